This is an optimization exercise on Yosys and OpenROAD, whose aim is a short achievable clock period and few clock cycles per item, not a production implementation. Only simulation tests tie the RTL to the original design; equivalence was not proved. Order is by start time. A run may have started before the one above it ended, and the first run may already hold edits. Some runs may be left out. An edit can pass the tests and still lose a function that they never use. No driver is modelled on the clock port, so clocking that relies on it looks cheaper here than on a real chip. Power figures rest on the tool's default switching activity, not on a simulated workload.

### flow/design.v
`timescale 1ns/1ps
package mflow_pkg;
   typedef logic [31:0] word_t;
   typedef logic [31:0] addr_t;
   typedef logic [31:0] vid_t;
   typedef logic [31:0] ts_t;
   typedef logic [2:0]  ttype_t;
   typedef struct packed {
      logic [63:0] args;
      ttype_t      ttype;
      vid_t        object;
      ts_t         ts;
   } task_t;
   typedef struct packed {
      addr_t addr;
   } rd_req_t;
   typedef struct packed {
      word_t data;
      addr_t addr;
   } wr_req_t;
   typedef struct packed {
      word_t data;    
      addr_t addr;
   } undo_entry_t;
   localparam ttype_t DISCHARGE_TASK  = 3'd0;
   localparam ttype_t GET_HEIGHT_TASK = 3'd1;
   localparam ttype_t PUSH_TASK       = 3'd2;
   localparam ttype_t RECEIVE_TASK    = 3'd3;
   localparam int VID_EXCESS_OFFSET = 0;
   localparam int VID_HEIGHT_OFFSET = 8;
   localparam int FLOW_BASE_WORD = 4;
   localparam int VERTEX_SHIFT = 6;    
endpackage
`timescale 1ns/1ps
module header_loader #(
   parameter logic [31:0] HEADER_BASE = '0
) (
   input  logic    clk,
   input  logic    rstn,
   input  logic    start,
   output mflow_pkg::rd_req_t hdr_rd_req,
   output logic    hdr_rd_valid,
   input  logic    hdr_rd_ready,
   input  logic    hdr_resp_valid,
   input  mflow_pkg::word_t   rd_data,
   output logic    hdr_ready,
   output mflow_pkg::addr_t   base_vertex_data,
   output mflow_pkg::vid_t    source_node,
   output mflow_pkg::vid_t    sink_node
);
   logic [1:0] word_cnt;    
   logic       loading;
   logic       waiting;     
   assign hdr_rd_valid = loading && !waiting;
   assign hdr_rd_req.addr = HEADER_BASE + mflow_pkg::addr_t'({word_cnt, 2'b00});
   always_ff @(posedge clk) begin
      if (!rstn) begin
         word_cnt  <= '0;
         loading   <= 1'b0;
         waiting   <= 1'b0;
         hdr_ready <= 1'b0;
      end else begin
         if (start && !hdr_ready && !loading) begin
            loading <= 1'b1;    
         end
         if (hdr_rd_valid && hdr_rd_ready) begin
            waiting <= 1'b1;
         end
         if (hdr_resp_valid) begin
            waiting  <= 1'b0;
            word_cnt <= word_cnt + 2'd1;
            if (word_cnt == 2'd2) begin
               loading   <= 1'b0;
               hdr_ready <= 1'b1;    
            end
         end
      end
   end
   always_ff @(posedge clk) begin
      if (hdr_resp_valid) begin
         case (word_cnt)
            2'd0:    base_vertex_data <= rd_data;
            2'd1:    source_node      <= rd_data;
            default: sink_node        <= rd_data;
         endcase
      end
   end
endmodule
`timescale 1ns/1ps
module mem_read_arbiter (
   input  logic    clk,
   input  logic    rstn,
   input  mflow_pkg::rd_req_t hdr_rd_req,
   input  logic    hdr_rd_valid,
   output logic    hdr_rd_ready,
   output logic    hdr_resp_valid,
   input  mflow_pkg::rd_req_t fsm_rd_req,
   input  logic    fsm_rd_valid,
   output logic    fsm_rd_ready,
   output logic    fsm_resp_valid,
   output mflow_pkg::rd_req_t mem_rd_req,
   output logic    mem_rd_valid,
   input  logic    mem_rd_ready,
   input  logic    mem_rd_resp_valid
);
   logic pending;      
   logic owner_hdr;    
   logic grant_hdr;
   assign grant_hdr = hdr_rd_valid;    
   assign mem_rd_valid = !pending && (hdr_rd_valid || fsm_rd_valid);
   assign mem_rd_req   = grant_hdr ? hdr_rd_req : fsm_rd_req;
   assign hdr_rd_ready = !pending && mem_rd_ready;
   assign fsm_rd_ready = !pending && mem_rd_ready && !grant_hdr;
   always_ff @(posedge clk) begin
      if (!rstn) begin
         pending   <= 1'b0;
         owner_hdr <= 1'b0;
      end else if (mem_rd_valid && mem_rd_ready) begin
         pending   <= 1'b1;
         owner_hdr <= grant_hdr;
      end else if (mem_rd_resp_valid) begin
         pending   <= 1'b0;
      end
   end
   assign hdr_resp_valid = mem_rd_resp_valid && pending && owner_hdr;
   assign fsm_resp_valid = mem_rd_resp_valid && pending && !owner_hdr;
endmodule
`timescale 1ns/1ps
module task_fsm #(
   parameter int FLOW_IDX_W = 4
) (
   input  logic        clk,
   input  logic        rstn,
   input  logic        start,
   input  mflow_pkg::task_t       task_in,
   output logic        done,
   output logic        idle,
   input  logic        hdr_ready,
   input  mflow_pkg::addr_t       base_vertex_data,
   input  mflow_pkg::vid_t        source_node,
   input  mflow_pkg::vid_t        sink_node,
   output mflow_pkg::rd_req_t     fsm_rd_req,
   output logic        fsm_rd_valid,
   input  logic        fsm_rd_ready,
   input  logic        fsm_resp_valid,
   input  mflow_pkg::word_t       rd_data,
   output mflow_pkg::wr_req_t     mem_wr_req,
   output logic        mem_wr_valid,
   input  logic        mem_wr_ready,
   output mflow_pkg::undo_entry_t undo_entry,
   output logic        undo_valid,
   input  logic        undo_ready,
   output mflow_pkg::task_t       task_out,
   output logic        task_out_valid,
   input  logic        task_out_ready
);
   typedef enum logic [3:0] {
      IDLE,
      WAIT_HDR,
      GH_READ,
      GH_WAIT,
      GH_ENQ,
      RX_READ_EXCESS,
      RX_WAIT_EXCESS,
      RX_READ_FLOW,
      RX_WAIT_FLOW,
      RX_UNDO_FLOW,
      RX_WRITE_FLOW,
      RX_UNDO_EXCESS,
      RX_WRITE_EXCESS,
      RX_ENQ,
      FINISH
   } fsm_state_t;
   fsm_state_t state, state_next;
   mflow_pkg::task_t cur_task;
   mflow_pkg::word_t vid_excess;
   mflow_pkg::word_t vid_height;
   mflow_pkg::word_t edge_flow;
   mflow_pkg::word_t                 arg0;
   mflow_pkg::word_t                 arg1;    
   logic [FLOW_IDX_W-1:0] flow_idx;
   mflow_pkg::addr_t                 vertex_addr;
   mflow_pkg::addr_t                 excess_addr;
   mflow_pkg::addr_t                 height_addr;
   mflow_pkg::addr_t                 flow_addr;
   logic                  activates;
   assign arg0     = cur_task.args[31:0];
   assign arg1     = cur_task.args[63:32];
   assign flow_idx = arg0[FLOW_IDX_W-1:0];
   assign vertex_addr = base_vertex_data + (mflow_pkg::addr_t'(cur_task.object) << mflow_pkg::VERTEX_SHIFT);
   assign excess_addr = vertex_addr + mflow_pkg::addr_t'(mflow_pkg::VID_EXCESS_OFFSET);
   assign height_addr = vertex_addr + mflow_pkg::addr_t'(mflow_pkg::VID_HEIGHT_OFFSET);
   assign flow_addr   = vertex_addr + ((mflow_pkg::addr_t'(mflow_pkg::FLOW_BASE_WORD) + mflow_pkg::addr_t'(flow_idx)) << 2);
   assign activates = (vid_excess == '0) && (cur_task.object != source_node)
                      && (cur_task.object != sink_node);
   assign done = (state == FINISH);
   assign idle = (state == IDLE);
   always_ff @(posedge clk) begin
      if (!rstn) begin
         state <= IDLE;
      end else begin
         state <= state_next;
      end
   end
   always_ff @(posedge clk) begin
      if (state == IDLE && start) begin
         cur_task <= task_in;
      end
      if (fsm_resp_valid) begin
         case (state)
            GH_WAIT:        vid_height <= rd_data;
            RX_WAIT_EXCESS: vid_excess <= rd_data;
            RX_WAIT_FLOW:   edge_flow  <= rd_data;
            default: ;
         endcase
      end
   end
   always_comb begin
      state_next      = state;
      fsm_rd_valid    = 1'b0;
      fsm_rd_req.addr = '0;
      mem_wr_valid    = 1'b0;
      mem_wr_req      = '0;
      undo_valid      = 1'b0;
      undo_entry      = '0;
      task_out_valid  = 1'b0;
      task_out        = '0;
      case (state)
         IDLE: begin
            if (start) begin
               state_next = WAIT_HDR;
            end
         end
         WAIT_HDR: begin
            if (hdr_ready) begin
               case (cur_task.ttype)
                  mflow_pkg::GET_HEIGHT_TASK: state_next = GH_READ;
                  mflow_pkg::RECEIVE_TASK:    state_next = RX_READ_EXCESS;
                  default:         state_next = FINISH;    
               endcase
            end
         end
         GH_READ: begin
            fsm_rd_valid    = 1'b1;
            fsm_rd_req.addr = height_addr;
            if (fsm_rd_ready) begin
               state_next = GH_WAIT;
            end
         end
         GH_WAIT: begin
            if (fsm_resp_valid) begin
               state_next = GH_ENQ;
            end
         end
         GH_ENQ: begin
            task_out_valid  = 1'b1;
            task_out.ttype  = mflow_pkg::PUSH_TASK;
            task_out.object = arg0;
            task_out.args   = {arg1, vid_height};
            task_out.ts     = cur_task.ts;
            if (task_out_ready) begin
               state_next = FINISH;
            end
         end
         RX_READ_EXCESS: begin
            fsm_rd_valid    = 1'b1;
            fsm_rd_req.addr = excess_addr;
            if (fsm_rd_ready) begin
               state_next = RX_WAIT_EXCESS;
            end
         end
         RX_WAIT_EXCESS: begin
            if (fsm_resp_valid) begin
               state_next = RX_READ_FLOW;
            end
         end
         RX_READ_FLOW: begin
            fsm_rd_valid    = 1'b1;
            fsm_rd_req.addr = flow_addr;    
            if (fsm_rd_ready) begin
               state_next = RX_WAIT_FLOW;
            end
         end
         RX_WAIT_FLOW: begin
            if (fsm_resp_valid) begin
               state_next = RX_UNDO_FLOW;
            end
         end
         RX_UNDO_FLOW: begin
            undo_valid      = 1'b1;
            undo_entry.addr = flow_addr;
            undo_entry.data = edge_flow;
            if (undo_ready) begin
               state_next = RX_WRITE_FLOW;
            end
         end
         RX_WRITE_FLOW: begin
            mem_wr_valid    = 1'b1;
            mem_wr_req.addr = flow_addr;
            mem_wr_req.data = edge_flow - arg1;
            if (mem_wr_ready) begin
               state_next = RX_UNDO_EXCESS;
            end
         end
         RX_UNDO_EXCESS: begin
            undo_valid      = 1'b1;
            undo_entry.addr = excess_addr;
            undo_entry.data = vid_excess;
            if (undo_ready) begin
               state_next = RX_WRITE_EXCESS;
            end
         end
         RX_WRITE_EXCESS: begin
            mem_wr_valid    = 1'b1;
            mem_wr_req.addr = excess_addr;
            mem_wr_req.data = vid_excess + arg1;
            if (mem_wr_ready) begin
               state_next = activates ? RX_ENQ : FINISH;
            end
         end
         RX_ENQ: begin
            task_out_valid  = 1'b1;
            task_out.ttype  = mflow_pkg::DISCHARGE_TASK;
            task_out.object = cur_task.object;
            task_out.args   = {cur_task.ts, 32'd0};
            task_out.ts     = cur_task.ts;
            if (task_out_ready) begin
               state_next = FINISH;
            end
         end
         FINISH: begin
            state_next = IDLE;
         end
         default: begin
            state_next = IDLE;
         end
      endcase
   end
endmodule
`timescale 1ns/1ps
module mflow_task_unit #(
   parameter logic [31:0] HEADER_BASE = '0,
   parameter int    FLOW_IDX_W  = 4
) (
   input  logic        clk,
   input  logic        rstn,
   input  logic        start,
   input  mflow_pkg::task_t       task_in,
   output logic        done,
   output logic        idle,
   output mflow_pkg::task_t       task_out,
   output logic        task_out_valid,
   input  logic        task_out_ready,
   output mflow_pkg::rd_req_t     mem_rd_req,
   output logic        mem_rd_valid,
   input  logic        mem_rd_ready,
   input  mflow_pkg::word_t       mem_rd_data,
   input  logic        mem_rd_resp_valid,
   output mflow_pkg::wr_req_t     mem_wr_req,
   output logic        mem_wr_valid,
   input  logic        mem_wr_ready,
   output mflow_pkg::undo_entry_t undo_entry,
   output logic        undo_valid,
   input  logic        undo_ready
);
   mflow_pkg::rd_req_t hdr_rd_req;
   logic    hdr_rd_valid;
   logic    hdr_rd_ready;
   logic    hdr_resp_valid;
   mflow_pkg::rd_req_t fsm_rd_req;
   logic    fsm_rd_valid;
   logic    fsm_rd_ready;
   logic    fsm_resp_valid;
   logic    hdr_ready;
   mflow_pkg::addr_t   base_vertex_data;
   mflow_pkg::vid_t    source_node;
   mflow_pkg::vid_t    sink_node;
   header_loader #(
      .HEADER_BASE (HEADER_BASE)
   ) u_header_loader (
      .clk              (clk),
      .rstn             (rstn),
      .start            (start),
      .hdr_rd_req       (hdr_rd_req),
      .hdr_rd_valid     (hdr_rd_valid),
      .hdr_rd_ready     (hdr_rd_ready),
      .hdr_resp_valid   (hdr_resp_valid),
      .rd_data          (mem_rd_data),
      .hdr_ready        (hdr_ready),
      .base_vertex_data (base_vertex_data),
      .source_node      (source_node),
      .sink_node        (sink_node)
   );
   mem_read_arbiter u_mem_read_arbiter (
      .clk               (clk),
      .rstn              (rstn),
      .hdr_rd_req        (hdr_rd_req),
      .hdr_rd_valid      (hdr_rd_valid),
      .hdr_rd_ready      (hdr_rd_ready),
      .hdr_resp_valid    (hdr_resp_valid),
      .fsm_rd_req        (fsm_rd_req),
      .fsm_rd_valid      (fsm_rd_valid),
      .fsm_rd_ready      (fsm_rd_ready),
      .fsm_resp_valid    (fsm_resp_valid),
      .mem_rd_req        (mem_rd_req),
      .mem_rd_valid      (mem_rd_valid),
      .mem_rd_ready      (mem_rd_ready),
      .mem_rd_resp_valid (mem_rd_resp_valid)
   );
   task_fsm #(
      .FLOW_IDX_W (FLOW_IDX_W)
   ) u_task_fsm (
      .clk              (clk),
      .rstn             (rstn),
      .start            (start),
      .task_in          (task_in),
      .done             (done),
      .idle             (idle),
      .hdr_ready        (hdr_ready),
      .base_vertex_data (base_vertex_data),
      .source_node      (source_node),
      .sink_node        (sink_node),
      .fsm_rd_req       (fsm_rd_req),
      .fsm_rd_valid     (fsm_rd_valid),
      .fsm_rd_ready     (fsm_rd_ready),
      .fsm_resp_valid   (fsm_resp_valid),
      .rd_data          (mem_rd_data),
      .mem_wr_req       (mem_wr_req),
      .mem_wr_valid     (mem_wr_valid),
      .mem_wr_ready     (mem_wr_ready),
      .undo_entry       (undo_entry),
      .undo_valid       (undo_valid),
      .undo_ready       (undo_ready),
      .task_out         (task_out),
      .task_out_valid   (task_out_valid),
      .task_out_ready   (task_out_ready)
   );
endmodule
`timescale 1ns/1ps
module mflow_top (
   input  logic        clk,
   input  logic        rstn,
   input  logic        start,
   input  logic [31:0] task_in_ts,
   input  logic [31:0] task_in_object,
   input  logic [2:0]  task_in_ttype,
   input  logic [63:0] task_in_args,
   output logic        done,
   output logic        idle,
   output logic [31:0] task_out_ts,
   output logic [31:0] task_out_object,
   output logic [2:0]  task_out_ttype,
   output logic [63:0] task_out_args,
   output logic        task_out_valid,
   input  logic        task_out_ready,
   output logic [31:0] mem_rd_addr,
   output logic        mem_rd_valid,
   input  logic        mem_rd_ready,
   input  logic [31:0] mem_rd_data,
   input  logic        mem_rd_resp_valid,
   output logic [31:0] mem_wr_addr,
   output logic [31:0] mem_wr_data,
   output logic        mem_wr_valid,
   input  logic        mem_wr_ready,
   output logic [31:0] undo_addr,
   output logic [31:0] undo_data,
   output logic        undo_valid,
   input  logic        undo_ready
);
   mflow_pkg::task_t       task_in_s;
   mflow_pkg::task_t       task_out_s;
   mflow_pkg::rd_req_t     rd_req_s;
   mflow_pkg::wr_req_t     wr_req_s;
   mflow_pkg::undo_entry_t undo_s;
   assign task_in_s.ts     = task_in_ts;
   assign task_in_s.object = task_in_object;
   assign task_in_s.ttype  = task_in_ttype;
   assign task_in_s.args   = task_in_args;
   assign task_out_ts     = task_out_s.ts;
   assign task_out_object = task_out_s.object;
   assign task_out_ttype  = task_out_s.ttype;
   assign task_out_args   = task_out_s.args;
   assign mem_rd_addr = rd_req_s.addr;
   assign mem_wr_addr = wr_req_s.addr;
   assign mem_wr_data = wr_req_s.data;
   assign undo_addr   = undo_s.addr;
   assign undo_data   = undo_s.data;
   mflow_task_unit #(
      .HEADER_BASE (32'h0),
      .FLOW_IDX_W  (4)
   ) u_unit (
      .clk               (clk),
      .rstn              (rstn),
      .start             (start),
      .task_in           (task_in_s),
      .done              (done),
      .idle              (idle),
      .task_out          (task_out_s),
      .task_out_valid    (task_out_valid),
      .task_out_ready    (task_out_ready),
      .mem_rd_req        (rd_req_s),
      .mem_rd_valid      (mem_rd_valid),
      .mem_rd_ready      (mem_rd_ready),
      .mem_rd_data       (mem_rd_data),
      .mem_rd_resp_valid (mem_rd_resp_valid),
      .mem_wr_req        (wr_req_s),
      .mem_wr_valid      (mem_wr_valid),
      .mem_wr_ready      (mem_wr_ready),
      .undo_entry        (undo_s),
      .undo_valid        (undo_valid),
      .undo_ready        (undo_ready)
   );
endmodule
### flow/run.sh
#!/bin/bash
# synth_recipe.tcl (not shown) runs the flow's synth.tcl, then flattens the netlist and writes it again
# the make line also repeats each setting of config.mk as NAME=value (left out here)
make -C /OpenROAD-flow-scripts/flow DESIGN_CONFIG=/design/flow/config.mk WORK_HOME=/design/flow/orfs CLKGATE_MAP_FILE= SYNTH_SCRIPT=/design/flow/synth_recipe.tcl finish
### flow/config.mk
export PLATFORM = sky130hd
export DESIGN_NAME = mflow_top
export DESIGN_NICKNAME = mflow_top
export VERILOG_FILES = /design/flow/design.v
export SDC_FILE = /design/flow/constraint.sdc
export NUM_CORES = 4
export LEC_CHECK = 0
export CAP_MARGIN = 20
export CORE_MARGIN = 2
export CORE_UTILIZATION = 40
export SLEW_MARGIN = 20
### flow/constraint.sdc
create_clock -name core_clock -period 6.5 [get_ports {clk}]
set_input_delay 1.3000 -clock core_clock [delete_from_list [all_inputs] [get_ports {clk}]]
set_output_delay 1.3000 -clock core_clock [all_outputs]
set_load 0.01 [all_outputs]
==> qor.yml, run 1 <==
clkLatencyLatePin_ns: 0.56
core-area_um2: 49000
tritoncts: "built"
synthFlopType: "edfxtp_1"
vias: 17146
peakVddDrop_mv: 0.200
drtPass1Iterations: 5
grtUsageTotal: 0.284
cts_max_path_buffers: 3
io_buffers: 465
crit_type: "flop to output port"
cts.clk_slew.worst_paths_ns: 0.06
antenna_found_initial: 1
vias_per_cell: 5.79
drc: 0
period_needed_ns: 6.27
routed_wl_mm: 75.4
place_congestion: 0.922
fillers: 4271
cts_buffers: 40
cp-end-kind: "output port"
dieArea_um2: 51400
place_worst_setup_slack_ns: 0.595
synth_area_um2: 19900
ant_nets: 0
setup_violations: 0
start_util: 0.406
multi_input_area_um2: 9520
max_freq_ghz: 0.159
fin_util: 0.547
area_growth_pct: 34.9
ys_seq_area_frac: 0.500
nets: 2541
dr.first_iter.drc_count: 1732
synthCells: 1808
p_leak_uw: 0.00953
max_slew_margin: 0.283
p_per_area_nw_per_um2: 342
layout-drive-gt1-share: 0.0714
finalCritPeriodShare: 0.965
dp_hpwl_mm: 56.4
skew_ns: 0.00974
yosys_warnings: 3
min_path_type: "flop to flop"
num_rows: 81
grt_max_degree: 68
die-height_um: 227
io-pin-count: 468
grt_pass1_wl_mm: 108
syn_avg_cell_area_um2: 11.0
synthArstFlopShare: 0
routedWlPerCell_um: 25.4
cts_max_level: 2
power_uw: 9150
worst_pin_slew_ns: 1.07
worst_slack_ns: 0.226
cts_hold_buf: 0
stdcell_count: 2963
ff_latch_area_um2: 9920
cp_data_arrival_time_ns: 4.97
clock_sinks: 334
drv_cap: 0
overflow: 0
final-hold-violation-count: 0
timing.hold.ws_ns: 0.503
ys_seq_elements: 334
die_w_um: 227
grt_pass1_vias: 16449
synth_enable_flop_cells: 323
start_kind: "flop"
outcome: "finished clean"
report.final.slew_viol_count: 0
cp_max_fo: 4
clockRootBuffer: "clkbuf_16"
dp_cells: 2883
worstPathRequired_ns: 5.20
synth_cell_types: 87
[stage by stage]
step | area, µm² | setup TNS [ns]
finish | 26800 | 0
global route | 26800 | -0.0248
CTS | 26600 | 0
detailed placement | 25300 | 0
global placement | 25300 | 0
floorplan | 19900 | 0
[flip-flops by register name, indices dropped and copies added (netlist names)]
signal and count:
u_unit.u_mem_read_arbiter.pending 1, u_unit.u_task_fsm.state 4, u_unit.u_task_fsm.cur_task 131, u_unit.u_header_loader.sink_node 32, u_unit.u_task_fsm.vid_excess 32, u_unit.u_task_fsm.vid_height 32
u_unit.u_header_loader.source_node 32, u_unit.u_header_loader.loading 1, u_unit.u_header_loader.base_vertex_data 32, u_unit.u_task_fsm.edge_flow 32, u_unit.u_header_loader.waiting 1, u_unit.u_header_loader.hdr_ready 1
u_unit.u_mem_read_arbiter.owner_hdr 1, u_unit.u_header_loader.word_cnt 2
[synthesized netlist by cell type (48+ instances only)]
cell type    n  area share
edfxtp_1   323        0.49
xnor2_1    118       0.052
a21oi_1    106       0.027
a22o_1     105       0.046
nor2_1     102       0.019
ha_1        97       0.061
nand2_1     84       0.016
o22ai_1     75       0.024
clkbuf_1    74       0.014
o21ai_0     71       0.018
inv_1       68       0.013
xor2_1      52       0.023
and3_1      48       0.015
[routing by layer]
metal / wire length, µm / vias up / global-route usage
met5: 0 / - / 0
met2: 35100 / 712 / 0.461
met4: 1470 / 0 / 0.0618
met1: 33300 / 8493 / 0.392
li1: - / 7851 / -
met3: 5520 / 90 / 0.0566
[report_power, final]
part	internal (µW)	total, µW	leakage [µW]	switching (µW)
sequential	2720	3000	0.00305	281
clock	1240	2160	0.000591	919
combinational	1630	3990	0.00590	2360
total	5590	9150	0.00953	3560
[cells in the final DEF (no fill, tap or decap), drive strengths merged, types with 35 or more instances in the layout]
| cell type | count |
|---|---|
| nand3 | 36 |
| clkdlybuf4s50 | 464 |
| nand4 | 35 |
| clkbuf | 49 |
| and3 | 48 |
| edfxtp | 323 |
| ha | 97 |
| o21ai | 75 |
| buf | 45 |
| xor2 | 52 |
| a22o | 105 |
| and2 | 44 |
| nand2 | 84 |
| o22ai | 75 |
| a21oi | 106 |
| inv | 72 |
| nor2 | 102 |
| xnor2 | 118 |
[worst max-delay path, cell delays in order (launching register included)]
cell and delay (ns):
edfxtp_1 0.41, ha_1 0.23, inv_1 0.08, fa_1 0.39, nor2b_1 0.20, o31a_1 0.30
o21a_1 0.25, a21oi_1 0.10, and2_1 0.28, nor4_4 0.34, or4b_4 0.52, nor4_4 0.31
a21oi_1 0.12, o31ai_1 0.25, a21oi_1 0.10, clkdlybuf4s50_1 0.54
[logic make-up (layout without fill, tap and decap cells)]
logic type               Yosys count  in the layout  share of synthesized area
AO/OA/AOI/OAI                    538            538                      0.189
XOR/XNOR                         170            170                     0.0750
adder cells (fa/ha/maj)          101            101                     0.0652
buffers and inverters            160            648                     0.0316
flip-flops                       334            334                      0.500
multiplexers                       6              6                    0.00309
other                              1              4                   0.000189
AND/OR/NAND/NOR                  498            498                      0.136
[path summary, 6_finish.rpt]
kind              cells past startpoint                                           to                                   startpoint  slack, ns
setup / recovery                     15                              mem_rd_addr[30]     u_unit.u_task_fsm.cur_task[32]$_DFFE_PP_       0.23
hold reg to reg                       2  u_unit.u_header_loader.waiting$_SDFFE_PP0P_  u_unit.u_header_loader.waiting$_SDFFE_PP0P_       0.50
setup reg to reg                      8      u_unit.u_task_fsm.state[0]$_SDFFE_PN0P_      u_unit.u_task_fsm.state[1]$_SDFFE_PN0P_       3.60
hold / removal                        2  u_unit.u_header_loader.waiting$_SDFFE_PP0P_  u_unit.u_header_loader.waiting$_SDFFE_PP0P_       0.50
[repair_timing]
action,in CTS,in global routing
gates resized for setup,2,23
setup buffers,0,8
pin swaps,0,4
hold endpoints to repair,0,0
endpoints found under the setup margin,2,28
[layout make-up]
class	instances	share of cell area
antenna	2	0.000187
clock buffer	49	0.0394
timing repair buffer	510	0.187
clock inverter	21	0.00682
sequential	334	0.370
tap	664	0.0310
multi-input combinational	1315	0.355
inverter	68	0.00953
Testbench counts, summed over its fixed seeds: cycles 128,595, tasks 12,000.
==> inputs of run 2 (changes only) <==
==> flow/design.v (replaced) <==
`timescale 1ns/1ps
package mflow_pkg;
   typedef logic [31:0] word_t;
   typedef logic [31:0] addr_t;
   typedef logic [31:0] vid_t;
   typedef logic [31:0] ts_t;
   typedef logic [2:0]  ttype_t;
   typedef struct packed {
      logic [63:0] args;
      ttype_t      ttype;
      vid_t        object;
      ts_t         ts;
   } task_t;
   typedef struct packed {
      addr_t addr;
   } rd_req_t;
   typedef struct packed {
      word_t data;
      addr_t addr;
   } wr_req_t;
   typedef struct packed {
      word_t data;    
      addr_t addr;
   } undo_entry_t;
   localparam ttype_t DISCHARGE_TASK  = 3'd0;
   localparam ttype_t GET_HEIGHT_TASK = 3'd1;
   localparam ttype_t PUSH_TASK       = 3'd2;
   localparam ttype_t RECEIVE_TASK    = 3'd3;
   localparam int VID_EXCESS_OFFSET = 0;
   localparam int VID_HEIGHT_OFFSET = 8;
   localparam int FLOW_BASE_WORD = 4;
   localparam int VERTEX_SHIFT = 6;    
endpackage
`timescale 1ns/1ps
module mf_hfifo #(
   parameter int W = 32,
   parameter int D = 8,
   parameter int AW = 3
) (
   input  logic         clk,
   input  logic         rstn,
   input  logic         push0,
   input  logic [W-1:0] d0,
   input  logic         push1,
   input  logic [W-1:0] d1,
   input  logic         take,       
   input  logic         load_ok,    
   output logic [W-1:0] nxt,        
   output logic         hv,
   output logic [W-1:0] hd,
   output logic [AW:0]  cnt
);
   logic [W-1:0]  mem [D];
   logic [AW-1:0] wp, rp;
   logic          load;
   assign nxt  = mem[rp];
   assign load = (!hv || take) && (cnt != '0) && load_ok;
   always_ff @(posedge clk) begin
      if (!rstn) begin
         wp  <= '0;
         rp  <= '0;
         cnt <= '0;
         hv  <= 1'b0;
      end else begin
         wp  <= wp + AW'(push0) + AW'(push1);
         rp  <= rp + AW'(load);
         cnt <= cnt + (AW+1)'(push0) + (AW+1)'(push1) - (AW+1)'(load);
         if (load)      hv <= 1'b1;
         else if (take) hv <= 1'b0;
      end
   end
   always_ff @(posedge clk) begin
      if (load) hd <= mem[rp];
      if (push0) mem[wp] <= d0;
      if (push1) mem[wp + AW'(1)] <= d1;
   end
endmodule
module mflow_top (
   input  logic        clk,
   input  logic        rstn,
   input  logic        start,
   input  logic [31:0] task_in_ts,
   input  logic [31:0] task_in_object,
   input  logic [2:0]  task_in_ttype,
   input  logic [63:0] task_in_args,
   output logic        done,
   output logic        idle,
   output logic [31:0] task_out_ts,
   output logic [31:0] task_out_object,
   output logic [2:0]  task_out_ttype,
   output logic [63:0] task_out_args,
   output logic        task_out_valid,
   input  logic        task_out_ready,
   output logic [31:0] mem_rd_addr,
   output logic        mem_rd_valid,
   input  logic        mem_rd_ready,
   input  logic [31:0] mem_rd_data,
   input  logic        mem_rd_resp_valid,
   output logic [31:0] mem_wr_addr,
   output logic [31:0] mem_wr_data,
   output logic        mem_wr_valid,
   input  logic        mem_wr_ready,
   output logic [31:0] undo_addr,
   output logic [31:0] undo_data,
   output logic        undo_valid,
   input  logic        undo_ready
);
   localparam int TQ_D = 4;
   localparam int RQ_D = 8;
   localparam int RB_D = 16;
   localparam int CQ_D = 16;
   localparam int UQ_D = 8;
   localparam int WQ_D = 8;
   localparam int KQ_D = 8;
   localparam int DQ_D = 32;
   localparam int HD   = 32;    
   localparam int VT   = 32;    
   logic [7:0] wa;    
   logic [7:0] wt;    
   logic [7:0] ct;    
   logic [7:0] ca;    
   logic [4:0] ud;    
   logic       wr_ok;
   logic u_take, w_take, k_take, r_take;
   logic        rv_q;
   logic [31:0] rdat_q;
   logic [1:0]  rc;
   logic [31:0] base, src, snk;
   logic [25:0] base_hi1, base_hi2;
   logic        base_ok;
   logic        rb_push;
   always_ff @(posedge clk) begin
      if (!rstn) begin
         rv_q <= 1'b0;
         rc   <= 2'd0;
      end else begin
         rv_q <= mem_rd_resp_valid;
         if (rv_q && rc != 2'd3) rc <= rc + 2'd1;
      end
   end
   always_ff @(posedge clk) begin
      rdat_q <= mem_rd_data;
      if (rv_q && rc == 2'd0) begin
         base     <= rdat_q;
         base_hi1 <= rdat_q[31:6] + 26'd1;
         base_hi2 <= rdat_q[31:6] + 26'd2;
      end
      if (rv_q && rc == 2'd1) src <= rdat_q;
      if (rv_q && rc == 2'd2) snk <= rdat_q;
   end
   assign base_ok = (rc != 2'd0);
   assign rb_push = rv_q && (rc == 2'd3);
   logic [130:0] tq_mem [TQ_D];
   logic [1:0]   tq_wp, tq_rp;
   logic [2:0]   tq_cnt;
   logic         idle_q;
   logic         accept;
   logic         ag1_load;
   assign accept = start && idle_q;
   assign idle   = idle_q;
   always_ff @(posedge clk) begin
      if (!rstn) begin
         tq_wp  <= '0;
         tq_rp  <= '0;
         tq_cnt <= '0;
         idle_q <= 1'b0;
      end else begin
         tq_wp  <= tq_wp + 2'(accept);
         tq_rp  <= tq_rp + 2'(ag1_load);
         tq_cnt <= tq_cnt + 3'(accept) - 3'(ag1_load);
         idle_q <= (tq_cnt + 3'(accept)) < 3'(TQ_D);
      end
   end
   always_ff @(posedge clk) begin
      if (accept) tq_mem[tq_wp] <= {task_in_args, task_in_ttype, task_in_object, task_in_ts};
   end
   logic [130:0] tq_h;
   logic [31:0]  t_ts, t_obj, t_a0, t_a1;
   logic [2:0]   t_ty;
   logic [25:0]  s0, s1, s2;
   logic [6:0]   lo_h;
   logic [7:0]   lo_f;
   logic [31:0]  t_addr_a, t_addr_f;
   assign tq_h  = tq_mem[tq_rp];
   assign t_ts  = tq_h[31:0];
   assign t_obj = tq_h[63:32];
   assign t_ty  = tq_h[66:64];
   assign t_a0  = tq_h[98:67];
   assign t_a1  = tq_h[130:99];
   assign s0   = base[31:6] + t_obj[25:0];
   assign s1   = base_hi1 + t_obj[25:0];
   assign s2   = base_hi2 + t_obj[25:0];
   assign lo_h = {1'b0, base[5:0]} + 7'd8;
   assign lo_f = {2'b0, base[5:0]} + 8'd16 + {2'b0, t_a0[3:0], 2'b00};
   assign t_addr_a = (t_ty == 3'd1) ? {(lo_h[6] ? s1 : s0), lo_h[5:0]} : {s0, base[5:0]};
   assign t_addr_f = {(lo_f[7] ? s2 : lo_f[6] ? s1 : s0), lo_f[5:0]};
   logic        ag1_v;
   logic        g_gh, g_rx;
   logic [31:0] g_ts, g_obj, g_a0, g_a1, g_aa, g_af;
   logic        ag2_fire;
   assign ag1_load = (tq_cnt != '0) && base_ok && (!ag1_v || ag2_fire);
   always_ff @(posedge clk) begin
      if (!rstn) begin
         ag1_v <= 1'b0;
      end else if (ag1_load) begin
         ag1_v <= 1'b1;
      end else if (ag2_fire) begin
         ag1_v <= 1'b0;
      end
   end
   always_ff @(posedge clk) begin
      if (ag1_load) begin
         g_gh  <= (t_ty == 3'd1);
         g_rx  <= (t_ty == 3'd3);
         g_ts  <= t_ts;
         g_obj <= t_obj;
         g_a0  <= t_a0;
         g_a1  <= t_a1;
         g_aa  <= t_addr_a;
         g_af  <= t_addr_f;
      end
   end
   logic [31:0] h_addr [HD];
   logic [7:0]  h_seq  [HD];
   logic [HD-1:0] h_v;
   logic       a_hit, a_full, f_hit, f_full;
   logic [7:0] a_seq, f_seq;
   always_comb begin
      logic [HD-1:0] pa, pf, fa, ff, oa, of;
      logic          sa, sf;
      sa = 1'b0;
      sf = 1'b0;
      for (int p = 0; p < HD; p++) begin
         pa[p] = h_v[p] && (h_addr[p][11:2] == g_aa[11:2]);
         pf[p] = h_v[p] && (h_addr[p][11:2] == g_af[11:2]);
         fa[p] = (h_addr[p][31:12] == g_aa[31:12]);
         ff[p] = (h_addr[p][31:12] == g_af[31:12]);
         oa[p] = pa[p] && !sa;
         of[p] = pf[p] && !sf;
         sa    = sa || pa[p];
         sf    = sf || pf[p];
      end
      a_hit  = sa;
      f_hit  = sf;
      a_full = |(oa & fa);
      f_full = |(of & ff);
      a_seq  = '0;
      f_seq  = '0;
      for (int p = 0; p < HD; p++) begin
         a_seq = a_seq | (oa[p] ? h_seq[p] : 8'd0);
         f_seq = f_seq | (of[p] ? h_seq[p] : 8'd0);
      end
   end
   localparam int RQ_W = 41;
   logic [3:0] rq_cnt;
   logic [4:0] cq_cnt;
   logic [7:0] wpend;
   assign wpend    = wa + 8'd2 - wt;
   assign ag2_fire = ag1_v && (rq_cnt <= 4'(RQ_D - 2)) && (cq_cnt < 5'(CQ_D))
                     && (!g_rx || wpend <= 8'(HD));
   logic rq_push0, rq_push1;
   logic [RQ_W-1:0] rq_d0, rq_d1;
   assign rq_push0 = ag2_fire && (g_gh || g_rx);
   assign rq_push1 = ag2_fire && g_rx;
   assign rq_d0 = {a_hit && !a_full, a_seq + 8'd1, g_aa};
   assign rq_d1 = {f_hit && !f_full, f_seq + 8'd1, g_af};
   localparam int CQ_W = 2 + 6*32 + 2*6 + 8;
   logic [CQ_W-1:0] cq_d;
   assign cq_d = {g_gh, g_rx, g_ts, g_obj, g_a0, g_a1, g_aa, g_af,
                  a_hit && a_full, a_seq[4:0], f_hit && f_full, f_seq[4:0], wa};
   always_ff @(posedge clk) begin
      if (!rstn) begin
         h_v <= '0;
         wa  <= '0;
      end else if (ag2_fire && g_rx) begin
         h_v <= {h_v[HD-3:0], 2'b11};
         wa  <= wa + 8'd2;
      end
   end
   always_ff @(posedge clk) begin
      if (ag2_fire && g_rx) begin
         for (int p = HD-1; p >= 2; p--) begin
            h_addr[p] <= h_addr[p-2];
            h_seq[p]  <= h_seq[p-2];
         end
         h_addr[0] <= g_aa;         
         h_seq[0]  <= wa + 8'd1;
         h_addr[1] <= g_af;         
         h_seq[1]  <= wa;
      end
   end
   logic [RQ_W-1:0] rq_mem [RQ_D];
   logic [2:0]      rq_wp, rq_rp;
   logic [RQ_W-1:0] rq_nxt;
   logic            rq_hv;
   logic [31:0]     rq_ha;
   logic [1:0]      hl;           
   logic [4:0]      rb_res;       
   logic            rq_free, rq_nxt_ok, rq_load;
   logic [1:0]      c1_pop;
   assign rq_nxt    = rq_mem[rq_rp];
   assign r_take    = rq_hv && mem_rd_ready;
   assign rq_free   = !rq_hv || r_take;
   assign rq_nxt_ok = (rq_cnt != '0) && (hl == 2'd3) && (rb_res < 5'(RB_D))
                      && (!rq_nxt[40] || ((wt - rq_nxt[39:32]) & 8'h80) == 8'h00);
   assign rq_load   = rq_free && rq_nxt_ok;
   always_ff @(posedge clk) begin
      if (!rstn) begin
         rq_wp  <= '0;
         rq_rp  <= '0;
         rq_cnt <= '0;
         rq_hv  <= 1'b1;
         rq_ha  <= 32'h0;
         hl     <= 2'd1;
         rb_res <= '0;
      end else begin
         rq_wp  <= rq_wp + 3'(rq_push0) + 3'(rq_push1);
         rq_rp  <= rq_rp + 3'(rq_load);
         rq_cnt <= rq_cnt + 4'(rq_push0) + 4'(rq_push1) - 4'(rq_load);
         rb_res <= rb_res + 5'(rq_load) - 5'(c1_pop);
         if (rq_free) begin
            if (hl != 2'd3) begin
               rq_hv <= 1'b1;
               rq_ha <= {28'd0, hl, 2'b00};
               hl    <= hl + 2'd1;
            end else if (rq_nxt_ok) begin
               rq_hv <= 1'b1;
               rq_ha <= rq_nxt[31:0];
            end else begin
               rq_hv <= 1'b0;
            end
         end
      end
   end
   always_ff @(posedge clk) begin
      if (rq_push0) rq_mem[rq_wp] <= rq_d0;
      if (rq_push1) rq_mem[rq_wp + 3'd1] <= rq_d1;
   end
   assign mem_rd_valid = rq_hv;
   assign mem_rd_addr  = rq_ha;
   logic [31:0] rb_mem [RB_D];
   logic [3:0]  rb_wp, rb_rp;
   logic [4:0]  rb_cnt;
   logic [31:0] rb0, rb1;
   assign rb0 = rb_mem[rb_rp];
   assign rb1 = rb_mem[rb_rp + 4'd1];
   always_ff @(posedge clk) begin
      if (!rstn) begin
         rb_wp  <= '0;
         rb_rp  <= '0;
         rb_cnt <= '0;
      end else begin
         rb_wp  <= rb_wp + 4'(rb_push);
         rb_rp  <= rb_rp + 4'(c1_pop);
         rb_cnt <= rb_cnt + 5'(rb_push) - 5'(c1_pop);
      end
   end
   always_ff @(posedge clk) begin
      if (rb_push) rb_mem[rb_wp] <= rdat_q;
   end
   logic            c1_v;
   logic [CQ_W-1:0] c1, cq_nxt;
   logic            c1_fire;
   mf_hfifo #(.W(CQ_W), .D(CQ_D), .AW(4)) u_cq (
      .clk(clk), .rstn(rstn),
      .push0(ag2_fire), .d0(cq_d), .push1(1'b0), .d1('0),
      .take(c1_fire), .load_ok(1'b1), .nxt(cq_nxt),
      .hv(c1_v), .hd(c1), .cnt(cq_cnt)
   );
   logic        c1_gh, c1_rx, c1_fa, c1_ff;
   logic [31:0] c1_ts, c1_obj, c1_a0, c1_a1, c1_aa, c1_af;
   logic [4:0]  c1_sa, c1_sf;
   logic [7:0]  c1_wseq;
   assign {c1_gh, c1_rx, c1_ts, c1_obj, c1_a0, c1_a1, c1_aa, c1_af,
           c1_fa, c1_sa, c1_ff, c1_sf, c1_wseq} = c1;
   logic [3:0] uq_cnt, wq_cnt, kq_cnt;
   logic [5:0] dq_cnt;
   logic [1:0] c1_need;
   assign c1_need = c1_rx ? 2'd2 : (c1_gh ? 2'd1 : 2'd0);
   assign c1_fire = c1_v && (rb_cnt >= 5'(c1_need))
                    && (uq_cnt <= 4'(UQ_D - 4)) && (wq_cnt <= 4'(WQ_D - 4))
                    && (kq_cnt <= 4'(KQ_D - 2)) && (dq_cnt <= 6'(DQ_D - 2));
   assign c1_pop  = c1_fire ? c1_need : 2'd0;
   logic        c2_v, c2_gh, c2_rx;
   logic [31:0] c2_ts, c2_obj, c2_a0, c2_a1, c2_aa, c2_af;
   logic [31:0] c2_opa, c2_opf;
   logic [7:0]  c2_wseq;
   logic [31:0] c2_newf, c2_newe;
   logic [31:0] vt [VT];
   logic [31:0] c1_opa, c1_opf;
   always_comb begin
      if (!c1_fa)                                                     c1_opa = rb0;
      else if (c2_v && c2_rx && c1_sa == c2_wseq[4:0])                c1_opa = c2_newf;
      else if (c2_v && c2_rx && c1_sa == (c2_wseq[4:0] + 5'd1))       c1_opa = c2_newe;
      else                                                            c1_opa = vt[c1_sa];
      if (!c1_ff)                                                     c1_opf = rb1;
      else if (c2_v && c2_rx && c1_sf == c2_wseq[4:0])                c1_opf = c2_newf;
      else if (c2_v && c2_rx && c1_sf == (c2_wseq[4:0] + 5'd1))       c1_opf = c2_newe;
      else                                                            c1_opf = vt[c1_sf];
   end
   always_ff @(posedge clk) begin
      if (!rstn) c2_v <= 1'b0;
      else       c2_v <= c1_fire;
   end
   always_ff @(posedge clk) begin
      if (c1_fire) begin
         c2_gh   <= c1_gh;
         c2_rx   <= c1_rx;
         c2_ts   <= c1_ts;
         c2_obj  <= c1_obj;
         c2_a0   <= c1_a0;
         c2_a1   <= c1_a1;
         c2_aa   <= c1_aa;
         c2_af   <= c1_af;
         c2_opa  <= c1_opa;
         c2_opf  <= c1_opf;
         c2_wseq <= c1_wseq;
      end
   end
   logic c2_term, c2_wake, k_push;
   assign c2_newf = c2_opf - c2_a1;
   assign c2_newe = c2_opa + c2_a1;
   assign c2_term = (c2_obj == src) || (c2_obj == snk);
   assign c2_wake = c2_rx && (c2_opa == 32'd0) && !c2_term;
   assign k_push  = c2_v && (c2_gh || c2_wake);
   always_ff @(posedge clk) begin
      if (c2_v && c2_rx) begin
         vt[c2_wseq[4:0]]         <= c2_newf;
         vt[c2_wseq[4:0] + 5'd1]  <= c2_newe;
      end
   end
   always_ff @(posedge clk) begin
      if (!rstn) ca <= '0;
      else       ca <= ca + 8'(k_push);
   end
   logic        uq_hv;
   logic [63:0] uq_hd, uq_nxt;
   mf_hfifo #(.W(64), .D(UQ_D)) u_uq (
      .clk(clk), .rstn(rstn),
      .push0(c2_v && c2_rx), .d0({c2_af, c2_opf}),
      .push1(c2_v && c2_rx), .d1({c2_aa, c2_opa}),
      .take(u_take), .load_ok(1'b1), .nxt(uq_nxt),
      .hv(uq_hv), .hd(uq_hd), .cnt(uq_cnt)
   );
   assign undo_valid = uq_hv;
   assign undo_addr  = uq_hd[63:32];
   assign undo_data  = uq_hd[31:0];
   assign u_take     = uq_hv && undo_ready;
   logic        wq_hv;
   logic [63:0] wq_hd, wq_nxt;
   mf_hfifo #(.W(64), .D(WQ_D)) u_wq (
      .clk(clk), .rstn(rstn),
      .push0(c2_v && c2_rx), .d0({c2_af, c2_newf}),
      .push1(c2_v && c2_rx), .d1({c2_aa, c2_newe}),
      .take(w_take), .load_ok(1'b1), .nxt(wq_nxt),
      .hv(wq_hv), .hd(wq_hd), .cnt(wq_cnt)
   );
   assign mem_wr_valid = wq_hv && wr_ok;
   assign mem_wr_addr  = wq_hd[63:32];
   assign mem_wr_data  = wq_hd[31:0];
   assign w_take       = wq_hv && wr_ok && mem_wr_ready;
   logic         kq_hv;
   logic [130:0] kq_hd, kq_nxt, kq_d;
   assign kq_d = c2_gh ? {c2_a1, c2_opa, 3'd2, c2_a0, c2_ts}
                       : {c2_ts, 32'd0, 3'd0, c2_obj, c2_ts};
   mf_hfifo #(.W(131), .D(KQ_D)) u_kq (
      .clk(clk), .rstn(rstn),
      .push0(k_push), .d0(kq_d), .push1(1'b0), .d1('0),
      .take(k_take), .load_ok(1'b1), .nxt(kq_nxt),
      .hv(kq_hv), .hd(kq_hd), .cnt(kq_cnt)
   );
   assign task_out_valid  = kq_hv;
   assign task_out_args   = kq_hd[130:67];
   assign task_out_ttype  = kq_hd[66:64];
   assign task_out_object = kq_hd[63:32];
   assign task_out_ts     = kq_hd[31:0];
   assign k_take          = kq_hv && task_out_ready;
   logic        dq_hv, d_take;
   logic [15:0] dq_hd, dq_nxt;
   logic [7:0]  wmark;
   assign wmark = c2_rx ? c2_wseq + 8'd2 : c2_wseq;
   mf_hfifo #(.W(16), .D(DQ_D), .AW(5)) u_dq (
      .clk(clk), .rstn(rstn),
      .push0(c2_v), .d0({wmark, ca + 8'(k_push)}), .push1(1'b0), .d1('0),
      .take(d_take), .load_ok(1'b1), .nxt(dq_nxt),
      .hv(dq_hv), .hd(dq_hd), .cnt(dq_cnt)
   );
   logic [7:0] wdiff, cdiff;
   assign wdiff  = wt - dq_hd[15:8];
   assign cdiff  = ct - dq_hd[7:0];
   logic [1:0] ht;    
   assign d_take = dq_hv && !wdiff[7] && !cdiff[7] && (ht == 2'd3);
   logic done_q;
   assign done = done_q;
   always_ff @(posedge clk) begin
      if (!rstn) begin
         wt     <= '0;
         ct     <= '0;
         ud     <= '0;
         wr_ok  <= 1'b0;
         done_q <= 1'b0;
         ht     <= 2'd0;
      end else begin
         if (r_take && ht != 2'd3) ht <= ht + 2'd1;
         wt     <= wt + 8'(w_take);
         ct     <= ct + 8'(k_take);
         ud     <= ud + 5'(u_take) - 5'(w_take);
         wr_ok  <= (ud + 5'(u_take) - 5'(w_take)) != 5'd0;
         done_q <= d_take;
      end
   end
endmodule
==> qor.yml, run 2 <==
period_needed_ns: 5.96  # -0.313 ns
peakVddDrop_mv: 0.363  # +81%
dr.first_iter.drc_count: 32534  # +1800%
io-pin-count: 468  # unchanged
outcome: "finished clean"
synth_cell_types: 105  # +21%
clock_sinks: 10685  # +3100%
cp_data_arrival_time_ns: 6.90  # +1.93 ns
rsz0062_at_grt: "false"
start_kind: "flop"
tns_ns: 0  # unchanged
crit_type: "flop to flop"
routedWlPerCell_um: 33.5  # +32%
ys_seq_area_frac: 0.696  # +0.197
worstPathRequired_ns: 7.44  # +2.24 ns
cp_max_fo: 27  # +23
drtPass1Iterations: 9  # +4
cp-end-kind: "flop"
synth_area_leader_cell: "edfxtp_1"
max_freq_ghz: 0.168  # +5.3%
vias_per_cell: 5.86  # +1.3%
num_rows: 392  # +380%
die_w_mm: 1.07  # +370%
final-hold-violation-count: 0  # unchanged
report.final.slew_viol_count: 0  # unchanged
cts.clk_slew.worst_paths_ns: 0.06  # about the same
timing.hold.ws_ns: 0.331  # -0.172 ns
placed_area_um2: 486000  # +1800%
post_cts_buffers: 0  # unchanged
core-area_um2: 1140000  # +2200%
final_cell_area_um2: 526000  # +1900%
ant_nets: 0  # unchanged
clockRootBuffer: "clkbuf_16"
cts_hold_buf: 0  # unchanged
ys_seq_elements: 10685  # +3100%
max_slew_margin: 0.0993  # -0.184
synth_area_um2: 458000  # +2200%
final_common_cell: "edfxtp_1"
p_leak_uw: 0.164  # +1600%
finalCritPeriodShare: 0.917  # -0.0482
skew_ns: 0.153  # +0.144 ns
worst_slack_ns: 0.539  # +0.313 ns
clkLatencyLatePin_ns: 1.30  # +0.74 ns
ctsResizeCount: 0  # -2
drv_cap: 0  # unchanged
yosys-top-cells-area: "edfxtp_1, mux4_2, xnor2_1, mux2_2, nand2_1"
dieArea_um2: 1150000  # +2100%
synthArstFlopShare: 0  # unchanged
yosys_warnings: 9  # +6
vias: 250087  # +1400%
cts_buffers: 1230  # +3000%
worst_pin_slew_ns: 1.35  # +0.277 ns
grt_pass1_wl_mm: 1970  # +1700%
synthFlopType: "edfxtp_1"
nets: 26621  # +950%
cts_max_path_buffers: 6  # +3
dp_hpwl_mm: 900  # +1500%
p_per_area_nw_per_um2: 391  # +14%
top_register: "u_cq.mem"
die-height_mm: 1.07  # +370%
ys_top_cells_by_count: "edfxtp_1, mux4_2, nand2_1"
yosys.area.top_type_share: 0.686  # +0.198
overflow: 0  # unchanged
min_path_type: "flop to flop"
tritoncts: "built"
drc: 0  # unchanged
synth_most_common_cell: "edfxtp_1"
routed_wl_mm: 1430  # +1800%
grt_pass1_vias: 249272  # +1400%
layout-drive-gt1-share: 0.251  # +0.180
place_congestion: 0.920  # -0.22%
synth_enable_flop_cells: 10457  # +3100%
io_buffers: 465  # unchanged
grtUsageTotal: 0.242  # -0.0418
syn_avg_cell_area_um2: 18.1  # +65%
setup_violations: 0  # unchanged
largest_reg_flops: 3376  # +2500%
grt_max_degree: 179  # +160%
synthCells: 25237  # +1300%
cts_max_level: 7  # +5
antenna_found_initial: 206  # +205
layout_common_cells: "edfxtp_1, mux4_2, nand2_1, xnor2_1, clkbuf_16"
place_worst_setup_slack_ns: 0.783  # +0.188 ns
start_util: 0.401  # -0.00410
area_growth_pct: 14.9
run 2: through the flow:
stage	cells	util	power, µW
2_1_floorplan	25238	-	118000
3_3_place_gp	40064	0.426	140000
3_5_place_dp	40080	0.427	140000
4_1_cts	42202	0.460	206000
5_1_grt	42629	0.461	212000
6_report	42679	0.461	206000
run 2: final cells by class:
cell class	instances	area (µm²)
sequential	10685	319000
timing repair buffer	1413	15100
fill	96132	614000
multi-input combinational	12568	133000
clock buffer	1558	32600
clock inverter	564	5280
inverter	251	997
tap	15169	19000
antenna	471	1180
run 2: final timing paths:
path                             end                    from  depth (start not counted)  slack [ns]
max          rq_mem[1][39]$_DFFE_PP_       g_aa[5]$_DFFE_PP_                         16        0.54
min               c2_a0[5]$_DFFE_PP_  u_cq.hd[121]$_DFFE_PP_                          0        0.33
max reg2reg  rq_mem[1][39]$_DFFE_PP_       g_aa[5]$_DFFE_PP_                         16        0.54
min reg2reg       c2_a0[5]$_DFFE_PP_  u_cq.hd[121]$_DFFE_PP_                          0        0.33
run 2: where the power goes:
group	internal (µW)	switching [µW]
clock	38900	27500
combinational	20300	30100
sequential	83600	5260
run 2: worst max-delay path, stage by stage (launching register included):
cell and delay, ns:
edfxtp_1 0.94, buf_4 0.30, xnor2_1 0.08, nand4_1 0.11
or3_1 0.16, buf_4 0.18, nand4bb_1 0.20, or4_1 0.54
or3b_4 0.52, nor3_1 0.59, nor3_1 0.28, nand3_1 0.13
buf_4 0.38, o21ai_0 0.43, a211oi_4 0.32, xor2_2 0.38
mux2i_1 0.14
run 2: cells by family after synthesis:
logic type	count (synthesis)	share of synthesized area
xor+xnor	2279	0.0437
fa+ha+maj	301	0.00853
compound gates	1738	0.0222
buf+inv	1985	0.0173
other cells	1	0.00000820
simple gates	4143	0.0417
flops	10685	0.696
mux	4105	0.170
run 2: per-layer routing:
layer / GRT usage / vias to the layer above / routed length [µm]
li1: - / 102490 / -
met1: 0.328 / 133140 / 563000
met2: 0.384 / 12139 / 671000
met3: 0.0460 / 2270 / 126000
met4: 0.105 / 48 / 68200
met5: 0 / - / 296
Testbench counts for the RTL of run 2, summed over its fixed seeds: cycles 21,272, tasks 12,000.
==> inputs of run 3 (changes only) <==
==> flow/design.v (replaced) <==
`timescale 1ns/1ps
package mflow_pkg;
   typedef logic [31:0] word_t;
   typedef logic [31:0] addr_t;
   typedef logic [31:0] vid_t;
   typedef logic [31:0] ts_t;
   typedef logic [2:0]  ttype_t;
   typedef struct packed {
      logic [63:0] args;
      ttype_t      ttype;
      vid_t        object;
      ts_t         ts;
   } task_t;
   typedef struct packed {
      addr_t addr;
   } rd_req_t;
   typedef struct packed {
      word_t data;
      addr_t addr;
   } wr_req_t;
   typedef struct packed {
      word_t data;    
      addr_t addr;
   } undo_entry_t;
   localparam ttype_t DISCHARGE_TASK  = 3'd0;
   localparam ttype_t GET_HEIGHT_TASK = 3'd1;
   localparam ttype_t PUSH_TASK       = 3'd2;
   localparam ttype_t RECEIVE_TASK    = 3'd3;
   localparam int VID_EXCESS_OFFSET = 0;
   localparam int VID_HEIGHT_OFFSET = 8;
   localparam int FLOW_BASE_WORD = 4;
   localparam int VERTEX_SHIFT = 6;    
endpackage
`timescale 1ns/1ps
module mf_hfifo #(
   parameter int W    = 32,
   parameter int AW   = 3,
   parameter int D    = 8,
   parameter int ROOM = 1
) (
   input  logic         clk,
   input  logic         rstn,
   input  logic         push0,
   input  logic [W-1:0] d0,
   input  logic         push1,
   input  logic [W-1:0] d1,
   input  logic         take,       
   output logic         hv,
   output logic [W-1:0] hd,
   output logic         room,
   output logic [W-1:0] nxt,        
   output logic         load        
);
   logic [W-1:0]  mem [D];
   logic [D-1:0]  woh;              
   logic [AW-1:0] rp;
   logic [AW:0]   cnt, cnt_p;
   logic          ne;
   assign nxt   = mem[rp];
   assign load  = (!hv || take) && ne;
   assign cnt_p = cnt + (AW+1)'(push0) + (AW+1)'(push1);
   always_ff @(posedge clk) begin
      if (!rstn) begin
         woh  <= D'(1);
         rp   <= '0;
         cnt  <= '0;
         ne   <= 1'b0;
         hv   <= 1'b0;
         room <= 1'b1;
      end else begin
         if (push1)      woh <= {woh[D-3:0], woh[D-1:D-2]};
         else if (push0) woh <= {woh[D-2:0], woh[D-1]};
         rp   <= rp + AW'(load);
         cnt  <= load ? cnt_p - (AW+1)'(1) : cnt_p;
         ne   <= load ? cnt_p > (AW+1)'(1) : cnt_p != '0;
         room <= load ? cnt_p <= (AW+1)'(D - ROOM + 1) : cnt_p <= (AW+1)'(D - ROOM);
         if (load)      hv <= 1'b1;
         else if (take) hv <= 1'b0;
      end
   end
   always_ff @(posedge clk) begin
      if (load) hd <= mem[rp];
      for (int i = 0; i < D; i++) begin
         if (push0 && woh[i])                         mem[i] <= d0;
         else if (push1 && woh[(i + D - 1) % D])      mem[i] <= d1;
      end
   end
endmodule
module mflow_top (
   input  logic        clk,
   input  logic        rstn,
   input  logic        start,
   input  logic [31:0] task_in_ts,
   input  logic [31:0] task_in_object,
   input  logic [2:0]  task_in_ttype,
   input  logic [63:0] task_in_args,
   output logic        done,
   output logic        idle,
   output logic [31:0] task_out_ts,
   output logic [31:0] task_out_object,
   output logic [2:0]  task_out_ttype,
   output logic [63:0] task_out_args,
   output logic        task_out_valid,
   input  logic        task_out_ready,
   output logic [31:0] mem_rd_addr,
   output logic        mem_rd_valid,
   input  logic        mem_rd_ready,
   input  logic [31:0] mem_rd_data,
   input  logic        mem_rd_resp_valid,
   output logic [31:0] mem_wr_addr,
   output logic [31:0] mem_wr_data,
   output logic        mem_wr_valid,
   input  logic        mem_wr_ready,
   output logic [31:0] undo_addr,
   output logic [31:0] undo_data,
   output logic        undo_valid,
   input  logic        undo_ready
);
   localparam int RQ_AW = 3;  localparam int RQ_D = 1 << RQ_AW;    
   localparam int RB_AW = 4;  localparam int RB_D = 1 << RB_AW;    
   localparam int CQ_AW = 4;  localparam int CQ_D = 1 << CQ_AW;    
   localparam int UW_AW = 3;  localparam int UW_D = 1 << UW_AW;    
   localparam int KQ_AW = 2;  localparam int KQ_D = 1 << KQ_AW;    
   localparam int DQ_AW = 4;  localparam int DQ_D = 1 << DQ_AW;    
   localparam int HS_AW = 4;  localparam int HD = 1 << HS_AW;      
   function automatic logic [31:0] ks_add(input logic [31:0] a, input logic [31:0] b,
                                          input logic cin);
      logic [31:0] g, p, gg, pp;
      g = a & b;
      p = a ^ b;
      gg = g;
      pp = p;
      gg[0] = g[0] | (p[0] & cin);
      for (int d = 1; d < 32; d = d * 2) begin
         for (int i = 31; i >= d; i--) begin
            gg[i] = gg[i] | (pp[i] & gg[i-d]);
            pp[i] = pp[i] & pp[i-d];
         end
      end
      ks_add = p ^ {gg[30:0], cin};
   endfunction
   function automatic logic [1:0] amatch(input logic [31:0] x, input logic [31:0] y);
      logic lo, hi;
      lo = (x[13:2] == y[13:2]);
      hi = (x[31:14] == y[31:14]);
      amatch = {lo, lo && hi};
   endfunction
   logic [7:0] wa;    
   logic [7:0] wt;    
   logic [7:0] ca;    
   logic [7:0] ct;    
   logic u_take, w_take, k_take, r_take;
   logic        rv_q;
   logic [31:0] rdat_q;
   logic [1:0]  rc;           
   logic [31:0] base, src, snk;
   logic [25:0] base_hi1, base_hi2;
   logic        base_ok;
   logic        rb_push;
   always_ff @(posedge clk) begin
      if (!rstn) begin
         rv_q <= 1'b0;
         rc   <= 2'd0;
      end else begin
         rv_q <= mem_rd_resp_valid;
         if (rv_q && rc != 2'd3) rc <= rc + 2'd1;
      end
   end
   always_ff @(posedge clk) begin
      rdat_q <= mem_rd_data;
      if (rv_q && rc == 2'd0) begin
         base     <= rdat_q;
         base_hi1 <= rdat_q[31:6] + 26'd1;
         base_hi2 <= rdat_q[31:6] + 26'd2;
      end
      if (rv_q && rc == 2'd1) src <= rdat_q;
      if (rv_q && rc == 2'd2) snk <= rdat_q;
   end
   assign base_ok = (rc != 2'd0);
   assign rb_push = rv_q && (rc == 2'd3);
   logic [130:0] t0, t1;
   logic [1:0]   tq_n;
   logic         idle_q;
   logic         accept;
   logic         ag1_load;
   logic [130:0] t_in;
   assign accept = start && idle_q;
   assign idle   = idle_q;
   assign t_in   = {task_in_args, task_in_ttype, task_in_object, task_in_ts};
   always_ff @(posedge clk) begin
      if (!rstn) begin
         tq_n   <= 2'd0;
         idle_q <= 1'b0;
      end else begin
         tq_n   <= tq_n + 2'(accept) - 2'(ag1_load);
         idle_q <= (tq_n + 2'(accept) - 2'(ag1_load)) != 2'd2;
      end
   end
   always_ff @(posedge clk) begin
      if (ag1_load) begin
         if (tq_n == 2'd2) t0 <= t1;
         else              t0 <= t_in;
      end else if (tq_n == 2'd0) begin
         t0 <= t_in;
      end
      if (accept) t1 <= t_in;           
   end
   logic [31:0]  t_ts, t_obj, t_a0, t_a1;
   logic [2:0]   t_ty;
   logic [25:0]  s0, s1, s2;
   logic [6:0]   lo_h;
   logic [7:0]   lo_f;
   logic [31:0]  t_addr_a, t_addr_f;
   assign t_ts  = t0[31:0];
   assign t_obj = t0[63:32];
   assign t_ty  = t0[66:64];
   assign t_a0  = t0[98:67];
   assign t_a1  = t0[130:99];
   logic [31:0] s0w, s1w, s2w;
   assign s0w  = ks_add({6'd0, base[31:6]}, {6'd0, t_obj[25:0]}, 1'b0);
   assign s1w  = ks_add({6'd0, base_hi1},   {6'd0, t_obj[25:0]}, 1'b0);
   assign s2w  = ks_add({6'd0, base_hi2},   {6'd0, t_obj[25:0]}, 1'b0);
   assign s0   = s0w[25:0];
   assign s1   = s1w[25:0];
   assign s2   = s2w[25:0];
   assign lo_h = {1'b0, base[5:0]} + 7'd8;
   assign lo_f = {2'b0, base[5:0]} + 8'd16 + {2'b0, t_a0[3:0], 2'b00};
   assign t_addr_a = (t_ty == 3'd1) ? {(lo_h[6] ? s1 : s0), lo_h[5:0]} : {s0, base[5:0]};
   assign t_addr_f = {(lo_f[7] ? s2 : lo_f[6] ? s1 : s0), lo_f[5:0]};
   logic        ag1_v;
   logic        g_gh, g_rx;
   logic [7:0]  g_lof;
   logic [31:0] g_ts, g_x, g_a1, g_aa, g_af;
   logic        b_load;
   assign ag1_load = (tq_n != 2'd0) && base_ok && (!ag1_v || b_load);
   always_ff @(posedge clk) begin
      if (!rstn) begin
         ag1_v <= 1'b0;
      end else if (ag1_load) begin
         ag1_v <= 1'b1;
      end else if (b_load) begin
         ag1_v <= 1'b0;
      end
   end
   always_ff @(posedge clk) begin
      if (ag1_load) begin
         g_gh   <= (t_ty == 3'd1);
         g_rx   <= (t_ty == 3'd3);
         g_ts   <= t_ts;
         g_x    <= (t_ty == 3'd1) ? t_a0 : t_obj;    
         g_a1   <= t_a1;
         g_lof  <= lo_f;
         g_aa   <= t_addr_a;
         g_af   <= t_addr_f;
      end
   end
   logic [31:0]      h_addr [HD];
   logic [HS_AW-1:0] h_idx  [HD];
   logic [HD-1:0]    h_v;
   logic        b_v, b_gh, b_rx;
   logic [31:0] b_ts, b_x, b_a1, b_aa, b_af;
   logic [7:0]  b_lof;
   logic [HD-1:0] b_pa, b_fa, b_pf, b_ff;
   logic        b_fire, b_shift;
   logic        rq_room, cq_room;
   assign b_fire  = b_v && rq_room && cq_room;
   assign b_shift = b_fire && b_rx;
   assign b_load  = ag1_v && (!b_v || b_fire);
   logic [HD-1:0] n_pa, n_fa, n_pf, n_ff;
   always_comb begin
      logic [1:0] ma [HD];
      logic [1:0] mf [HD];
      logic [1:0] mae, maf, mfe, mff;
      for (int p = 0; p < HD; p++) begin
         ma[p] = h_v[p] ? amatch(g_aa, h_addr[p]) : 2'b00;
         mf[p] = h_v[p] ? amatch(g_af, h_addr[p]) : 2'b00;
      end
      mae = amatch(g_aa, b_aa);
      maf = amatch(g_aa, b_af);
      mfe = amatch(g_af, b_aa);
      mff = amatch(g_af, b_af);
      for (int p = 0; p < HD; p++) begin
         if (!b_shift) begin
            {n_pa[p], n_fa[p]} = ma[p];
            {n_pf[p], n_ff[p]} = mf[p];
         end else if (p == 0) begin
            {n_pa[p], n_fa[p]} = mae;
            {n_pf[p], n_ff[p]} = mfe;
         end else if (p == 1) begin
            {n_pa[p], n_fa[p]} = maf;
            {n_pf[p], n_ff[p]} = mff;
         end else begin
            {n_pa[p], n_fa[p]} = ma[p-2];
            {n_pf[p], n_ff[p]} = mf[p-2];
         end
      end
   end
   always_ff @(posedge clk) begin
      if (!rstn) begin
         b_v <= 1'b0;
      end else if (b_load) begin
         b_v <= 1'b1;
      end else if (b_fire) begin
         b_v <= 1'b0;
      end
   end
   always_ff @(posedge clk) begin
      if (b_load) begin
         b_gh   <= g_gh;
         b_rx   <= g_rx;
         b_ts   <= g_ts;
         b_x    <= g_x;
         b_a1   <= g_a1;
         b_lof  <= g_lof;
         b_aa   <= g_aa;
         b_af   <= g_af;
         b_pa   <= n_pa;
         b_fa   <= n_fa;
         b_pf   <= n_pf;
         b_ff   <= n_ff;
      end
   end
   logic             a_alias, f_alias, a_fwd, f_fwd;
   logic [HS_AW-1:0] a_idx, f_idx;
   always_comb begin
      logic [HD-1:0] oa, of;
      logic          sa, sf;
      a_alias = |(b_pa & ~b_fa);
      f_alias = |(b_pf & ~b_ff);
      sa = 1'b0;
      sf = 1'b0;
      for (int p = 0; p < HD; p++) begin
         oa[p] = b_fa[p] && !sa;
         of[p] = b_ff[p] && !sf;
         sa    = sa || b_fa[p];
         sf    = sf || b_ff[p];
      end
      a_fwd = sa && !a_alias;
      f_fwd = sf && !f_alias;
      a_idx = '0;
      f_idx = '0;
      for (int p = 0; p < HD; p++) begin
         a_idx = a_idx | (oa[p] ? h_idx[p] : '0);
         f_idx = f_idx | (of[p] ? h_idx[p] : '0);
      end
   end
   localparam int RQ_W = 40;
   logic [7:0] w_old;
   assign w_old = wa - 8'(HD);
   logic            rq_push0, rq_push1;
   logic [RQ_W-1:0] rq_d0, rq_d1;
   assign rq_push0 = b_fire && (b_gh || b_rx);
   assign rq_push1 = b_shift;
   assign rq_d0 = {(a_alias ? wa : w_old), b_aa};
   assign rq_d1 = {(f_alias ? wa : w_old), b_af};
   localparam int CQ_W = 2 + 3*32 + 8 + 2*(1+HS_AW) + 8;
   logic [CQ_W-1:0] cq_d;
   assign cq_d = {b_gh, b_rx, b_ts, b_x, b_a1, b_lof,
                  a_fwd, a_idx, f_fwd, f_idx, wa};
   always_ff @(posedge clk) begin
      if (!rstn) begin
         h_v <= '0;
         wa  <= '0;
      end else if (b_shift) begin
         h_v <= {h_v[HD-3:0], 2'b11};
         wa  <= wa + 8'd2;
      end
   end
   always_ff @(posedge clk) begin
      if (b_shift) begin
         for (int p = HD-1; p >= 2; p--) begin
            h_addr[p] <= h_addr[p-2];
            h_idx[p]  <= h_idx[p-2];
         end
         h_addr[0] <= b_aa;                         
         h_idx[0]  <= HS_AW'(wa + 8'd1);
         h_addr[1] <= b_af;                         
         h_idx[1]  <= HS_AW'(wa);
      end
   end
   logic [RQ_W-1:0]  rq_mem [RQ_D];
   logic [RQ_D-1:0]  rq_woh;       
   logic [RQ_AW-1:0] rq_rp;
   logic [RQ_AW:0]   rq_cnt, rq_cnt_n;
   logic [RQ_W-1:0]  rq_nxt;
   logic             rq_hv;
   logic [31:0]      rq_ha;
   logic [1:0]       hl;           
   logic [RB_AW:0]   rb_res, rb_res_n;    
   logic             rq_free, rq_nxt_ok, rq_load;
   logic [1:0]       c1_pop;
   logic [RQ_D-1:0]  rq_okf;
   logic             rb_full, rq_ne;
   assign rq_nxt    = rq_mem[rq_rp];
   assign r_take    = rq_hv && mem_rd_ready;
   assign rq_free   = !rq_hv || r_take;
   assign rq_nxt_ok = rq_ne && (hl == 2'd3) && !rb_full && rq_okf[rq_rp];
   assign rq_load   = rq_free && rq_nxt_ok;
   logic [RQ_AW:0] rq_cp;
   assign rq_cp    = rq_cnt + (RQ_AW+1)'(rq_push0) + (RQ_AW+1)'(rq_push1);
   assign rq_cnt_n = rq_load ? rq_cp - (RQ_AW+1)'(1) : rq_cp;
   assign rb_res_n = rq_load ? rb_res + (RB_AW+1)'(1) - (RB_AW+1)'(c1_pop)
                             : rb_res - (RB_AW+1)'(c1_pop);
   always_ff @(posedge clk) begin
      if (!rstn) begin
         rq_woh  <= RQ_D'(1);
         rq_rp   <= '0;
         rq_cnt  <= '0;
         rq_ne   <= 1'b0;
         rq_room <= 1'b1;
         rq_hv   <= 1'b1;           
         rq_ha   <= 32'h0;
         hl      <= 2'd1;
         rb_res  <= '0;
         rb_full <= 1'b0;
      end else begin
         if (rq_push1)      rq_woh <= {rq_woh[RQ_D-3:0], rq_woh[RQ_D-1:RQ_D-2]};
         else if (rq_push0) rq_woh <= {rq_woh[RQ_D-2:0], rq_woh[RQ_D-1]};
         rq_rp   <= rq_rp + RQ_AW'(rq_load);
         rq_cnt  <= rq_cnt_n;
         rq_ne   <= rq_load ? rq_cp > (RQ_AW+1)'(1) : rq_cp != '0;
         rq_room <= rq_load ? rq_cp <= (RQ_AW+1)'(RQ_D - 1) : rq_cp <= (RQ_AW+1)'(RQ_D - 2);
         rb_res  <= rb_res_n;
         case ({rq_load, c1_pop})
            3'b000:  rb_full <= rb_res == (RB_AW+1)'(RB_D);
            3'b001:  rb_full <= rb_res == (RB_AW+1)'(RB_D + 1);
            3'b010:  rb_full <= rb_res == (RB_AW+1)'(RB_D + 2);
            3'b100:  rb_full <= rb_res == (RB_AW+1)'(RB_D - 1);
            3'b101:  rb_full <= rb_res == (RB_AW+1)'(RB_D);
            3'b110:  rb_full <= rb_res == (RB_AW+1)'(RB_D + 1);
            default: rb_full <= 1'b0;
         endcase
         if (rq_free) begin
            if (hl != 2'd3) begin
               rq_hv <= 1'b1;
               rq_ha <= {28'd0, hl, 2'b00};
               hl    <= hl + 2'd1;
            end else if (rq_nxt_ok) begin
               rq_hv <= 1'b1;
               rq_ha <= rq_nxt[31:0];
            end else begin
               rq_hv <= 1'b0;
            end
         end
      end
   end
   logic [7:0] dw_a, dw_o;
   assign dw_a = wt - wa;
   assign dw_o = wt - w_old;
   always_ff @(posedge clk) begin
      for (int i = 0; i < RQ_D; i++) begin
         logic [7:0] d;
         if (rq_push0 && rq_woh[i]) begin
            rq_mem[i] <= rq_d0;
            d = a_alias ? dw_a : dw_o;
         end else if (rq_push1 && rq_woh[(i + RQ_D - 1) % RQ_D]) begin
            rq_mem[i] <= rq_d1;
            d = f_alias ? dw_a : dw_o;
         end else begin
            d = wt - rq_mem[i][39:32];
         end
         rq_okf[i] <= !d[7];
      end
   end
   assign mem_rd_valid = rq_hv;
   assign mem_rd_addr  = rq_ha;
   logic [31:0]      rb_mem [RB_D];
   logic [RB_AW-1:0] rb_wp;
   logic [RB_D-1:0]  rb_oh0, rb_oh1;      
   logic [RB_AW:0]   rb_cnt, rb_cnt_n;
   logic             rb_ge1, rb_ge2;
   logic [31:0]      rb0, rb1;
   always_comb begin
      rb0 = '0;
      rb1 = '0;
      for (int i = 0; i < RB_D; i++) begin
         rb0 = rb0 | (rb_oh0[i] ? rb_mem[i] : 32'd0);
         rb1 = rb1 | (rb_oh1[i] ? rb_mem[i] : 32'd0);
      end
   end
   logic [RB_AW:0] rb_cp;
   assign rb_cp    = rb_cnt + (RB_AW+1)'(rb_push);
   assign rb_cnt_n = rb_cp - (RB_AW+1)'(c1_pop);
   always_ff @(posedge clk) begin
      if (!rstn) begin
         rb_wp  <= '0;
         rb_oh0 <= RB_D'(1);
         rb_oh1 <= RB_D'(2);
         rb_cnt <= '0;
         rb_ge1 <= 1'b0;
         rb_ge2 <= 1'b0;
      end else begin
         rb_wp  <= rb_wp + RB_AW'(rb_push);
         if (c1_pop == 2'd2) begin
            rb_oh0 <= {rb_oh0[RB_D-3:0], rb_oh0[RB_D-1:RB_D-2]};
            rb_oh1 <= {rb_oh1[RB_D-3:0], rb_oh1[RB_D-1:RB_D-2]};
         end else if (c1_pop == 2'd1) begin
            rb_oh0 <= {rb_oh0[RB_D-2:0], rb_oh0[RB_D-1]};
            rb_oh1 <= {rb_oh1[RB_D-2:0], rb_oh1[RB_D-1]};
         end
         rb_cnt <= rb_cnt_n;
         case (c1_pop)
            2'd0:    begin rb_ge1 <= rb_cp >= (RB_AW+1)'(1); rb_ge2 <= rb_cp >= (RB_AW+1)'(2); end
            2'd1:    begin rb_ge1 <= rb_cp >= (RB_AW+1)'(2); rb_ge2 <= rb_cp >= (RB_AW+1)'(3); end
            default: begin rb_ge1 <= rb_cp >= (RB_AW+1)'(3); rb_ge2 <= rb_cp >= (RB_AW+1)'(4); end
         endcase
      end
   end
   logic [RB_D-1:0] rb_z;         
   logic            rbz0;
   always_ff @(posedge clk) begin
      if (rb_push) begin
         rb_mem[rb_wp] <= rdat_q;
         rb_z[rb_wp]   <= (rdat_q == 32'd0);
      end
   end
   assign rbz0 = |(rb_oh0 & rb_z);
   logic            c1_v;
   logic [CQ_W-1:0] c1, cq_nxt;
   logic            c1_fire, cq_load;
   mf_hfifo #(.W(CQ_W), .AW(CQ_AW), .D(CQ_D), .ROOM(1)) u_cq (
      .clk(clk), .rstn(rstn),
      .push0(b_fire), .d0(cq_d), .push1(1'b0), .d1('0),
      .take(c1_fire), .hv(c1_v), .hd(c1), .room(cq_room),
      .nxt(cq_nxt), .load(cq_load)
   );
   logic             c1_gh, c1_rx, c1_fa, c1_ff;
   logic [31:0]      c1_ts, c1_x, c1_a1;
   logic [7:0]       c1_lo;
   logic [HS_AW-1:0] c1_sa, c1_sf;
   logic [7:0]       c1_wseq;
   assign {c1_gh, c1_rx, c1_ts, c1_x, c1_a1, c1_lo,
           c1_fa, c1_sa, c1_ff, c1_sf, c1_wseq} = c1;
   logic [7:0]       c2_wseq;
   logic [HS_AW-1:0] c2_if, c2_ie;
   logic             c2_v, c2_rx;
   assign c2_if = HS_AW'(c2_wseq);
   assign c2_ie = HS_AW'(c2_wseq + 8'd1);
   logic uw_room, kq_room, dq_room;
   logic rb_ok;
   assign rb_ok = c1_rx ? rb_ge2 : (c1_gh ? rb_ge1 : 1'b1);
   logic [1:0] c1_wait;
   logic       c1_dep;
   logic             q_fa, q_ff;
   logic [HS_AW-1:0] q_sa, q_sf, w_f, w_e;
   assign q_fa = cq_nxt[2*HS_AW+9];
   assign q_sa = cq_nxt[HS_AW+9 +: HS_AW];
   assign q_ff = cq_nxt[HS_AW+8];
   assign q_sf = cq_nxt[8 +: HS_AW];
   assign w_f  = HS_AW'(c1_wseq);
   assign w_e  = HS_AW'(c1_wseq + 8'd1);
   logic dep2, dep1;
   assign dep2 = c1_fire && c1_rx &&
                 ((q_fa && (q_sa == w_f || q_sa == w_e)) ||
                  (q_ff && (q_sf == w_f || q_sf == w_e)));
   assign dep1 = c2_v && c2_rx &&
                 ((q_fa && (q_sa == c2_if || q_sa == c2_ie)) ||
                  (q_ff && (q_sf == c2_if || q_sf == c2_ie)));
   always_ff @(posedge clk) begin
      if (!rstn)              c1_wait <= 2'd0;
      else if (cq_load)       c1_wait <= dep2 ? 2'd2 : dep1 ? 2'd1 : 2'd0;
      else if (c1_wait != 0)  c1_wait <= c1_wait - 2'd1;
   end
   assign c1_dep = (c1_wait != 2'd0);
   assign c1_fire = c1_v && !c1_dep && rb_ok && uw_room && kq_room && dq_room;
   assign c1_pop  = !c1_fire ? 2'd0 : c1_rx ? 2'd2 : c1_gh ? 2'd1 : 2'd0;
   logic        c2_gh, c2_zero, c2_term;
   logic [31:0] c2_ts, c2_x, c2_a1;
   logic [7:0]  c2_lo;
   logic [31:0] c2_opa, c2_opf;
   logic [31:0] c2_newf, c2_newe;
   logic [HD-1:0] c2_wof, c2_woe;         
   logic [31:0] vt [HD];      
   logic [HD-1:0] vt_z;       
   logic [31:0] c1_opa, c1_opf;
   always_comb begin
      c1_opa = c1_fa ? vt[c1_sa] : rb0;
      c1_opf = c1_ff ? vt[c1_sf] : rb1;
   end
   always_ff @(posedge clk) begin
      if (!rstn) c2_v <= 1'b0;
      else       c2_v <= c1_fire;
   end
   always_ff @(posedge clk) begin
      if (c1_fire) begin
         c2_gh   <= c1_gh;
         c2_rx   <= c1_rx;
         c2_ts   <= c1_ts;
         c2_x    <= c1_x;
         c2_a1   <= c1_a1;
         c2_lo   <= c1_lo;
         c2_opa  <= c1_opa;
         c2_opf  <= c1_opf;
         c2_wseq <= c1_wseq;
         c2_zero <= c1_fa ? vt_z[c1_sa] : rbz0;
         c2_term <= (c1_x == src) || (c1_x == snk);
         for (int i = 0; i < HD; i++) begin
            c2_wof[i] <= (HS_AW'(i) == HS_AW'(c1_wseq));
            c2_woe[i] <= (HS_AW'(i) == HS_AW'(c1_wseq + 8'd1));
         end
      end
   end
   logic c2_zf, c2_ze;
   assign c2_newf = ks_add(c2_opf, ~c2_a1, 1'b1);
   assign c2_newe = ks_add(c2_opa, c2_a1, 1'b0);
   assign c2_zf = (c2_opf == c2_a1);
   assign c2_ze = ((c2_opa ^ c2_a1) == {(c2_opa[30:0] | c2_a1[30:0]), 1'b0});
   logic [31:0] c2_s0w, c2_s1w, c2_s2w;
   logic [31:0] c2_aa, c2_af;
   assign c2_s0w = ks_add({6'd0, base[31:6]}, {6'd0, c2_x[25:0]}, 1'b0);
   assign c2_s1w = ks_add({6'd0, base_hi1},   {6'd0, c2_x[25:0]}, 1'b0);
   assign c2_s2w = ks_add({6'd0, base_hi2},   {6'd0, c2_x[25:0]}, 1'b0);
   assign c2_aa = {c2_s0w[25:0], base[5:0]};
   assign c2_af = {(c2_lo[7] ? c2_s2w[25:0] : c2_lo[6] ? c2_s1w[25:0] : c2_s0w[25:0]), c2_lo[5:0]};
   logic          c3_v, c3_gh, c3_rx, c3_wake, c3_zf, c3_ze;
   logic [31:0]   c3_ts, c3_x, c3_a1, c3_aa, c3_af, c3_opa, c3_opf, c3_newf, c3_newe;
   logic [7:0]    c3_wseq;
   logic [HD-1:0] c3_wof, c3_woe;
   always_ff @(posedge clk) begin
      if (!rstn) c3_v <= 1'b0;
      else       c3_v <= c2_v;
   end
   always_ff @(posedge clk) begin
      if (c2_v) begin
         c3_gh   <= c2_gh;
         c3_rx   <= c2_rx;
         c3_wake <= c2_rx && c2_zero && !c2_term;
         c3_zf   <= c2_zf;
         c3_ze   <= c2_ze;
         c3_ts   <= c2_ts;
         c3_x    <= c2_x;
         c3_a1   <= c2_a1;
         c3_aa   <= c2_aa;
         c3_af   <= c2_af;
         c3_opa  <= c2_opa;
         c3_opf  <= c2_opf;
         c3_newf <= c2_newf;
         c3_newe <= c2_newe;
         c3_wseq <= c2_wseq;
         c3_wof  <= c2_wof;
         c3_woe  <= c2_woe;
      end
   end
   logic k_push, uw_push;
   assign k_push  = c3_v && (c3_gh || c3_wake);
   assign uw_push = c3_v && c3_rx;
   always_ff @(posedge clk) begin
      for (int i = 0; i < HD; i++) begin
         if (uw_push && c3_wof[i]) begin
            vt[i]   <= c3_newf;
            vt_z[i] <= c3_zf;
         end else if (uw_push && c3_woe[i]) begin
            vt[i]   <= c3_newe;
            vt_z[i] <= c3_ze;
         end
      end
   end
   always_ff @(posedge clk) begin
      if (!rstn) ca <= '0;
      else       ca <= ca + 8'(k_push);
   end
   logic [95:0]    uw_mem [UW_D];
   logic [UW_D-1:0] uw_woh;               
   logic [UW_AW:0] uw_wp, uw_urp, uw_utk, uw_wrp;
   logic [UW_AW:0] uw_wp_n, uw_wrp_n;
   logic [UW_AW:0] uw_al;
   logic           uhv, whv, u_load, w_load;
   logic [63:0]    uhd, whd;
   logic [95:0]    uw_un, uw_wn;
   assign uw_un  = uw_mem[uw_urp[UW_AW-1:0]];
   assign uw_wn  = uw_mem[uw_wrp[UW_AW-1:0]];
   assign u_take = uhv && undo_ready;
   assign w_take = whv && mem_wr_ready;
   assign u_load = (!uhv || u_take) && (uw_urp != uw_wp);
   assign w_load = (!whv || w_take) && (uw_wrp != uw_utk);
   assign uw_wp_n  = uw_wp + (UW_AW+1)'(uw_push ? 2 : 0);
   assign uw_wrp_n = uw_wrp + (UW_AW+1)'(w_load);
   always_ff @(posedge clk) begin
      if (!rstn) begin
         uw_woh  <= UW_D'(1);
         uw_wp   <= '0;
         uw_urp  <= '0;
         uw_utk  <= '0;
         uw_wrp  <= '0;
         uhv     <= 1'b0;
         whv     <= 1'b0;
         uw_room <= 1'b1;
         uw_al   <= '0;
      end else begin
         if (uw_push) uw_woh <= {uw_woh[UW_D-3:0], uw_woh[UW_D-1:UW_D-2]};
         uw_wp   <= uw_wp_n;
         uw_urp  <= uw_urp + (UW_AW+1)'(u_load);
         uw_utk  <= uw_utk + (UW_AW+1)'(u_take);
         uw_wrp  <= uw_wrp_n;
         case ({c1_fire && c1_rx, w_load})
            2'b00:   uw_room <= uw_al <= (UW_AW+1)'(UW_D - 2);
            2'b01:   uw_room <= uw_al <= (UW_AW+1)'(UW_D - 1);
            2'b10:   uw_room <= uw_al <= (UW_AW+1)'(UW_D - 4);
            default: uw_room <= uw_al <= (UW_AW+1)'(UW_D - 3);
         endcase
         uw_al <= uw_al + (UW_AW+1)'((c1_fire && c1_rx) ? 2 : 0) - (UW_AW+1)'(w_load);
         if (u_load)      uhv <= 1'b1;
         else if (u_take) uhv <= 1'b0;
         if (w_load)      whv <= 1'b1;
         else if (w_take) whv <= 1'b0;
      end
   end
   always_ff @(posedge clk) begin
      if (u_load) uhd <= uw_un[95:32];
      if (w_load) whd <= {uw_wn[95:64], uw_wn[31:0]};
      for (int i = 0; i < UW_D; i++) begin
         if (uw_push && uw_woh[i])                          uw_mem[i] <= {c3_af, c3_opf, c3_newf};
         else if (uw_push && uw_woh[(i + UW_D - 1) % UW_D]) uw_mem[i] <= {c3_aa, c3_opa, c3_newe};
      end
   end
   assign undo_valid   = uhv;
   assign undo_addr    = uhd[63:32];
   assign undo_data    = uhd[31:0];
   assign mem_wr_valid = whv;
   assign mem_wr_addr  = whd[63:32];
   assign mem_wr_data  = whd[31:0];
   logic         kq_hv;
   logic [130:0] kq_hd, kq_d;
   assign kq_d = c3_gh ? {c3_a1, c3_opa, 3'd2, c3_x, c3_ts}
                       : {c3_ts, 32'd0, 3'd0, c3_x, c3_ts};
   mf_hfifo #(.W(131), .AW(KQ_AW), .D(KQ_D), .ROOM(2)) u_kq (
      .clk(clk), .rstn(rstn),
      .push0(k_push), .d0(kq_d), .push1(1'b0), .d1('0),
      .take(k_take), .hv(kq_hv), .hd(kq_hd), .room(),
      .nxt(), .load(kq_load)
   );
   logic [KQ_AW:0] kq_al;
   logic           kq_res, kq_rel, kq_load;
   assign kq_res = c1_fire && (c1_gh || c1_rx);
   assign kq_rel = c3_v && c3_rx && !c3_wake;
   always_ff @(posedge clk) begin
      if (!rstn) begin
         kq_al   <= '0;
         kq_room <= 1'b1;
      end else begin
         kq_al   <= kq_al + (KQ_AW+1)'(kq_res) - (KQ_AW+1)'(kq_rel) - (KQ_AW+1)'(kq_load);
         kq_room <= (kq_al + (KQ_AW+1)'(kq_res) - (KQ_AW+1)'(kq_rel) - (KQ_AW+1)'(kq_load))
                    <= (KQ_AW+1)'(KQ_D - 1);
      end
   end
   assign task_out_valid  = kq_hv;
   assign task_out_args   = kq_hd[130:67];
   assign task_out_ttype  = kq_hd[66:64];
   assign task_out_object = kq_hd[63:32];
   assign task_out_ts     = kq_hd[31:0];
   assign k_take          = kq_hv && task_out_ready;
   logic        dq_hv, d_take;
   logic [15:0] dq_hd;
   logic [7:0]  wmark;
   assign wmark = c3_rx ? c3_wseq + 8'd2 : c3_wseq;
   mf_hfifo #(.W(16), .AW(DQ_AW), .D(DQ_D), .ROOM(3)) u_dq (
      .clk(clk), .rstn(rstn),
      .push0(c3_v), .d0({wmark, ca + 8'(k_push)}), .push1(1'b0), .d1('0),
      .take(d_take), .hv(dq_hv), .hd(dq_hd), .room(dq_room),
      .nxt(), .load()
   );
   logic [7:0] wdiff, cdiff;
   logic [1:0] ht;    
   logic       done_q;
   assign wdiff  = wt - dq_hd[15:8];
   assign cdiff  = ct - dq_hd[7:0];
   assign d_take = dq_hv && !wdiff[7] && !cdiff[7] && (ht == 2'd3);
   assign done   = done_q;
   always_ff @(posedge clk) begin
      if (!rstn) begin
         wt     <= '0;
         ct     <= '0;
         ht     <= 2'd0;
         done_q <= 1'b0;
      end else begin
         wt     <= wt + 8'(w_take);
         ct     <= ct + 8'(k_take);
         if (r_take && ht != 2'd3) ht <= ht + 2'd1;
         done_q <= d_take;
      end
   end
endmodule
==> flow/flow/run.sh (new file) <==
#!/bin/bash
# Layout flow: the standard ORFS flow (standard.sh), run one stage at a time
# with stage-specific repair effort:
#  - floorplan: the timing repair there works on wire-load estimates before any
#    buffering, so it runs without the setup slack margin on the worst endpoints;
#  - place: the port buffers that the standard flow inserts are buf_8 cells;
#  - cts: timing repair on every endpoint, with the margin of config.mk;
#  - route: timing repair after global routing on the worst endpoints only.
# Each stage writes its full output to its own log in this folder.
set -euo pipefail
bash standard.sh synth > log_1_synth.txt 2>&1
bash standard.sh SETUP_SLACK_MARGIN=0 TNS_END_PERCENT=5 floorplan > log_2_floorplan.txt 2>&1
bash standard.sh "BUFFER_PORTS_ARGS=-buffer_cell sky130_fd_sc_hd__buf_8" place > log_3_place.txt 2>&1
bash standard.sh TNS_END_PERCENT=100 cts > log_4_cts.txt 2>&1
bash standard.sh TNS_END_PERCENT=10 route > log_5_route.txt 2>&1
bash standard.sh finish > log_6_finish.txt 2>&1
==> flow/standard.sh (new file) <==
#!/bin/bash
# synth_recipe.tcl (not shown) runs the flow's synth.tcl, then flattens the netlist and writes it again
# the make line also repeats each setting of config.mk as NAME=value (left out here)
make -C /OpenROAD-flow-scripts/flow DESIGN_CONFIG=/design/flow/config.mk WORK_HOME=/design/flow/orfs CLKGATE_MAP_FILE= SYNTH_SCRIPT=/design/flow/synth_recipe.tcl "${@:-finish}"
--- a/flow/config.mk
+++ b/flow/config.mk
@@ -5,7 +5,12 @@
 export SDC_FILE = /design/flow/constraint.sdc
 export NUM_CORES = 4
 export LEC_CHECK = 0
+export ABC_CLOCK_PERIOD_IN_PS = 1500
 export CAP_MARGIN = 20
 export CORE_MARGIN = 2
-export CORE_UTILIZATION = 40
+export CORE_UTILIZATION = 45
+export CTS_CLUSTER_DIAMETER = 80
+export CTS_CLUSTER_SIZE = 25
+export SETUP_SLACK_MARGIN = 3.6
 export SLEW_MARGIN = 20
+export TNS_END_PERCENT = 10
removed: flow/run.sh
==> qor.yml, run 3 <==
num_rows: 304  # -22%
reg2reg_slack_ns: 3.31  # +2.77 ns
worst_pin_slew_ns: 1.39  # +0.0419 ns
final-hold-violation-count: 0  # unchanged
io_buffers: 465  # unchanged
cts.clk_slew.worst_paths_ns: 0.09  # +0.03 ns
synthArstFlopShare: 0  # unchanged
synth_area_leader_cell: "edfxtp_1"
peakVddDrop_mv: 0.267  # -27%
synthCells: 19729  # -22%
yosys-top-cells-area: "edfxtp_1, mux2_2, xnor2_1, a22oi_1, dfxtp_1"
dp_hpwl_mm: 657  # -27%
p_leak_uw: 0.113  # -31%
p_sw_uw: 29900  # -52%
holdPathEnd: "rdat_q[20]$_DFF_P_"
period_needed_ns: 3.34  # -2.62 ns
clockRootBuffer: "clkbuf_16"
clock_sinks: 7347  # -31%
cp_num_buf_inv: 1  # -2
skew_ns: 0.112  # -0.0408 ns
io-pin-count: 468  # unchanged
synth_area_um2: 310000  # -32%
vias: 195316  # -22%
cts_hold_buf: 0  # unchanged
dr.first_iter.drc_count: 31688  # -2.6%
cpPeakStageDelay_ns: 0.64  # -0.30 ns
cp-startpoint: "whd[0]$_DFFE_PP_"
crit_cells: 1  # -15
grt_pass1_wl_mm: 1510  # -23%
grt_pass1_vias: 184242  # -26%
start_util: 0.452  # +0.0504
grt_use_met2: 0.470  # +0.0853
report.final.slew_viol_count: 0  # unchanged
p_clk_frac: 0.291  # -0.032
busiest_layer: "met2"
yosys_warnings: 21  # +12
place_worst_setup_slack_ns: 2.23  # +1.45 ns
syn_avg_cell_area_um2: 15.7  # -13%
worstHoldStart: "mem_rd_data[20]"
internal_power_uw: 73500  # -49%
ys_seq_elements: 7347  # -31%
overflow: 0  # unchanged
cts_max_path_buffers: 4  # -2
routed_wl_mm: 1110  # -22%
fin_util: 0.512  # +0.0514
setup_violations: 0  # unchanged
drc: 0  # unchanged
cp_max_fo: 1  # -96%
largest_reg_flops: 1968  # -42%
ant_nets: 0  # unchanged
top_register: "u_cq.mem"
max_freq_ghz: 0.300  # +79%
cts_buffers: 407  # -67%
cp_data_arrival_time_ns: 2.04  # -4.86 ns
p_per_area_nw_per_um2: 294  # -25%
grtUsageTotal: 0.309  # +0.0667
yosys.area.top_type_share: 0.684  # -0.00254
crit_type: "flop to output port"
rr_worst_depth: 6  # -10
core-area_um2: 685000  # -40%
drtPass1Iterations: 14  # +5
layout-drive-gt1-share: 0.216  # -0.0346
worstPathRequired_ns: 5.20  # -2.24 ns
layout_common_cells: "edfxtp_1, mux2_2, a22oi_1, xnor2_1, buf_4"
cp-end-kind: "output port"
ys_top_cells_by_count: "edfxtp_1, mux2_2, a22oi_1"
fillers: 56424  # -41%
final_common_cell: "edfxtp_1"
pwr-share-seq: 0.544  # +0.112
synth_most_common_cell: "edfxtp_1"
synthFlopType: "edfxtp_1"
cts_max_level: 5  # -2
share_comb_of_total_power: 0.165  # -0.080
dieArea_um2: 695000  # -40%
outcome: "finished clean"
area_growth_pct: 13.4
antenna_found_initial: 127  # -38%
holdPathStages: 1  # +1
finalCritPeriodShare: 0.513  # -0.404
die-height_um: 834  # -22%
routedWlPerCell_um: 37.1  # +11%
swShare: 0.289  # -0.0164
crit_family: "flip-flops"
crit_slowest_cell: "edfxtp_1"
place_congestion: 0.973  # +5.8%
crit_chain: "buf_8"
synth_enable_flop_cells: 7051  # -33%
final_cell_area_um2: 351000  # -33%
min_path_type: "input pin to flop"
ys_seq_area_frac: 0.703  # +0.00662
max_slew_margin: 0.0691  # -0.0303
gr-usage-met1: 0.430  # +0.101
grt_max_degree: 187  # +4.5%
synth_cell_types: 101  # -3.8%
regToRegEndpoint: "c2_opf[29]$_DFFE_PP_"
clkLatencyLatePin_ns: 1.15  # -0.15 ns
tritoncts: "built"
die_w_um: 834  # -22%
rsz0062_at_grt: "true"
start_kind: "flop"
r2r_start: "rb_oh1[11]$_SDFFE_PN0P_"
grtUsageMet3: 0.0698  # +0.0238
drv_cap: 0  # unchanged
vias_per_cell: 6.54  # +12%
nets: 20898  # -21%
placed_area_um2: 330000  # -32%
worst_slack_ns: 3.16  # +2.62 ns
==> run 3: changes by cell type after synthesis, sizes merged, moves of 415 or more <==
cell / previous run / this run
edfxtp: 10457 / 7051
xnor2: 1467 / 964
mux2: 1018 / 1546
nand2: 2082 / 639
o21ai: 880 / 403
a221oi: 15 / 430
mux4: 2846 / 219
a22oi: 18 / 1124
==> run 3: final cells by class <==
type | count | area, µm² | area share
Antenna cell | 50 | 125 | 0.000356
Clock buffer | 493 | 10700 | 0.0305
Clock inverter | 225 | 2970 | 0.00846
Inverter | 342 | 1810 | 0.00515
Multi-Input combinational cell | 10814 | 89700 | 0.255
Sequential cell | 7347 | 218000 | 0.620
Tap cell | 9180 | 11500 | 0.0327
Timing Repair Buffer | 1398 | 16600 | 0.0473
Timing Repair inverter | 5 | 41.3 | 0.000118
==> run 3: stage by stage <==
| step | power, µW | hold WS (ns) | instances | setup TNS (ns) |
|---|---|---|---|---|
| after global placement | 72200 | 0.401 | 28694 | 0 |
| after global routing | 106000 | 0.207 | 29823 | 0 |
| after floorplan | 64600 | 0.400 | 19730 | -505.91 |
| after CTS | 103000 | 0.173 | 29760 | 0 |
| after detailed placement | 72300 | 0.405 | 28701 | 0 |
| final | 103000 | 0.253 | 29854 | 0 |
==> run 3: cells by family (layout without fill, tap and decap cells) <==
group           Yosys count  count (layout)  share of synthesized area
compound gates         4029            4030                     0.0933
xor+xnor               1537            1537                     0.0435
fa+ha+maj               412             412                     0.0170
buf+inv                1580            2463                     0.0194
flops                  7347            7347                      0.703
mux                    1973            1973                     0.0789
other cells               1              52                  0.0000121
simple gates           2850            2860                     0.0450
==> run 3: how the worst max path moves through the flow <==
stage | endpoint | slack (ns)
6_report | mem_wr_data[0] | 3.16
5_1_grt | mem_wr_data[0] | 3.13
4_1_cts | mem_wr_data[0] | 3.05
3_5_place_dp | uw_mem[2][14]$_DFFE_PP_ | 2.23
3_3_place_gp | uw_mem[2][14]$_DFFE_PP_ | 2.32
2_1_floorplan | c1_wait[0]$_SDFFE_PN0P_ | -1.62
==> run 3: repair_timing <==
action / 4_1_cts / 5_1_grt
endpoints found under the setup margin: 5833 / 816
cloned: 46 / 0
gates resized for setup: 742 / 69
pin swaps: 180 / 77
setup buffers: 295 / 41
==> run 3: metal layers <==
metal	part of all wire	up-vias
li1	-	79017
met1	0.39	100413
met2	0.44	13345
met5	0.00032	-
met3	0.12	2491
met4	0.053	50
==> run 3: power by group through the flow <==
stage	clock network (µW)	logic, µW	registers, µW
floorplan	0	8560	56000
global placement	0	14800	57400
detailed placement	0	14900	57400
CTS	30300	16400	56100
global route	31900	17700	56200
finish	30100	17100	56200
Testbench counts for the RTL of run 3, summed over its fixed seeds: cycles 20,235, tasks 12,000.
==> inputs of run 4 (changes only) <==
--- a/flow/design.v
+++ b/flow/design.v
@@ -36,7 +36,8 @@
    parameter int W    = 32,
    parameter int AW   = 3,
    parameter int D    = 8,
-   parameter int ROOM = 1
+   parameter int ROOM = 1,
+   parameter bit PLAIN_HEAD = 0    
 ) (
    input  logic         clk,
    input  logic         rstn,
@@ -78,8 +79,18 @@
          else if (take) hv <= 1'b0;
       end
    end
+   if (PLAIN_HEAD) begin : g_plain
+      logic [W-1:0] hd_b;
+      always_ff @(posedge clk) begin
+         hd   <= load ? mem[rp] : hd_b;
+         hd_b <= load ? mem[rp] : hd;
+      end
+   end else begin : g_en
+      always_ff @(posedge clk) begin
+         if (load) hd <= mem[rp];
+      end
+   end
    always_ff @(posedge clk) begin
-      if (load) hd <= mem[rp];
       for (int i = 0; i < D; i++) begin
          if (push0 && woh[i])                         mem[i] <= d0;
          else if (push1 && woh[(i + D - 1) % D])      mem[i] <= d1;
@@ -182,7 +193,7 @@
    logic [1:0]   tq_n;
    logic         idle_q;
    logic         accept;
-   logic         ag1_load;
+   logic         a_load, ag1_load;
    logic [130:0] t_in;
    assign accept = start && idle_q;
    assign idle   = idle_q;
@@ -192,12 +203,12 @@
          tq_n   <= 2'd0;
          idle_q <= 1'b0;
       end else begin
-         tq_n   <= tq_n + 2'(accept) - 2'(ag1_load);
-         idle_q <= (tq_n + 2'(accept) - 2'(ag1_load)) != 2'd2;
+         tq_n   <= tq_n + 2'(accept) - 2'(a_load);
+         idle_q <= (tq_n + 2'(accept) - 2'(a_load)) != 2'd2;
       end
    end
    always_ff @(posedge clk) begin
-      if (ag1_load) begin
+      if (a_load) begin
          if (tq_n == 2'd2) t0 <= t1;
          else              t0 <= t_in;
       end else if (tq_n == 2'd0) begin
@@ -207,51 +218,89 @@
    end
    logic [31:0]  t_ts, t_obj, t_a0, t_a1;
    logic [2:0]   t_ty;
-   logic [25:0]  s0, s1, s2;
    logic [6:0]   lo_h;
    logic [7:0]   lo_f;
-   logic [31:0]  t_addr_a, t_addr_f;
    assign t_ts  = t0[31:0];
    assign t_obj = t0[63:32];
    assign t_ty  = t0[66:64];
    assign t_a0  = t0[98:67];
    assign t_a1  = t0[130:99];
-   logic [31:0] s0w, s1w, s2w;
-   assign s0w  = ks_add({6'd0, base[31:6]}, {6'd0, t_obj[25:0]}, 1'b0);
-   assign s1w  = ks_add({6'd0, base_hi1},   {6'd0, t_obj[25:0]}, 1'b0);
-   assign s2w  = ks_add({6'd0, base_hi2},   {6'd0, t_obj[25:0]}, 1'b0);
-   assign s0   = s0w[25:0];
-   assign s1   = s1w[25:0];
-   assign s2   = s2w[25:0];
    assign lo_h = {1'b0, base[5:0]} + 7'd8;
    assign lo_f = {2'b0, base[5:0]} + 8'd16 + {2'b0, t_a0[3:0], 2'b00};
-   assign t_addr_a = (t_ty == 3'd1) ? {(lo_h[6] ? s1 : s0), lo_h[5:0]} : {s0, base[5:0]};
-   assign t_addr_f = {(lo_f[7] ? s2 : lo_f[6] ? s1 : s0), lo_f[5:0]};
+   logic [13:0] l0, l1, l2;
+   assign l0 = {1'b0, base[18:6]}     + {1'b0, t_obj[12:0]};
+   assign l1 = {1'b0, base_hi1[12:0]} + {1'b0, t_obj[12:0]};
+   assign l2 = {1'b0, base_hi2[12:0]} + {1'b0, t_obj[12:0]};
+   logic [13:0] t_la, t_lf;
+   logic [12:0] t_ba, t_bf;
+   logic [5:0]  t_oa;
+   always_comb begin
+      if (t_ty == 3'd1 && lo_h[6]) begin
+         t_la = l1;  t_ba = base_hi1[25:13];  t_oa = lo_h[5:0];
+      end else if (t_ty == 3'd1) begin
+         t_la = l0;  t_ba = base[31:19];      t_oa = lo_h[5:0];
+      end else begin
+         t_la = l0;  t_ba = base[31:19];      t_oa = base[5:0];
+      end
+      if (lo_f[7]) begin
+         t_lf = l2;  t_bf = base_hi2[25:13];
+      end else if (lo_f[6]) begin
+         t_lf = l1;  t_bf = base_hi1[25:13];
+      end else begin
+         t_lf = l0;  t_bf = base[31:19];
+      end
+   end
+   logic        a_v;
+   logic        a_gh, a_rx;
+   logic [31:0] a_ts, a_x, a_a1;
+   logic [13:0] a_la, a_lf;
+   logic [12:0] a_ba, a_bf, a_oh;
+   logic [5:0]  a_oa, a_of;
    logic        ag1_v;
    logic        g_gh, g_rx;
-   logic [7:0]  g_lof;
    logic [31:0] g_ts, g_x, g_a1, g_aa, g_af;
    logic        b_load;
-   assign ag1_load = (tq_n != 2'd0) && base_ok && (!ag1_v || b_load);
+   assign a_load   = (tq_n != 2'd0) && base_ok && (!a_v || ag1_load);
+   assign ag1_load = a_v && (!ag1_v || b_load);
    always_ff @(posedge clk) begin
       if (!rstn) begin
+         a_v   <= 1'b0;
          ag1_v <= 1'b0;
-      end else if (ag1_load) begin
-         ag1_v <= 1'b1;
-      end else if (b_load) begin
-         ag1_v <= 1'b0;
+      end else begin
+         if (a_load)        a_v <= 1'b1;
+         else if (ag1_load) a_v <= 1'b0;
+         if (ag1_load)      ag1_v <= 1'b1;
+         else if (b_load)   ag1_v <= 1'b0;
       end
    end
    always_ff @(posedge clk) begin
+      if (a_load) begin
+         a_gh <= (t_ty == 3'd1);
+         a_rx <= (t_ty == 3'd3);
+         a_ts <= t_ts;
+         a_x  <= (t_ty == 3'd1) ? t_a0 : t_obj;    
+         a_a1 <= t_a1;
+         a_la <= t_la;
+         a_lf <= t_lf;
+         a_ba <= t_ba;
+         a_bf <= t_bf;
+         a_oh <= t_obj[25:13];
+         a_oa <= t_oa;
+         a_of <= lo_f[5:0];
+      end
+   end
+   logic [12:0] u_a, u_f;
+   assign u_a = a_ba + a_oh + 13'(a_la[13]);
+   assign u_f = a_bf + a_oh + 13'(a_lf[13]);
+   always_ff @(posedge clk) begin
       if (ag1_load) begin
-         g_gh   <= (t_ty == 3'd1);
-         g_rx   <= (t_ty == 3'd3);
-         g_ts   <= t_ts;
-         g_x    <= (t_ty == 3'd1) ? t_a0 : t_obj;    
-         g_a1   <= t_a1;
-         g_lof  <= lo_f;
-         g_aa   <= t_addr_a;
-         g_af   <= t_addr_f;
+         g_gh <= a_gh;
+         g_rx <= a_rx;
+         g_ts <= a_ts;
+         g_x  <= a_x;
+         g_a1 <= a_a1;
+         g_aa <= {u_a, a_la[12:0], a_oa};
+         g_af <= {u_f, a_lf[12:0], a_of};
       end
    end
    logic [31:0]      h_addr [HD];
@@ -259,7 +308,6 @@
    logic [HD-1:0]    h_v;
    logic        b_v, b_gh, b_rx;
    logic [31:0] b_ts, b_x, b_a1, b_aa, b_af;
-   logic [7:0]  b_lof;
    logic [HD-1:0] b_pa, b_fa, b_pf, b_ff;
    logic        b_fire, b_shift;
    logic        rq_room, cq_room;
@@ -311,7 +359,6 @@
          b_ts   <= g_ts;
          b_x    <= g_x;
          b_a1   <= g_a1;
-         b_lof  <= g_lof;
          b_aa   <= g_aa;
          b_af   <= g_af;
          b_pa   <= n_pa;
@@ -353,9 +400,9 @@
    assign rq_push1 = b_shift;
    assign rq_d0 = {(a_alias ? wa : w_old), b_aa};
    assign rq_d1 = {(f_alias ? wa : w_old), b_af};
-   localparam int CQ_W = 2 + 3*32 + 8 + 2*(1+HS_AW) + 8;
+   localparam int CQ_W = 2 + 5*32 + 2*(1+HS_AW) + 8;
    logic [CQ_W-1:0] cq_d;
-   assign cq_d = {b_gh, b_rx, b_ts, b_x, b_a1, b_lof,
+   assign cq_d = {b_gh, b_rx, b_ts, b_x, b_a1, b_aa, b_af,
                   a_fwd, a_idx, f_fwd, f_idx, wa};
    always_ff @(posedge clk) begin
       if (!rstn) begin
@@ -384,7 +431,7 @@
    logic [RQ_AW:0]   rq_cnt, rq_cnt_n;
    logic [RQ_W-1:0]  rq_nxt;
    logic             rq_hv;
-   logic [31:0]      rq_ha;
+   logic [31:0]      rq_ha, rq_ha_b, rq_ha_n;
    logic [1:0]       hl;           
    logic [RB_AW:0]   rb_res, rb_res_n;    
    logic             rq_free, rq_nxt_ok, rq_load;
@@ -409,7 +456,6 @@
          rq_ne   <= 1'b0;
          rq_room <= 1'b1;
          rq_hv   <= 1'b1;           
-         rq_ha   <= 32'h0;
          hl      <= 2'd1;
          rb_res  <= '0;
          rb_full <= 1'b0;
@@ -433,11 +479,9 @@
          if (rq_free) begin
             if (hl != 2'd3) begin
                rq_hv <= 1'b1;
-               rq_ha <= {28'd0, hl, 2'b00};
                hl    <= hl + 2'd1;
             end else if (rq_nxt_ok) begin
                rq_hv <= 1'b1;
-               rq_ha <= rq_nxt[31:0];
             end else begin
                rq_hv <= 1'b0;
             end
@@ -462,6 +506,13 @@
          rq_okf[i] <= !d[7];
       end
    end
+   logic rq_ha_ld;
+   assign rq_ha_ld = !rstn || (rq_free && hl != 2'd3) || rq_load;
+   assign rq_ha_n  = !rstn ? 32'h0 : (hl != 2'd3) ? {28'd0, hl, 2'b00} : rq_nxt[31:0];
+   always_ff @(posedge clk) begin
+      rq_ha   <= rq_ha_ld ? rq_ha_n : rq_ha_b;
+      rq_ha_b <= rq_ha_ld ? rq_ha_n : rq_ha;
+   end
    assign mem_rd_valid = rq_hv;
    assign mem_rd_addr  = rq_ha;
    logic [31:0]      rb_mem [RB_D];
@@ -525,11 +576,10 @@
       .nxt(cq_nxt), .load(cq_load)
    );
    logic             c1_gh, c1_rx, c1_fa, c1_ff;
-   logic [31:0]      c1_ts, c1_x, c1_a1;
-   logic [7:0]       c1_lo;
+   logic [31:0]      c1_ts, c1_x, c1_a1, c1_aa, c1_af;
    logic [HS_AW-1:0] c1_sa, c1_sf;
    logic [7:0]       c1_wseq;
-   assign {c1_gh, c1_rx, c1_ts, c1_x, c1_a1, c1_lo,
+   assign {c1_gh, c1_rx, c1_ts, c1_x, c1_a1, c1_aa, c1_af,
            c1_fa, c1_sa, c1_ff, c1_sf, c1_wseq} = c1;
    logic [7:0]       c2_wseq;
    logic [HS_AW-1:0] c2_if, c2_ie;
@@ -565,8 +615,7 @@
    assign c1_fire = c1_v && !c1_dep && rb_ok && uw_room && kq_room && dq_room;
    assign c1_pop  = !c1_fire ? 2'd0 : c1_rx ? 2'd2 : c1_gh ? 2'd1 : 2'd0;
    logic        c2_gh, c2_zero, c2_term;
-   logic [31:0] c2_ts, c2_x, c2_a1;
-   logic [7:0]  c2_lo;
+   logic [31:0] c2_ts, c2_x, c2_a1, c2_aa, c2_af;
    logic [31:0] c2_opa, c2_opf;
    logic [31:0] c2_newf, c2_newe;
    logic [HD-1:0] c2_wof, c2_woe;         
@@ -588,7 +637,8 @@
          c2_ts   <= c1_ts;
          c2_x    <= c1_x;
          c2_a1   <= c1_a1;
-         c2_lo   <= c1_lo;
+         c2_aa   <= c1_aa;
+         c2_af   <= c1_af;
          c2_opa  <= c1_opa;
          c2_opf  <= c1_opf;
          c2_wseq <= c1_wseq;
@@ -605,13 +655,6 @@
    assign c2_newe = ks_add(c2_opa, c2_a1, 1'b0);
    assign c2_zf = (c2_opf == c2_a1);
    assign c2_ze = ((c2_opa ^ c2_a1) == {(c2_opa[30:0] | c2_a1[30:0]), 1'b0});
-   logic [31:0] c2_s0w, c2_s1w, c2_s2w;
-   logic [31:0] c2_aa, c2_af;
-   assign c2_s0w = ks_add({6'd0, base[31:6]}, {6'd0, c2_x[25:0]}, 1'b0);
-   assign c2_s1w = ks_add({6'd0, base_hi1},   {6'd0, c2_x[25:0]}, 1'b0);
-   assign c2_s2w = ks_add({6'd0, base_hi2},   {6'd0, c2_x[25:0]}, 1'b0);
-   assign c2_aa = {c2_s0w[25:0], base[5:0]};
-   assign c2_af = {(c2_lo[7] ? c2_s2w[25:0] : c2_lo[6] ? c2_s1w[25:0] : c2_s0w[25:0]), c2_lo[5:0]};
    logic          c3_v, c3_gh, c3_rx, c3_wake, c3_zf, c3_ze;
    logic [31:0]   c3_ts, c3_x, c3_a1, c3_aa, c3_af, c3_opa, c3_opf, c3_newf, c3_newe;
    logic [7:0]    c3_wseq;
@@ -665,7 +708,7 @@
    logic [UW_AW:0] uw_wp_n, uw_wrp_n;
    logic [UW_AW:0] uw_al;
    logic           uhv, whv, u_load, w_load;
-   logic [63:0]    uhd, whd;
+   logic [63:0]    uhd, whd, uhd_b, whd_b;
    logic [95:0]    uw_un, uw_wn;
    assign uw_un  = uw_mem[uw_urp[UW_AW-1:0]];
    assign uw_wn  = uw_mem[uw_wrp[UW_AW-1:0]];
@@ -706,8 +749,10 @@
       end
    end
    always_ff @(posedge clk) begin
-      if (u_load) uhd <= uw_un[95:32];
-      if (w_load) whd <= {uw_wn[95:64], uw_wn[31:0]};
+      uhd   <= u_load ? uw_un[95:32] : uhd_b;
+      uhd_b <= u_load ? uw_un[95:32] : uhd;
+      whd   <= w_load ? {uw_wn[95:64], uw_wn[31:0]} : whd_b;
+      whd_b <= w_load ? {uw_wn[95:64], uw_wn[31:0]} : whd;
       for (int i = 0; i < UW_D; i++) begin
          if (uw_push && uw_woh[i])                          uw_mem[i] <= {c3_af, c3_opf, c3_newf};
          else if (uw_push && uw_woh[(i + UW_D - 1) % UW_D]) uw_mem[i] <= {c3_aa, c3_opa, c3_newe};
@@ -723,7 +768,7 @@
    logic [130:0] kq_hd, kq_d;
    assign kq_d = c3_gh ? {c3_a1, c3_opa, 3'd2, c3_x, c3_ts}
                        : {c3_ts, 32'd0, 3'd0, c3_x, c3_ts};
-   mf_hfifo #(.W(131), .AW(KQ_AW), .D(KQ_D), .ROOM(2)) u_kq (
+   mf_hfifo #(.W(131), .AW(KQ_AW), .D(KQ_D), .ROOM(2), .PLAIN_HEAD(1)) u_kq (
       .clk(clk), .rstn(rstn),
       .push0(k_push), .d0(kq_d), .push1(1'b0), .d1('0),
       .take(k_take), .hv(kq_hv), .hd(kq_hd), .room(),
==> qor.yml, run 4 <==
clock_sinks: 8782  # +20%
synthArstFlopShare: 0  # unchanged
multi_input_area_um2: 94200  # +5.0%
cts.clk_slew.worst_paths_ns: 0.10  # about the same
layout_common_cells: "edfxtp_1, mux2_2, a22oi_1, xnor2_1, nand2_1"
period_needed_ns: 3.15  # -0.182 ns
grt_pass1_vias: 203481  # +10%
vias: 212913  # +9.0%
top_register: "u_cq.mem"
yosys.area.top_type_share: 0.675  # -0.00880
final_common_cell: "edfxtp_1"
largest_reg_flops: 2832  # +44%
place_congestion: 0.911  # -6.3%
max_freq_ghz: 0.317  # +5.8%
place_worst_setup_slack_ns: 1.87  # -0.359 ns
num_rows: 325  # +6.9%
layout-drive-gt1-share: 0.208  # -0.00820
final_cell_area_um2: 397000  # +13%
p_per_area_nw_per_um2: 321  # +9.1%
area_growth_pct: 12.4
ant_nets: 0  # unchanged
core-area_um2: 782000  # +14%
synthFlopType: "edfxtp_1"
skew_ns: 0.112  # -0.000842 ns
synth_area_leader_cell: "edfxtp_1"
start_kind: "flop"
peakVddDrop_mv: 0.304  # +14%
drtPass1Iterations: 10  # -4
nets: 23013  # +10%
setup_violations: 0  # unchanged
report.final.slew_viol_count: 0  # unchanged
antenna_found_initial: 143  # +13%
syn_avg_cell_area_um2: 16.0  # +1.8%
dr.first_iter.drc_count: 33203  # +4.8%
cts_max_level: 5  # unchanged
crit_type: "flop to output port"
vias_per_cell: 6.36  # -2.7%
grt_pass1_wl_mm: 1610  # +6.5%
synth_cell_types: 95  # -5.9%
outcome: "finished clean"
tritoncts: "built"
cp_data_arrival_time_ns: 1.85  # -0.19 ns
routed_wl_mm: 1170  # +5.7%
worst_slack_ns: 3.35  # +0.182 ns
final-hold-violation-count: 0  # unchanged
cts_buffers: 458  # +13%
drc: 0  # unchanged
synth_area_um2: 353000  # +14%
ys_seq_area_frac: 0.723  # +0.0201
p_leak_uw: 0.131  # +16%
synthCells: 22087  # +12%
io_buffers: 467  # +0.43%
grtUsageTotal: 0.285  # -0.0239
die_w_um: 890  # +6.7%
max_slew_margin: 0.120  # +0.0513
clockRootBuffer: "clkbuf_16"
placed_area_um2: 375000  # +14%
rsz0062_at_grt: "true"
dp_hpwl_mm: 692  # +5.4%
dieArea_um2: 792000  # +14%
fillers: 64674  # +15%
cp_max_fo: 2  # +1
overflow: 0  # unchanged
clkLatencyLatePin_ns: 1.19  # +0.04 ns
grt_max_degree: 166  # -11%
yosys-top-cells-area: "edfxtp_1, mux2_2, dfxtp_1, a22oi_1, xnor2_1"
synth_enable_flop_cells: 7935  # +13%
cp-end-kind: "output port"
timing.hold.ws_ns: 0.241  # -0.0122 ns
worst_pin_slew_ns: 1.32  # -0.0734 ns
ff_latch_area_um2: 256000  # +17%
min_path_type: "input pin to flop"
synth_most_common_cell: "edfxtp_1"
yosys_warnings: 21  # unchanged
routedWlPerCell_um: 35.0  # -5.7%
finalCritPeriodShare: 0.485  # -0.0281
die-height_um: 890  # +6.7%
cts_max_path_buffers: 4  # unchanged
drv_cap: 0  # unchanged
start_util: 0.451  # -0.000559
ys_seq_elements: 8782  # +20%
worstPathRequired_ns: 5.20  # about the same
ys_top_cells_by_count: "edfxtp_1, mux2_2, a22oi_1"
io-pin-count: 468  # unchanged
cts_hold_buf: 0  # unchanged
[run 4: path summary, 6_finish.rpt]
| path | start | end | slack [ns] | cells past startpoint |
|---|---|---|---|---|
| setup / recovery | u_kq.hd[66]$_SDFF_PP0_ | task_out_ttype[2] | 3.35 | 2 |
| hold / removal | mem_rd_data[23] | rdat_q[23]$_DFF_P_ | 0.24 | 1 |
| setup reg to reg | c2_a1[2]$_DFFE_PP_ | c3_newe[31]$_DFFE_PP_ | 3.35 | 12 |
| hold reg to reg | u_cq.hd[76]$_DFFE_PP_ | c2_aa[26]$_DFFE_PP_ | 0.38 | 0 |
[run 4: logic make-up (layout without fill, tap and decap cells)]
kind of cell | after synthesis | in the layout | share of synthesized area
adder cells (fa/ha/maj) | 325 | 325 | 0.0119
AO/OA/AOI/OAI | 4501 | 4501 | 0.0951
buffers and inverters | 1783 | 2543 | 0.0194
AND/OR/NAND/NOR | 3222 | 3232 | 0.0443
multiplexers | 2013 | 2013 | 0.0701
flip-flops | 8782 | 8782 | 0.723
XOR/XNOR | 1461 | 1461 | 0.0362
other | 0 | 134 | 0
[run 4: metrics by stage]
step / std cells / TNS, ns / utilization / power, µW
3_5_place_dp: 32220 / 0 / 0.479 / 92300
3_3_place_gp: 32217 / 0 / 0.479 / 92000
6_report: 33455 / 0 / 0.507 / 127000
2_1_floorplan: 22087 / -1990.62 / - / 80200
5_1_grt: 33409 / 0 / 0.507 / 131000
4_1_cts: 33238 / 0 / 0.505 / 127000
[run 4: report_power, final]
part	switching (µW)	internal [µW]	total, µW	leakage [µW]
Sequential	3600	65400	69000	0.0788
Clock	19500	14800	34300	0.00737
Combinational	14400	9670	24100	0.0445
Total	37500	89900	127000	0.131
[run 4: cell type report]
| class | count | area share |
|---|---|---|
| clock inverters | 236 | 0.00804 |
| flip-flops and latches | 8782 | 0.645 |
| repair inverters | 7 | 0.000154 |
| inverters | 329 | 0.00399 |
| clock buffers | 564 | 0.0305 |
| repair buffers | 1407 | 0.0415 |
| diodes | 134 | 0.000845 |
| well taps | 10464 | 0.0330 |
| multi-input cells | 11532 | 0.237 |
[run 4: repair_timing]
item / CTS / global route
setup buffers: 200 / 69
setup endpoints to repair: 6661 / 2464
resized for setup: 766 / 205
cloned: 18 / 7
pin swaps: 87 / 107
hold endpoints to repair: 0 / 0
[run 4: per-layer routing]
metal / GRT usage / wire, µm
met3: 0.0570 / 123000
met5: 0 / 226
met4: 0.112 / 55800
met2: 0.440 / 527000
met1: 0.399 / 465000
[run 4: critical path: stages, from the launching register on]
cell	delay (ns)
dfxtp_4	0.36
buf_12	0.15
buf_8	0.14
Testbench counts for the RTL of run 4, summed over its fixed seeds: cycles 20,249, tasks 12,000.

-- afterwards: timing with drivers on the ports --
The flow's constraints put no driver on any port. The routed layouts listed below were extracted and timed again, unchanged, in two steps.
Step 1, drivers: a clkbuf_16 drives clk and a buf_2 each remaining input, both assumed.
Step 2 adds t to the input delays and takes it off the output delays; t is the mean of the earliest and latest rising clock arrival at the registers after step 1. Input paths then give back, and output paths get back, about the clock's delay inside the block.
a / b / c = ideal ports / drivers / drivers and shift; a / b = the first two.
run | t (ns) | setup WS [ns] | clock arrival spread, ns | worst slew at a driven data input, ns | pins driven straight from the clock port
run 1 | 0.615 | 0.226 / 0.164 / 0.778 | 0.013 / 0.013 | 0.13 | 1
run 2 | 1.395 | 0.539 / 0.539 / 0.539 | 0.180 / 0.180 | 0.24 | 1
run 3 | 1.238 | 3.163 / 3.025 / 2.827 | 0.137 / 0.137 | 0.16 | 1
run 4 | 1.297 | 3.345 / 3.190 / 2.780 | 0.120 / 0.119 | 0.26 | 1
After both steps setup and hold are still met in every run listed. The setup slack of run 4, which loses most, moves by -0.155 ns with the drivers and by -0.565 ns with both steps.
